Background: an optimization exercise with open tools, aiming at small area. Do not read the settings as production practice. RTL that was checked went through simulation tests only; none was proved equivalent to the original. The runs stand in the order in which they began. Some may have run side by side, so a run need not build on the results above it, and the first need not be the original design. Not every run is shown, and edits may drop behaviour that the tests do not exercise. The RTL of runs 3 to 5, 9 and 10 was laid out without a check of its function.

<file path="design/flow/design.v">
module chimp_grid_engine #(
    parameter int GRID_W    = 8,
    parameter int GRID_H    = 8,
    parameter int NUM_W     = 5,
    parameter int RAND_W    = 8,
    parameter int RETRY_MAX = 15,
    localparam int XW = $clog2(GRID_W),
    localparam int YW = $clog2(GRID_H)
) (
    input  logic              clk,
    input  logic              iResetn,
    input  logic              iStart,
    input  logic [NUM_W-1:0]  iCount,
    input  logic [RAND_W-1:0] iRandNum,
    input  logic              iClickValid,
    input  logic [XW-1:0]     iClickX,
    input  logic [YW-1:0]     iClickY,
    input  logic [XW-1:0]     iRdX,
    input  logic [YW-1:0]     iRdY,
    output logic              oRdActive,
    output logic              oRdShown,
    output logic [NUM_W-1:0]  oRdNum,
    output logic              oBusy,
    output logic [2:0]        oState,
    output logic [NUM_W-1:0]  oNextNum,
    output logic              oCorrect,
    output logic              oWrong,
    output logic              oWon,
    output logic              oLost
);
    localparam int NC   = GRID_W * GRID_H;
    localparam int IW   = $clog2(NC);
    localparam int NMAX = (1 << NUM_W) - 1;
    localparam int CMAX = (NC < NMAX) ? NC : NMAX;
    localparam int RTW  = $clog2(RETRY_MAX + 1);
    typedef enum logic [2:0] {
        S_IDLE   = 3'd0,
        S_CLEAR  = 3'd1,
        S_LOAD   = 3'd2,
        S_SHOW   = 3'd3,
        S_HIDDEN = 3'd4,
        S_WON    = 3'd5,
        S_LOST   = 3'd6
    } state_t;
    state_t           state_q, state_d;
    logic             act_q [NC];
    logic [NUM_W-1:0] num_q [NC];
    logic [NUM_W-1:0] cnt_q, next_q, tile_q;
    logic [RTW-1:0]   retry_q;
    logic [IW-1:0]    clr_q;
    logic             correct_q, wrong_q;
    logic             rd_act_q, rd_shown_q;
    logic [NUM_W-1:0] rd_num_q;
    logic [XW-1:0]    draw_x;
    logic [YW-1:0]    draw_y;
    logic [IW-1:0]    draw_idx, free_idx, place_idx, click_idx, rd_idx;
    logic             draw_ok, click_in, click_hit, rd_in;
    logic             place, click_good, click_bad;
    logic [NUM_W-1:0] click_num;
    logic             unused_rand;
    function automatic logic [IW-1:0] cell_idx(input logic [XW-1:0] x,
                                               input logic [YW-1:0] y);
        cell_idx = IW'(y * GRID_W + x);
    endfunction
    function automatic logic [NUM_W-1:0] clamp_cnt(input logic [NUM_W-1:0] c);
        if (c == '0)
            clamp_cnt = NUM_W'(1);
        else if (c > CMAX)
            clamp_cnt = NUM_W'(CMAX);
        else
            clamp_cnt = c;
    endfunction
    assign unused_rand = ^{1'b0, iRandNum};
    assign draw_x   = iRandNum[XW-1:0];
    assign draw_y   = iRandNum[XW+YW-1:XW];
    assign draw_idx = cell_idx(draw_x, draw_y);
    assign draw_ok  = (draw_x < GRID_W) && (draw_y < GRID_H)
                      && !act_q[draw_idx];
    assign click_idx = cell_idx(iClickX, iClickY);
    assign click_in  = (iClickX < GRID_W) && (iClickY < GRID_H);
    assign click_hit = iClickValid && click_in && act_q[click_idx];
    assign click_num = num_q[click_idx];
    assign rd_idx = cell_idx(iRdX, iRdY);
    assign rd_in  = (iRdX < GRID_W) && (iRdY < GRID_H);
    always_comb begin
        free_idx = '0;
        for (int i = NC - 1; i >= 0; i--)
            if (!act_q[i])
                free_idx = IW'(i);
    end
    always_comb begin
        state_d    = state_q;
        place      = 1'b0;
        place_idx  = draw_idx;
        click_good = 1'b0;
        click_bad  = 1'b0;
        if (iStart) begin
            state_d = S_CLEAR;
        end else begin
            unique case (state_q)
                S_CLEAR: begin
                    if (clr_q == IW'(NC - 1))
                        state_d = S_LOAD;
                end
                S_LOAD: begin
                    if (draw_ok) begin
                        place = 1'b1;
                    end else if (retry_q == RTW'(RETRY_MAX - 1)) begin
                        place     = 1'b1;
                        place_idx = free_idx;
                    end
                    if (place && tile_q == cnt_q)
                        state_d = S_SHOW;
                end
                S_SHOW, S_HIDDEN: begin
                    if (click_hit) begin
                        if (click_num == next_q) begin
                            click_good = 1'b1;
                            state_d = (click_num == cnt_q) ? S_WON : S_HIDDEN;
                        end else begin
                            click_bad = 1'b1;
                            state_d   = S_LOST;
                        end
                    end
                end
                default: ;
            endcase
        end
    end
    always_ff @(posedge clk or negedge iResetn) begin
        if (!iResetn)
            state_q <= S_IDLE;
        else
            state_q <= state_d;
    end
    always_ff @(posedge clk or negedge iResetn) begin
        if (!iResetn) begin
            for (int i = 0; i < NC; i++) begin
                act_q[i] <= 1'b0;
                num_q[i] <= '0;
            end
            cnt_q      <= '0;
            next_q     <= NUM_W'(1);
            tile_q     <= NUM_W'(1);
            retry_q    <= '0;
            clr_q      <= '0;
            correct_q  <= 1'b0;
            wrong_q    <= 1'b0;
            rd_act_q   <= 1'b0;
            rd_shown_q <= 1'b0;
            rd_num_q   <= '0;
        end else begin
            correct_q  <= click_good;
            wrong_q    <= click_bad;
            rd_act_q   <= rd_in && act_q[rd_idx];
            rd_shown_q <= rd_in && act_q[rd_idx]
                          && (state_q == S_SHOW || state_q == S_LOST);
            rd_num_q   <= rd_in ? num_q[rd_idx] : '0;
            if (iStart) begin
                cnt_q   <= clamp_cnt(iCount);
                next_q  <= NUM_W'(1);
                tile_q  <= NUM_W'(1);
                retry_q <= '0;
                clr_q   <= '0;
            end else begin
                if (state_q == S_CLEAR) begin
                    act_q[clr_q] <= 1'b0;
                    num_q[clr_q] <= '0;
                    clr_q        <= clr_q + 1'b1;
                end
                if (state_q == S_LOAD) begin
                    if (place) begin
                        act_q[place_idx] <= 1'b1;
                        num_q[place_idx] <= tile_q;
                        tile_q           <= tile_q + 1'b1;
                        retry_q          <= '0;
                    end else begin
                        retry_q <= retry_q + 1'b1;
                    end
                end
                if (click_good) begin
                    act_q[click_idx] <= 1'b0;
                    next_q           <= next_q + 1'b1;
                end
            end
        end
    end
    assign oRdActive = rd_act_q;
    assign oRdShown  = rd_shown_q;
    assign oRdNum    = rd_num_q;
    assign oBusy     = (state_q == S_CLEAR) || (state_q == S_LOAD);
    assign oState    = state_q;
    assign oNextNum  = next_q;
    assign oCorrect  = correct_q;
    assign oWrong    = wrong_q;
    assign oWon      = (state_q == S_WON);
    assign oLost     = (state_q == S_LOST);
endmodule
</file>
<file path="design/flow/run.sh">
#!/bin/bash
# synth_recipe.tcl (not shown) runs the flow's synth.tcl, then flattens the netlist and writes it again
# the make line also repeats each setting of config.mk as NAME=value (left out here)
make -C /OpenROAD-flow-scripts/flow DESIGN_CONFIG=/design/flow/config.mk WORK_HOME=/design/flow/orfs CLKGATE_MAP_FILE= SYNTH_SCRIPT=/design/flow/synth_recipe.tcl finish
</file>
<file path="design/flow/config.mk">
export PLATFORM = sky130hd
export DESIGN_NAME = chimp_grid_engine
export DESIGN_NICKNAME = chimp_grid_engine
export VERILOG_FILES = /design/flow/design.v
export SDC_FILE = /design/flow/constraint.sdc
export NUM_CORES = 4
export LEC_CHECK = 0
export CAP_MARGIN = 40
export CORE_MARGIN = 2
export CORE_UTILIZATION = 30
export PLACE_DENSITY = 0.45
export SLEW_MARGIN = 40
</file>
<file path="design/flow/constraint.sdc">
create_clock -name core_clock -period 10.0 [get_ports {clk}]
set_input_delay 2.0000 -clock core_clock [delete_from_list [all_inputs] [get_ports {clk}]]
set_output_delay 2.0000 -clock core_clock [all_outputs]
set_load 0.01 [all_outputs]
</file>
==> results of run 1 <==
[routing by layer]
layer  vias to the layer above  share of wire (%)  routed length (um)  global-route usage [%]
li1                      11327                  -                   -                       -
met3                       794                 13               28300                    18.9
met4                        20                8.3               17900                    31.0
met2                      2829                 40               85800                    65.7
met5                         -              0.092                 199                   0.649
met1                     15868                 39               83100                    59.8
[cell usage after synthesis (14+ instances only)]
cell type,n
mux2i_1,15
a21oi_1,49
nor2b_1,21
nor3_1,79
o22ai_1,38
clkbuf_1,171
a221o_1,45
or2_2,14
a22oi_1,68
nor3b_1,19
a32oi_1,18
inv_1,28
and2_1,15
a221oi_1,94
a2111oi_0,35
buf_2,35
dfrtp_1,419
and3_1,135
a22o_1,300
nand3_1,143
nand4_1,77
a32o_1,35
o21ai_0,154
nand2_1,199
a31oi_1,21
nor2_1,287
o211ai_1,18
[registers in the layout, indices dropped and copies added, names as in the netlist]
name	cells
rd_num_q	5
retry_q	4
tile_q	5
correct_q	1
cnt_q	5
num_q	320
rd_act_q	1
act_q	64
wrong_q	1
clr_q	6
state_q	3
next_q	5
rd_shown_q	1
[worst max-delay path by stage]
stage	start	endpoint	slack [ns]	cells past startpoint
2_1_floorplan	iClickY[0]	act_q[31]	5.02	14
3_3_place_gp	iClickY[2]	act_q[8]	2.07	11
3_5_place_dp	iRandNum[1]	num_q[7][3]	2.44	11
4_1_cts	iRandNum[1]	num_q[7][3]	3.11	11
5_1_grt	iClickX[2]	act_q[40]	3.00	13
6_report	iClickX[2]	act_q[8]	2.85	12
[layout make-up]
cell class	instances	share of cell area, %
diodes	13	0.107
multi-input cells	2162	47.8
clock buffers	72	4.91
flip-flops and latches	421	34.8
clock inverters	25	1.07
well taps	1144	4.73
inverters	28	0.347
repair buffers	230	6.22
[kinds of logic (layout without fill, tap and decap cells)]
kind of cell / count (synthesis) / count (layout) / share of synthesized area (%)
fa+ha+maj: 8 / 8 / 0.389
other cells: 0 / 13 / 0
flops: 421 / 421 / 40.9
mux: 26 / 26 / 1.15
compound gates: 996 / 996 / 30.4
xor+xnor: 20 / 20 / 0.710
buf+inv: 250 / 355 / 4.03
simple gates: 1112 / 1112 / 22.4
[worst register-to-register path, stage by stage (launching register included)]
cell and delay (ns):
dfrtp_1 0.67, nand2_1 0.21, nor3_1 0.72, o311ai_0 0.53, a211oi_1 0.56, nor2_1 0.22, or4_1 0.61, nor3_1 0.74
o21a_1 0.61, o21ai_1 0.34, a22o_1 0.29
[per-stage QoR]
step	std cells	setup WS, ns	utilization (%)
finish	4095	2.85	35.6
global route	4085	3.00	35.5
CTS	4076	3.11	35.4
detailed placement	3979	2.44	33.3
global placement	3976	2.07	33.1
floorplan	2833	5.02	-
==> impl_results.md, run 1 <==
* Critical-path cell list: clkdlybuf4s50_1 > buf_4 > nand4b_1 > nor2_1 > a2111oi_0 > nand4_1 > and4b_1 > o21ai_0 > nor4b_2 > nand2_2 > nor4_1 > a21oi_1
* Area of the multi-input gates at about 14000 um2
* Post-synthesis cell type count at 98
* Final setup fails at 0
* Total Wirelength at between 200000 and 250000 um
* Die X at 297 um
* Sink Count at between 400 and 500
* Max Fanout on Critical Path at 23
* Setup crit start kind: primary input
* Max-Cap Viols at 0
* Routed Antenna Nets at 0
* FF+latch area at 10500 um2
* Initial DRC Count at roughly 5500
* Slew Limit Fails at 0
* Slew @ Worst Pin at between 1 and 1.5 ns
* RePlAce Congestion at ~1.1
* Critical path arrival at 7.66 ns
* Clock latency (worst-skew pair) at 0.69 ns
* Placed Area at around 28000 um2
* Reg2reg setup slack at 4.39 ns
* Largest net degree at the start of global routing at 93
* Register bit total from synthesis at between 400 and 500
* Final Skew at ~0.036 ns
* Floorplan row count at about 110
* Critical path data required time at 10.51 ns
* DRC Markers at 0
* Nets at between 2000 and 3000
* Post-cts gate resize count at 0
* Syn-to-layout area delta at 17.7%
* Max incr delay on CP at between 0.9 and 1 ns
* Router iterations before antenna repair at 8
* Syn Nets at 2870
* Vias in the first global route at 27743
* Period utilization at between 70% and 80%
* Hold Vio Cnt, Final at 0
* Fin area at ~30000 um2
* Ports at roughly 50
* Post-synth ARST share at 100%
* Worst setup EP type: register
* Mapped Cells at ~2800
* Setup Buffers After CTS at 0
* Post-synthesis sequential area ratio at about two fifths
* WHS Path Cells at 1
* CTS tree: done
* Beginning of the worst hold path: retry_q[3]
* Slew HR at about 33%
* Core box area at roughly 85000 um2
* Leading area contributor after synthesis: dfrtp_1
* Total number of vias at just over 30000
* Synth Warn # at 3
* Chip height at roughly 300 um
* Area share of the largest cell type after synthesis at ~41%
* Hold WS at ~0.50 ns
* Tmin final at around 7.2 ns
* Post-DP HPWL at 161000 um
* Setup_tns at 0 ns
* Total track usage at 47.1%
* Netlist Area Pre-Place at 25700 um2
* Remaining Overflow, GRT at 0
* Most common cell after layout, fill and taps aside: dfrtp_1
* Die Area at approximately 90000 um2
* Global-route wire length before repair at 278000 um
* Fmax at between 0.1 and 0.15 GHz
* Reg2reg start: act_q[40]
* Status: complete, no violations
* Number of hold buffers added after CTS at 0
* Initial antenna violation count at 27
* Setup CP Type: primary input to register
* Synth area leaders: dfrtp_1, a22o_1, nor2_1
* Synth Flop Type: dfrtp_1
* Via/cell ratio at 7.53
* Num CTS Buffers at 53
* FILL cells at 8768
* CTS H-tree depth at 2
* Critical R2R Capture: num_q[7][3]
* Commonest non-fill, non-tap cells in the layout: dfrtp_1, a22o_1, nor2_1
* Clock Pin Slew Worst Setup and Hold Paths at ~0.060 ns
* Share of cells above drive strength 1 at ~14%
* Bufs on Longest Clock Path at 3
* Number of synthesized flops with an enable pin at 0
* WP buf/inv at 2
* Initial Util at 30.2%
* Worst hold path class: register to register
* I/O Buffers at 46
* Mean routed wirelength per cell at around 53 um
* RSZ-0062 raised after global routing: no
* R2r worst-path depth at 10
* Avg Cell Area, Syn at between 9 and 10 um2
* Crit-path leading delay family: simple AND/OR/NAND/NOR gates
* CTS root buf: clkbuf_16
* Slowest stage cell, crit path: nor2_1
* WHS Endpoint: retry_q[3]
Power of run 1 is not shown: the default activity estimate is doubtful for this run.
==> inputs of run 2 (changes only) <==
==> design/flow/design.v (replaced) <==
module chimp_grid_engine #(
    parameter int GRID_W    = 8,
    parameter int GRID_H    = 8,
    parameter int NUM_W     = 5,
    parameter int RAND_W    = 8,
    parameter int RETRY_MAX = 15,
    localparam int XW = $clog2(GRID_W),
    localparam int YW = $clog2(GRID_H)
) (
    input  logic              clk,
    input  logic              iResetn,
    input  logic              iStart,
    input  logic [NUM_W-1:0]  iCount,
    input  logic [RAND_W-1:0] iRandNum,
    input  logic              iClickValid,
    input  logic [XW-1:0]     iClickX,
    input  logic [YW-1:0]     iClickY,
    input  logic [XW-1:0]     iRdX,
    input  logic [YW-1:0]     iRdY,
    output logic              oRdActive,
    output logic              oRdShown,
    output logic [NUM_W-1:0]  oRdNum,
    output logic              oBusy,
    output logic [2:0]        oState,
    output logic [NUM_W-1:0]  oNextNum,
    output logic              oCorrect,
    output logic              oWrong,
    output logic              oWon,
    output logic              oLost
);
    localparam int NC  = 64;
    localparam int NT  = 31;
    localparam logic [2:0] S_IDLE   = 3'd0;
    localparam logic [2:0] S_CLEAR  = 3'd1;
    localparam logic [2:0] S_LOAD   = 3'd2;
    localparam logic [2:0] S_SHOW   = 3'd3;
    localparam logic [2:0] S_HIDDEN = 3'd4;
    localparam logic [2:0] S_WON    = 3'd5;
    localparam logic [2:0] S_LOST   = 3'd6;
    logic [2:0]  state_q, state_d;
    logic [4:0]  cnt_q, next_q, hi_q, lo_q;
    logic [3:0]  retry_q;
    logic [5:0]  clr_q, hw_q;
    logic [5:0]  pos_q [1:NT];
    logic [NC-1:0] act_q;
    logic        correct_q, wrong_q, rd_act_q, rd_shown_q;
    logic [4:0]  rd_num_q;
    logic        st_clear, st_load, st_play;
    logic [5:0]  draw_idx, click_idx, rd_idx, free_idx, place_idx, pos_next;
    logic        draw_ok, place, load_done, load_entry;
    logic        click_hit, click_good, click_bad;
    logic [4:0]  rd_raw, rd_num, lo;
    logic        rd_act;
    logic [5:0]  wr_idx;
    logic        wr_en, wr_val;
    assign st_clear = (state_q == S_CLEAR);
    assign st_load  = (state_q == S_LOAD);
    assign st_play  = (state_q == S_SHOW) || (state_q == S_HIDDEN);
    assign draw_idx  = iRandNum[5:0];
    assign click_idx = {iClickY, iClickX};
    assign rd_idx    = {iRdY, iRdX};
    always_comb begin
        free_idx = '0;
        for (int i = NC - 1; i >= 0; i--)
            if (!act_q[i])
                free_idx = 6'(i);
    end
    always_comb begin
        pos_next = pos_q[1];
        for (int k = 2; k <= NT; k++)
            if (next_q == 5'(k))
                pos_next = pos_q[k];
    end
    assign draw_ok    = !act_q[draw_idx];
    assign place      = st_load && (draw_ok || retry_q == 4'd14);
    assign place_idx  = draw_ok ? draw_idx : free_idx;
    assign load_done  = (hi_q + 5'd1 == cnt_q);
    assign load_entry = st_clear && (clr_q == 6'd63);
    assign click_hit  = st_play && iClickValid && act_q[click_idx];
    assign click_good = st_play && iClickValid && (pos_next == click_idx);
    assign click_bad  = click_hit && !click_good;
    always_comb begin
        state_d = state_q;
        if (iStart)
            state_d = S_CLEAR;
        else if (load_entry)
            state_d = S_LOAD;
        else if (place && load_done)
            state_d = S_SHOW;
        else if (click_good)
            state_d = (next_q == hi_q) ? S_WON : S_HIDDEN;
        else if (click_bad)
            state_d = S_LOST;
    end
    always_comb begin
        rd_raw = '0;
        for (int k = 1; k <= NT; k++)
            if (pos_q[k] == rd_idx && 5'(k) <= hi_q)
                rd_raw = rd_raw | 5'(k);
    end
    assign rd_num = (rd_idx < hw_q) ? 5'd0 : rd_raw;
    assign lo     = st_clear ? lo_q : next_q;
    assign rd_act = (lo != 5'd0) && (rd_num >= lo);
    always_comb begin
        wr_idx = click_idx;
        wr_en  = click_good;
        wr_val = 1'b0;
        if (st_clear) begin
            wr_idx = clr_q;
            wr_en  = 1'b1;
        end else if (st_load) begin
            wr_idx = place_idx;
            wr_en  = place;
            wr_val = 1'b1;
        end
    end
    always_ff @(posedge clk) begin
        if (!iStart && wr_en)
            act_q[wr_idx] <= wr_val;
        if (!iStart && place)
            pos_q[hi_q + 5'd1] <= place_idx;
    end
    always_ff @(posedge clk) begin
        if (iStart) begin
            cnt_q   <= (iCount == '0) ? 5'd1 : iCount;
            retry_q <= '0;
            clr_q   <= '0;
            if (!st_clear)
                lo_q <= next_q;
        end else begin
            if (st_clear) begin
                clr_q <= clr_q + 6'd1;
                if (clr_q == hw_q)
                    hw_q <= clr_q + 6'd1;
            end
            if (load_entry)
                hw_q <= '0;
            if (st_load)
                retry_q <= place ? 4'd0 : retry_q + 4'd1;
        end
    end
    always_ff @(posedge clk or negedge iResetn) begin
        if (!iResetn) begin
            state_q    <= S_IDLE;
            next_q     <= 5'd1;
            hi_q       <= '0;
            correct_q  <= 1'b0;
            wrong_q    <= 1'b0;
            rd_act_q   <= 1'b0;
            rd_shown_q <= 1'b0;
            rd_num_q   <= '0;
        end else begin
            state_q    <= state_d;
            correct_q  <= !iStart && click_good;
            wrong_q    <= !iStart && click_bad;
            rd_act_q   <= rd_act;
            rd_shown_q <= rd_act && (state_q == S_SHOW || state_q == S_LOST);
            rd_num_q   <= rd_num;
            if (iStart)
                next_q <= 5'd1;
            else if (click_good)
                next_q <= next_q + 5'd1;
            if (!iStart) begin
                if (load_entry)
                    hi_q <= '0;
                else if (place)
                    hi_q <= hi_q + 5'd1;
            end
        end
    end
    assign oRdActive = rd_act_q;
    assign oRdShown  = rd_shown_q;
    assign oRdNum    = rd_num_q;
    assign oBusy     = st_clear || st_load;
    assign oState    = state_q;
    assign oNextNum  = next_q;
    assign oCorrect  = correct_q;
    assign oWrong    = wrong_q;
    assign oWon      = (state_q == S_WON);
    assign oLost     = (state_q == S_LOST);
endmodule
==> run 2 against run 1 <==
Net effect: register-to-register slack worse by 0.73 ns; wire length is 66% lower; fmax is 5.6% lower; final area is 27% lower; flip-flop and latch count is 123 lower; die area is 24% lower; critical endpoint is now act_q[53]; clock-buffer cell count is 23 lower; worst setup slack worse by 0.42 ns; non-clock buffer count is 145 lower.
==> impl_results.md, run 2 <==
* Max-Cap Viols at 0 (unchanged)
* Number of synthesized flops with an enable pin at 266 (+266)
* Synth Flop Type: edfxtp_1
* Leading area contributor after synthesis: edfxtp_1
* Beginning of the worst hold path: retry_q[3]
* Mapped Cells at 1881 (-34%)
* Worst hold path class: register to register
* Router iterations before antenna repair at 7 (-1)
* Sink Count at 298 (-29%)
* Remaining Overflow, GRT at 0 (unchanged)
* RSZ-0062 raised after global routing: no
* Biggest register: pos_q
* Nets at 1930 (-34%)
* Most common cell in the netlist: edfxtp_1
* Commonest non-fill, non-tap cells in the layout: edfxtp_1, nor2_1, nand2_1
* I/O Buffers at 46 (unchanged)
* Crit-path leading delay family: simple AND/OR/NAND/NOR gates
* Initial DRC Count at 1670 (-69%)
* Initial Util at 30.2% (about the same)
* Synth area leaders: edfxtp_1, xnor2_1, xor2_1
* Worst setup EP type: register
* Area share of the largest cell type after synthesis at 41.1% (+0.39 points)
* Routed Antenna Nets at 0 (unchanged)
* Setup Buffers After CTS at 0 (unchanged)
* Post-synthesis sequential area ratio at 45.0% (+4.1 points)
* Num CTS Buffers at 38 (-28%)
* R2r worst-path depth at 14 (+4)
* Bufs on Longest Clock Path at 3 (unchanged)
* Area of the multi-input gates at 10100 um2 (-30%)
* Ports at 49 (unchanged)
* Hold Vio Cnt, Final at 0 (unchanged)
* CTS H-tree depth at 2 (unchanged)
* Setup crit start kind: primary input
* Clock Pin Slew Worst Setup and Hold Paths at 0.05 ns (about the same)
* Met2 WL at 34700 um (-60%)
* Die Area at 66800 um2 (-24%)
* Synth Warn # at 1 (-2)
* Critical Path Start: iRandNum[0]
* Post-cts gate resize count at 0 (unchanged)
* Max Fanout on Critical Path at 32 (+39%)
* FILL cells at 6566 (-25%)
* RePlAce Congestion at 0.924 (-18%)
* Post-DP HPWL at 50900 um (-68%)
* Slew @ Worst Pin at 0.880 ns (-0.127 ns)
* DRC Markers at 0 (unchanged)
* Reg2reg setup slack at 3.66 ns (-0.73 ns)
* Total number of vias at 16143 (-48%)
* Slew HR at 41.2% (+8.4 points)
* WHS Endpoint: retry_q[3]
* Vias in the first global route at 15966 (-42%)
* Ant. Diodes at 0 (-13)
* Largest net degree at the start of global routing at 61 (-34%)
* CTS root buf: clkbuf_16
* Post-synthesis cell type count at 86 (-12%)
* Core box area at 64200 um2 (-25%)
* Netlist Area Pre-Place at 19400 um2 (-25%)
* Final setup fails at 0 (unchanged)
* Critical path arrival at 7.89 ns (+0.23 ns)
* Avg Cell Area, Syn at 10.3 um2 (+14%)
* Max incr delay on CP at 0.98 ns (+0.06 ns)
* Critical-path cell list: clkdlybuf4s50_1 > mux4_2 > a22oi_1 > nand2_1 > or4bb_1 > nand2_1 > nand2_1 > o21ai_2 > buf_4 > a21boi_0 > ha_1 > xnor2_1 > nand2_1 > nor3_1 > mux2_1
* Met3 wire len at 4690 um (-83%)
* Setup CP Type: primary input to register
* Most common cell after layout, fill and taps aside: edfxtp_1
* WP buf/inv at 2 (unchanged)
* Floorplan row count at 93 (-13%)
* Syn-to-layout area delta at 13.3%
* Number of hold buffers added after CTS at 0 (unchanged)
* Critical path data required time at 10.31 ns (-0.20 ns)
* Chip height at 258 um (-13%)
* Post-synth top cells: edfxtp_1, nor2_1, nand2_1
* Die X at 258 um (-13%)
* Initial antenna violation count at 1 (-96%)
* FF+latch area at 8740 um2 (-17%)
* Share of cells above drive strength 1 at 10.3% (-3.7 points)
* Status: complete, no violations
* Register bit total from synthesis at 298 (-29%)
* Tmin final at 7.58 ns (+0.425 ns)
* Total track usage at 21.7% (-25 points)
* CTS tree: done
* Regs by FF count: pos_q (186), act_q (64)
* WHS Path Cells at 2 (+1)
* Highest routed layer: met5
* Reg2reg start: next_q[0]
* Post-synth ARST share at 7.38% (-93 points)
* Most common cell on crit path: nand2_1
* Final Skew at 0.0444 ns (+0.00873 ns)
* Met1 wire length at 31200 um (-62%)
* Setup_tns at 0 ns (unchanged)
* Max reg flops at 186 (-42%)
* Syn Nets at 1936 (-33%)
* Via/cell ratio at 5.85 (-22%)
* Period utilization at 75.8% (+4.2 points)
* Mean routed wirelength per cell at 26.7 um (-49%)
* Fmax at 0.132 GHz (-5.6%)
* Critical R2R Capture: act_q[28]
* Clock latency (worst-skew pair) at 0.59 ns (-0.10 ns)
* Slew Limit Fails at 0 (unchanged)
* Slowest stage cell, crit path: clkdlybuf4s50_1
* Global-route wire length before repair at 109000 um (-61%)
* Hold WS at 0.537 ns (+0.0387 ns)
* Total Wirelength at 73600 um (-66%)
-- run 2: cell count changes after synthesis, moves of 61 or more --
cell | before | now
xnor2_1 | 9 | 127
xor2_1 | 10 | 95
nand3_1 | 143 | 82
dfrtp_1 | 419 | 21
and3_1 | 135 | 15
o21ai_0 | 154 | 69
a22o_1 | 300 | 8
nand2_1 | 199 | 132
nor2_1 | 287 | 137
clkbuf_1 | 171 | 100
edfxtp_1 | 0 | 266
a221oi_1 | 94 | 7
-- run 2: worst max path at each step --
stage | end | slack [ns] | cells after the start
floorplan | act_q[0] | 1.83 | 11
global placement | act_q[39] | 2.06 | 15
detailed placement | act_q[53] | 1.95 | 15
CTS | act_q[13] | 2.52 | 15
global route | act_q[6] | 2.00 | 15
finish | act_q[53] | 2.42 | 15
-- run 2: per-layer routing --
metal | vias up | GRT usage [%]
met2 | 711 | 35.8
li1 | 7135 | -
met3 | 160 | 2.98
met5 | - | 0
met1 | 8135 | 28.8
met4 | 2 | 8.80
-- run 2: area by class of cell --
class / instances / share of cell area (%)
Multi-Input combinational cell: 1405 / 45.7
Sequential cell: 298 / 39.7
Tap cell: 855 / 4.86
Clock buffer: 49 / 4.70
Timing Repair Buffer: 85 / 3.32
Clock inverter: 19 / 0.847
Inverter: 47 / 0.802
-- run 2: per-stage QoR --
step	worst slack [ns]	cells	area [um2]	utilization, %
2_1_floorplan	1.83	1881	19400	-
3_3_place_gp	2.06	2688	20700	32.3
3_5_place_dp	1.95	2690	20800	32.3
4_1_cts	2.52	2758	22000	34.2
5_1_grt	2.00	2758	22000	34.3
6_report	2.42	2758	22000	34.3
-- run 2: cell families after synthesis --
group,after synthesis,synth area share [%]
compound gates,365,12.9
xor+xnor,223,10.1
fa+ha+maj,26,1.67
buf+inv,178,3.56
flops,298,45.0
mux,115,8.21
simple gates,676,18.6
-- run 2: worst reg2reg max path: stages (launching register included) --
cell and delay [ns]:
dfstp_2 0.64, ha_1 0.18, buf_4 0.36, and3_1 0.26, ha_1 0.37, clkinv_1 0.36
o221ai_1 0.55, o22ai_1 0.21, or4_1 0.64, a211oi_1 0.21, a211oi_1 0.08, nor4b_1 0.49
nand4_1 0.56, a31oi_4 0.55, buf_4 0.49
Power of run 2 is not shown: the default activity estimate is doubtful for this run.
==> inputs of run 3 (changes only) <==
--- a/design/flow/design.v
+++ b/design/flow/design.v
@@ -53,3 +53,4 @@
     logic        rd_act;
-    logic [5:0]  wr_idx;
+    logic [5:0]  wr_idx, look_idx;
+    logic        look_act;
     logic        wr_en, wr_val;
@@ -73,3 +74,5 @@
     end
-    assign draw_ok    = !act_q[draw_idx];
+    assign look_idx   = st_load ? draw_idx : click_idx;
+    assign look_act   = act_q[look_idx];
+    assign draw_ok    = !look_act;
     assign place      = st_load && (draw_ok || retry_q == 4'd14);
@@ -78,3 +81,3 @@
     assign load_entry = st_clear && (clr_q == 6'd63);
-    assign click_hit  = st_play && iClickValid && act_q[click_idx];
+    assign click_hit  = st_play && iClickValid && look_act;
     assign click_good = st_play && iClickValid && (pos_next == click_idx);
--- a/design/flow/config.mk
+++ b/design/flow/config.mk
@@ -7,6 +7,7 @@
 export LEC_CHECK = 0
+export ABC_AREA = 1
 export CAP_MARGIN = 40
 export CORE_MARGIN = 2
-export CORE_UTILIZATION = 30
-export PLACE_DENSITY = 0.45
+export CORE_UTILIZATION = 60
+export PLACE_DENSITY = 0.7
 export SLEW_MARGIN = 40
==> run 3 against run 2 <==
Net effect: wire length decreased by 15%; first-iteration DRC count increased by 69%; cell count shrank 1.7%; die area down 51%; still clean on timing, DRC and antenna; clock skew down 0.028 ns; via count up 8.8%; worst hold slack worse by 0.017 ns; final area is 6.8% lower; flip-flop and latch count unchanged; core utilization increased by 33 points; global-route usage is 16 points higher; worst setup slack lost 0.43 ns.
==> impl_results.md, run 3 <==
* Status: complete, no violations
* Tmin final at 8.01 ns (+0.433 ns)
* Die X at 180 um (-30%)
* Global-route wire length before repair at 94800 um (-13%)
* Floorplan row count at 64 (-31%)
* Number of hold buffers added after CTS at 0 (unchanged)
* Max reg flops at 186 (unchanged)
* Worst hold path class: register to register
* Ports at 49 (unchanged)
* Slowest stage cell, crit path: nor3_2
* Synth Warn # at 1 (unchanged)
* Die Area at 32500 um2 (-51%)
* Routed Antenna Nets at 0 (unchanged)
* RSZ-0062 raised after global routing: no
* Clock Pin Slew Worst Setup and Hold Paths at 0.06 ns (about the same)
* CTS root buf: clkbuf_16
* CTS tree: done
* Largest net degree at the start of global routing at 65 (+6.6%)
* RePlAce Congestion at 1.04 (+12%)
* Leading area contributor after synthesis: edfxtp_1
* Synth area leaders: edfxtp_1, nand2_1, nor2_1
* Max Fanout on Critical Path at 35 (+9.4%)
* Most common cell after layout, fill and taps aside: nand2_1
* Slew @ Worst Pin at 0.960 ns (+0.0807 ns)
* Critical path arrival at 8.28 ns (+0.39 ns)
* Hold Vio Cnt, Final at 0 (unchanged)
* Fmax at 0.125 GHz (-5.4%)
* Post-synth top cells: nand2_1, edfxtp_1, nor2_1
* Core box area at 30600 um2 (-52%)
* Mean routed wirelength per cell at 23.1 um (-13%)
* Number of synthesized flops with an enable pin at 266 (unchanged)
* Router iterations before antenna repair at 8 (+1)
* Setup Buffers After CTS at 0 (unchanged)
* Setup CP Type: primary input to register
* Setup crit start kind: primary input
* Register bit total from synthesis at 298 (unchanged)
* Biggest register: pos_q
* Post-synthesis cell type count at 58 (-33%)
* Post-synth ARST share at 7.38% (unchanged)
* I/O Buffers at 46 (unchanged)
* Total track usage at 37.8% (+16 points)
* Post-DP HPWL at 42500 um (-17%)
* Slew Limit Fails at 0 (unchanged)
* Worst setup EP type: register
* Netlist Area Pre-Place at 18600 um2 (-4.0%)
* Syn Nets at 2335 (+21%)
* Avg Cell Area, Syn at 8.18 um2 (-21%)
* CTS H-tree depth at 2 (unchanged)
* Regs by FF count: pos_q (186), act_q (64)
* Bufs on Longest Clock Path at 3 (unchanged)
* Share of cells above drive strength 1 at 6.83% (-3.5 points)
* FILL cells at 2607 (-60%)
* Max incr delay on CP at 0.71 ns (-0.27 ns)
* Most common cell on crit path: nand2_1
* Area share of the largest cell type after synthesis at 42.8% (+1.7 points)
* Num CTS Buffers at 34 (-11%)
* Most common cell in the netlist: nand2_1
* WP buf/inv at 6 (+4)
* Chip height at 180 um (-30%)
* Max-Cap Viols at 0 (unchanged)
* Mapped Cells at 2279 (+21%)
* Critical Path Start: iClickX[0]
* Initial antenna violation count at 1 (unchanged)
* Critical path data required time at 10.27 ns (-0.04 ns)
* Syn-to-layout area delta at 9.97%
* Via/cell ratio at 6.48 (+11%)
* Reg2reg start: next_q[0]
* Period utilization at 80.1% (+4.3 points)
* Setup_tns at 0 ns (unchanged)
* Beginning of the worst hold path: retry_q[0]
* Nets at 2348 (+22%)
* Remaining Overflow, GRT at 0 (unchanged)
* Total number of vias at 17565 (+8.8%)
* Final Skew at 0.0167 ns (-0.0277 ns)
* Ant. Diodes at 0 (unchanged)
* DRC Markers at 0 (unchanged)
* Final setup fails at 0 (unchanged)
* Sink Count at 298 (unchanged)
* Vias in the first global route at 16446 (+3.0%)
* Post-synthesis sequential area ratio at 46.9% (+1.9 points)
* Slew HR at 35.4% (-5.8 points)
* Total Wirelength at 62700 um (-15%)
* Crit-path leading delay family: simple AND/OR/NAND/NOR gates
* Initial Util at 61.0% (+31 points)
* Initial DRC Count at 2818 (+69%)
* Clock latency (worst-skew pair) at 0.52 ns (-0.07 ns)
* Post-cts gate resize count at 0 (unchanged)
* Synth Flop Type: edfxtp_1
* Commonest non-fill, non-tap cells in the layout: nand2_1, edfxtp_1, nor2_1
run 3: cell types whose count changed after synthesis, moves of 31 or more:
cell      change
mux4_2       -31
o21ai_0      +56
nand3_1      +54
nor2_1       +94
nand2_1     +427
xor2_1       -55
nor3_1       -34
nand4_1      +49
inv_1       +166
clkbuf_1     -48
xnor2_1      -87
mux2i_1      -34
run 3: final cells by class:
class	instances	area [um2]	area share, %
clock buffers	48	977	4.77
clock inverters	11	46.3	0.226
inverters	225	847	4.13
flip-flops and latches	298	8740	42.6
repair buffers	74	694	3.39
multi-input cells	1659	8700	42.4
well taps	396	495	2.42
run 3: logic make-up after synthesis:
group           after synthesis  synth area share, %
compound gates              375                 12.2
buf+inv                     322                 7.01
simple gates               1172                 28.1
fa+ha+maj                    27                 1.81
flops                       298                 46.9
xor+xnor                     80                 3.76
mux                           5                0.268
run 3: metrics by stage:
| step | worst slack (ns) | instance area [um2] | util (%) | hold WS [ns] | cells |
|---|---|---|---|---|---|
| floorplan | 2.13 | 18600 | - | 0.475 | 2279 |
| global placement | 1.60 | 19400 | 63.4 | 0.494 | 2651 |
| detailed placement | 1.60 | 19500 | 63.6 | 0.512 | 2652 |
| CTS | 2.14 | 20500 | 66.9 | 0.525 | 2711 |
| global route | 1.51 | 20500 | 67.0 | 0.552 | 2711 |
| finish | 1.99 | 20500 | 67.0 | 0.520 | 2711 |
run 3: worst paths after layout:
kind	endpoint	slack [ns]	cells after the start
worst max-delay path	act_q[23]	1.99	28
worst min-delay path	retry_q[0]	0.52	2
worst max register to register	act_q[46]	2.23	42
worst min register to register	retry_q[0]	0.52	2
max in group asynchronous	next_q[0]	7.84	2
min in group asynchronous	hi_q[4]	1.85	2
run 3: tightest hold or removal path, stage by stage, from the launching register on:
cell and delay, ns:
dfxtp_1 0.34, nand2_1 0.08, a21oi_1 0.05
run 3: metal layers:
layer,up-vias,routed length (um),global-route usage [%]
li1,7940,-,-
met1,8264,24800,52.0
met2,1161,27000,56.7
met3,198,8500,11.7
met4,2,2400,13.7
met5,-,15,0
Power of run 3 is not shown: the default activity estimate is doubtful for this run.
==> inputs of run 4 (changes only) <==
--- a/design/flow/config.mk
+++ b/design/flow/config.mk
@@ -11,2 +11,4 @@
 export CORE_UTILIZATION = 60
+export CTS_BUF_LIST = sky130_fd_sc_hd__clkbuf_4 sky130_fd_sc_hd__clkbuf_8
+export CTS_CLUSTER_SIZE = 30
 export PLACE_DENSITY = 0.7
==> run 4 against run 3 <==
Net effect: fmax grew 0.88%; sequential share of layout area shrank 0.067 points; flip-flop and latch count stayed put; die area did not move; synthesized area unchanged; worst hold slack lost 0.0049 ns; critical path depth decreased by 1; first-iteration DRC count decreased by 6.1%; via count hardly changed.
==> impl_results.md, run 4 <==
* Post-cts gate resize count at 0 (unchanged)
* Fmax at 0.126 GHz (+0.88%)
* Initial Util at 61.0% (unchanged)
* Most common cell after layout, fill and taps aside: nand2_1
* Regs by FF count: pos_q (186), act_q (64)
* Syn-to-layout area delta at 10.1%
* RSZ-0062 raised after global routing: no
* Biggest register: pos_q
* Remaining Overflow, GRT at 0 (unchanged)
* Router iterations before antenna repair at 6 (-2)
* Largest net degree at the start of global routing at 65 (unchanged)
* Final setup fails at 0 (unchanged)
* Avg Cell Area, Syn at 8.18 um2 (unchanged)
* CTS root buf: clkbuf_8
* Hold Vio Cnt, Final at 0 (unchanged)
* Critical R2R Capture: act_q[52]
* Reg2reg start: next_q[0]
* Clock Pin Slew Worst Setup and Hold Paths at 0.06 ns (about the same)
* Chip height at 180 um (unchanged)
* Placed Instances at 2652 (unchanged)
* Bufs on Longest Clock Path at 3 (unchanged)
* Commonest non-fill, non-tap cells in the layout: nand2_1, edfxtp_1, nor2_1
* Routed Antenna Nets at 0 (unchanged)
* Reg2reg setup slack at 2.16 ns (-0.07 ns)
* Area share of the largest cell type after synthesis at 42.8% (unchanged)
* Number of hold buffers added after CTS at 0 (unchanged)
* Worst setup EP type: register
* Floorplan row count at 64 (unchanged)
* Num CTS Buffers at 52 (+53%)
* Synth area leaders: edfxtp_1, nand2_1, nor2_1
* RePlAce Congestion at 1.04 (unchanged)
* Setup Buffers After CTS at 0 (unchanged)
* Post-DP HPWL at 42500 um (unchanged)
* Core box area at 30600 um2 (unchanged)
* Finished Layout Cells at 2745 (+1.3%)
* Setup crit end: act_q[25]
* Total track usage at 37.9% (+0.079 points)
* Share of cells above drive strength 1 at 8.60% (+1.8 points)
* Max Fanout on Critical Path at 35 (unchanged)
* Initial antenna violation count at 0 (-1)
* Sink Count at 298 (unchanged)
* Netlist Area Pre-Place at 18600 um2 (unchanged)
* Critical Path Start: iClickX[0]
* Number of synthesized flops with an enable pin at 266 (unchanged)
* Clock latency (worst-skew pair) at 0.60 ns (+0.08 ns)
* Mean routed wirelength per cell at 22.8 um (-1.3%)
* Ports at 49 (unchanged)
* Period utilization at 79.4% (-0.70 points)
* Syn Nets at 2335 (unchanged)
* Post-synth top cells: nand2_1, edfxtp_1, nor2_1
* Register bit total from synthesis at 298 (unchanged)
* Worst hold path class: register to register
* Die X at 180 um (unchanged)
* CTS H-tree depth at 2 (unchanged)
* Final Skew at 0.0296 ns (+0.0129 ns)
* Total Wirelength at 62700 um (-0.10%)
* Total number of vias at 17552 (-0.074%)
* CTS tree: done
* DRC Markers at 0 (unchanged)
* Critical path arrival at 8.28 ns (about the same)
* Tmin final at 7.94 ns (-0.0701 ns)
* Synth Flop Type: edfxtp_1
* Most common cell in the netlist: nand2_1
* Status: complete, no violations
* Max reg flops at 186 (unchanged)
* Max-Cap Viols at 0 (unchanged)
* I/O Buffers at 46 (unchanged)
* Global-route wire length before repair at 95200 um (+0.37%)
* Leading area contributor after synthesis: edfxtp_1
* Synth Warn # at 1 (unchanged)
* Post-synth ARST share at 7.38% (unchanged)
* Nets at 2366 (+0.77%)
* Slew @ Worst Pin at 0.885 ns (-0.0757 ns)
* Slew HR at 40.5% (+5.1 points)
* Critical path data required time at 10.34 ns (+0.07 ns)
* Via/cell ratio at 6.39 (-1.3%)
* Post-synthesis sequential area ratio at 46.9% (unchanged)
* Slew Limit Fails at 0 (unchanged)
* Die Area at 32500 um2 (unchanged)
* Mapped Cells at 2279 (unchanged)
* Setup_tns at 0 ns (unchanged)
* Setup crit start kind: primary input
* Setup CP Type: primary input to register
* Post-synthesis cell type count at 58 (unchanged)
* Vias in the first global route at 16572 (+0.77%)
* Initial DRC Count at 2646 (-6.1%)
* R2r worst-path depth at 39 (-7.1%)
-- run 4: cell counts after synthesis --
No cell type changed its count.
-- run 4: routing by layer --
| layer | wire length (um) | global-route usage [%] |
|---|---|---|
| met2 | 27000 | 56.7 |
| met1 | 24900 | 52.7 |
| met4 | 2330 | 13.7 |
| met3 | 8420 | 11.0 |
| met5 | 0 | 0 |
-- run 4: worst min path at each step --
stage                from         end  slack (ns)  cells past startpoint
3_3_place_gp   retry_q[0]  retry_q[0]        0.49                      2
4_1_cts        retry_q[0]  retry_q[0]        0.52                      2
6_report       retry_q[0]  retry_q[0]        0.52                      2
2_1_floorplan  retry_q[0]  retry_q[0]        0.47                      2
3_5_place_dp   retry_q[0]  retry_q[0]        0.51                      2
5_1_grt        retry_q[0]  retry_q[0]        0.55                      2
-- run 4: layout make-up --
| class | instances | area (um2) |
|---|---|---|
| inverter | 225 | 847 |
| timing repair buffer | 74 | 694 |
| clock buffer | 74 | 918 |
| multi-input combinational | 1659 | 8700 |
| fill | 2629 | 10100 |
| tap | 396 | 495 |
| antenna | 1 | 2.50 |
| clock inverter | 18 | 135 |
| sequential | 298 | 8740 |
-- run 4: critical path, cell delays in order --
cell,delay [ns]
clkdlybuf4s50_1,0.50
inv_1,0.08
nand2_1,0.12
nand2_2,0.47
inv_2,0.57
nand2_1,0.10
a22o_1,0.23
o21ai_0,0.17
o21ai_0,0.11
o211ai_1,0.16
nand2_1,0.31
nor3_1,0.29
inv_1,0.08
o22ai_2,0.11
buf_4,0.51
nand2_1,0.10
nand3_1,0.08
o21ai_0,0.13
ha_1,0.24
nand2_1,0.11
inv_1,0.06
nor2_2,0.46
inv_1,0.35
nor2_2,0.57
nand4_1,0.17
nand2_1,0.11
nand2_1,0.06
-- run 4: cells by family (layout without fill, tap and decap cells) --
| kind of cell | Yosys count | after routing | synth area share, % |
|---|---|---|---|
| AND/OR/NAND/NOR | 1172 | 1172 | 28.1 |
| AO/OA/AOI/OAI | 375 | 375 | 12.2 |
| buffers and inverters | 322 | 391 | 7.01 |
| flip-flops | 298 | 298 | 46.9 |
| XOR/XNOR | 80 | 80 | 3.76 |
| adder cells (fa/ha/maj) | 27 | 27 | 1.81 |
| multiplexers | 5 | 5 | 0.268 |
| other | 0 | 1 | 0 |
-- run 4: stage by stage --
stage	worst slack (ns)	area, um2	hold slack (ns)	util [%]
final	2.06	20500	0.515	67.1
after global routing	1.58	20500	0.551	67.1
after CTS	2.23	20500	0.520	67.0
after detailed placement	1.60	19500	0.512	63.6
after global placement	1.60	19400	0.494	63.4
after floorplan	2.13	18600	0.475	-
Power of run 4 is not shown: the default activity estimate is doubtful for this run.
==> inputs of run 5 (changes only) <==
==> design/flow/flow/run.sh (new file) <==
#!/bin/bash
# Standard ORFS layout, except that the combinational logic is mapped by ABC with
# flow/abc.script instead of ORFS's script. Synthesis up to the flip-flop mapping,
# and everything after ABC, is the standard flow (see flow/custom_synth.tcl).
set -euo pipefail
here=$(pwd)
export MY_ABC_SCRIPT=$here/flow/abc.script
export CTS_ARGS="-sink_clustering_enable -repair_clock_nets -dont_use_dummy_load"
sed "s#SYNTH_SCRIPT=[^ ]*#SYNTH_SCRIPT=$here/flow/custom_synth.tcl#" standard.sh > standard_custom.sh
bash standard_custom.sh > flow.log 2>&1
==> design/flow/flow/abc.script (new file) <==
strash; &get -n; &deepsyn -T 60; &put; &get -n; &dch -f; &nf -R 1000; &put
==> design/flow/flow/custom_synth.tcl (new file) <==
proc synth {args} { yosys synth -nofsm -noshare {*}$args }
proc abc {args} {
  set i [lsearch -exact $args -script]
  if { $i >= 0 && [info exists ::env(MY_ABC_SCRIPT)] } {
    set args [lreplace $args $i [expr {$i + 1}] -script $::env(MY_ABC_SCRIPT)]
  }
  puts "custom abc: $args"
  yosys abc {*}$args
}
source $::env(SCRIPTS_DIR)/synth.tcl
# left out here: clear keep_hierarchy, flatten, clean up, hide names made inside functions, write 1_2_yosys.v
==> design/flow/standard.sh (new file) <==
#!/bin/bash
# synth_recipe.tcl (not shown) runs the flow's synth.tcl, then flattens the netlist and writes it again
# the make line also repeats each setting of config.mk as NAME=value (left out here)
make -C /OpenROAD-flow-scripts/flow DESIGN_CONFIG=/design/flow/config.mk WORK_HOME=/design/flow/orfs CLKGATE_MAP_FILE= SYNTH_SCRIPT=/design/flow/synth_recipe.tcl "${@:-finish}"
--- a/design/flow/config.mk
+++ b/design/flow/config.mk
@@ -7,3 +7,2 @@
 export LEC_CHECK = 0
-export ABC_AREA = 1
 export CAP_MARGIN = 40
@@ -11,4 +10,2 @@
 export CORE_UTILIZATION = 60
-export CTS_BUF_LIST = sky130_fd_sc_hd__clkbuf_4 sky130_fd_sc_hd__clkbuf_8
-export CTS_CLUSTER_SIZE = 30
 export PLACE_DENSITY = 0.7
removed: design/flow/run.sh
==> run 5 against run 4 <==
Net effect: still clean; core utilization rose by 1.1 points; critical path depth fell by 3; via count fell by 15%; first-iteration DRC count rose by 5.9%; flip-flop and latch count did not move; worst setup slack got worse by 0.24 ns; clock-buffer cell count fell by 43; highest routed layer is now met5.
==> impl_results.md, run 5 <==
* Syn Nets at 1651 (-29%)
* Biggest register: pos_q
* Post-synthesis mux area share at 0.313% (+0.045 points)
* Floorplan row count at 60 (-6.3%)
* Mapped Cells at 1595 (-30%)
* Hold WS at 0.510 ns (-0.00529 ns)
* Most common cell after layout, fill and taps aside: edfxtp_1
* Critical path arrival at 8.43 ns (+0.15 ns)
* Simple-Gate Fraction of Synth Area at 16.6% (-11 points)
* Synthesized-area fraction occupied by adder cells at 2.06% (+0.25 points)
* Chip height at 169 um (-6.2%)
* Router iterations before antenna repair at 6 (unchanged)
* Setup crit start kind: primary input
* Total track usage at 39.1% (+1.2 points)
* CTS root buf: clkbuf_16
* FILL cells at 2133 (-19%)
* Number of synthesized flops with an enable pin at 266 (unchanged)
* Max Fanout on Critical Path at 32 (-8.6%)
* Leading area contributor after synthesis: edfxtp_1
* Initial antenna violation count at 4 (+4)
* Clock latency (worst-skew pair) at 0.57 ns (-0.03 ns)
* Register bit total from synthesis at 298 (unchanged)
* Tmin final at 8.18 ns (+0.236 ns)
* Initial DRC Count at 2803 (+5.9%)
* Core box area at 26900 um2 (-12%)
* Post-cts gate resize count at 0 (unchanged)
* Initial Util at 60.9% (-0.065 points)
* Slew HR at 38.5% (-1.9 points)
* Post-synthesis compound-gate area fraction at 19.8% (+7.7 points)
* Synth Flop Type: edfxtp_1
* Area share of the largest cell type after synthesis at 48.8% (+6.0 points)
* Post-DP HPWL at 38800 um (-8.6%)
* RSZ-0062 raised after global routing: no
* Max reg flops at 186 (unchanged)
* RePlAce Congestion at 1.03 (-0.28%)
* Area share of xor/xnor cells in the synthesized design at 5.94% (+2.2 points)
* CTS tree: done
* Period utilization at 81.8% (+2.4 points)
* Commonest non-fill, non-tap cells in the layout: edfxtp_1, nor2_1, nand2_1
* Bufs on Longest Clock Path at 3 (unchanged)
* Largest net degree at the start of global routing at 74 (+14%)
* Hold Vio Cnt, Final at 0 (unchanged)
* CTS H-tree depth at 1 (-1)
* Most common cell in the netlist: edfxtp_1
* DRC Markers at 0 (unchanged)
* Post-synthesis sequential area ratio at 53.4% (+6.5 points)
* Sink Count at 298 (unchanged)
* Critical path data required time at 10.26 ns (-0.08 ns)
* Die X at 169 um (-6.2%)
* Clock Pin Slew Worst Setup and Hold Paths at 0.06 ns (about the same)
* Status: complete, no violations
* Worst setup EP type: register
* Syn-to-layout area delta at 12.0%
* Netlist Area Pre-Place at 16400 um2 (-12%)
* Post-synthesis cell type count at 63 (+8.6%)
* Setup_tns at 0 ns (unchanged)
* Post-synth ARST share at 7.38% (unchanged)
* Final setup fails at 0 (unchanged)
* Worst hold path class: register to register
* Slew @ Worst Pin at 0.914 ns (+0.0290 ns)
* Synth area leaders: edfxtp_1, nor2_1, nand2_1
* Ant. Diodes at 0 (-1)
* Remaining Overflow, GRT at 0 (unchanged)
* Via/cell ratio at 7.26 (+14%)
* Reg2reg setup slack at 2.21 ns (+0.05 ns)
* Final Skew at 0.0307 ns (+0.00101 ns)
* Setup Buffers After CTS at 0 (unchanged)
* Ports at 49 (unchanged)
* Slew Limit Fails at 0 (unchanged)
* Mean routed wirelength per cell at 27.7 um (+22%)
* Total Wirelength at 56700 um (-9.5%)
* Num CTS Buffers at 31 (-40%)
* Nets at 1761 (-26%)
* Fmax at 0.122 GHz (-2.9%)
* Share of cells above drive strength 1 at 4.87% (-3.7 points)
* Max-Cap Viols at 0 (unchanged)
* Total number of vias at 14845 (-15%)
* Regs by FF count: pos_q (186), act_q (64)
* Setup CP Type: primary input to register
* Avg Cell Area, Syn at 10.3 um2 (+25%)
* Synth Warn # at 1 (unchanged)
* Post-synth top cells: edfxtp_1, nor2_1, nand2_1
* Routed Antenna Nets at 0 (unchanged)
* Global-route wire length before repair at 83800 um (-12%)
* Vias in the first global route at 13809 (-17%)
* Largest family of logic cells by synthesized area: compound AO/OA/AOI/OAI gates
* Die Area at 28600 um2 (-12%)
* Number of hold buffers added after CTS at 0 (unchanged)
* I/O Buffers at 46 (unchanged)
==> run 5: critical path, cell delays in order <==
cell             delay [ns]
clkdlybuf4s50_1        0.53
and3_1                 0.21
a31oi_1                0.14
buf_4                  0.28
nand2b_1               0.45
o21ai_0                0.40
o41ai_1                0.12
nor4_1                 0.48
o21ai_0                0.18
o21ai_0                0.10
buf_4                  0.21
nor2_1                 0.10
a22o_1                 0.18
buf_4                  0.27
o21ai_0                0.62
ha_1                   0.34
nand2_1                0.09
nor2_1                 0.13
xnor2_1                0.37
clkinv_1               0.31
and2_0                 0.33
and2_0                 0.33
a21oi_1                0.19
a31oi_1                0.05
==> run 5: cell type report <==
cell class                 instances  area [um2]  share of cell area, %
clock buffer                      31         776                   4.23
inverter                          76         285                   1.56
multi-input combinational       1217        7390                   40.3
sequential                       298        8740                   47.7
tap                              341         427                   2.33
timing repair buffer              81         714                   3.90
==> run 5: kinds of logic after synthesis <==
logic type,Yosys count
AND/OR/NAND/NOR,597
AO/OA/AOI/OAI,477
buffers and inverters,80
flip-flops,298
XOR/XNOR,111
multiplexers,5
adder cells (fa/ha/maj),27
==> run 5: metrics by stage <==
| step | util (%) | std cells | worst slack [ns] | area [um2] |
|---|---|---|---|---|
| finish | 68.2 | 2044 | 1.82 | 18300 |
| floorplan | - | 1595 | 2.37 | 16400 |
| global route | 68.2 | 2044 | 1.41 | 18300 |
| CTS | 68.1 | 2043 | 2.07 | 18300 |
| detailed placement | 65.2 | 2012 | 1.54 | 17500 |
| global placement | 65.1 | 2011 | 1.74 | 17500 |
==> run 5: final timing paths <==
path                            startpoint           to  depth (start not counted)
worst max-delay path            iClickX[0]    act_q[23]                         24
worst min-delay path            retry_q[3]   retry_q[3]                          2
worst max register to register  state_q[1]    act_q[23]                         26
worst min register to register  retry_q[3]   retry_q[3]                          2
max in group asynchronous          iResetn    next_q[0]                          1
min in group asynchronous          iResetn  rd_num_q[0]                          1
==> run 5: layer usage <==
layer	GRT usage [%]	vias to the layer above	part of all wire, %
li1	-	6448	-
met1	54.2	6980	38
met2	55.6	1180	41
met3	15.4	235	16
met4	15.3	2	4.1
met5	0	-	0.023
Power of run 5 is not shown: the default activity estimate is doubtful for this run.
==> inputs of run 6 (changes only) <==
--- a/design/flow/design.v
+++ b/design/flow/design.v
@@ -68,7 +68,8 @@
     end
+    logic [6*32-1:0] pos_flat;
     always_comb begin
-        pos_next = pos_q[1];
-        for (int k = 2; k <= NT; k++)
-            if (next_q == 5'(k))
-                pos_next = pos_q[k];
+        pos_flat[5:0] = pos_q[1];
+        for (int k = 1; k <= NT; k++)
+            pos_flat[6*k +: 6] = pos_q[k];
+        pos_next = pos_flat[6*next_q +: 6];
     end
@@ -97,7 +98,12 @@
     end
+    logic [NT:1] rd_eq;
     always_comb begin
-        rd_raw = '0;
         for (int k = 1; k <= NT; k++)
-            if (pos_q[k] == rd_idx && 5'(k) <= hi_q)
-                rd_raw = rd_raw | 5'(k);
+            rd_eq[k] = (pos_q[k] == rd_idx) && (hi_q >= 5'(k));
+        for (int b = 0; b < 5; b++) begin
+            rd_raw[b] = 1'b0;
+            for (int k = 1; k <= NT; k++)
+                if (k[b])
+                    rd_raw[b] = rd_raw[b] | rd_eq[k];
+        end
     end
@@ -110,6 +116,3 @@
         wr_val = 1'b0;
-        if (st_clear) begin
-            wr_idx = clr_q;
-            wr_en  = 1'b1;
-        end else if (st_load) begin
+        if (st_load) begin
             wr_idx = place_idx;
@@ -120,3 +123,5 @@
     always_ff @(posedge clk) begin
-        if (!iStart && wr_en)
+        if (!iStart && load_entry)
+            act_q <= '0;
+        else if (!iStart && wr_en)
             act_q[wr_idx] <= wr_val;
--- a/design/flow/flow/run.sh
+++ b/design/flow/flow/run.sh
@@ -7,3 +7,4 @@
 export MY_ABC_SCRIPT=$here/flow/abc.script
-export CTS_ARGS="-sink_clustering_enable -repair_clock_nets -dont_use_dummy_load"
+export CTS_ARGS="-sink_clustering_enable -repair_clock_nets -dont_use_dummy_load -sink_clustering_size 30 -sink_clustering_max_diameter 100"
+export BUFFER_PORTS_ARGS="-buffer_cell sky130_fd_sc_hd__buf_1"
 sed "s#SYNTH_SCRIPT=[^ ]*#SYNTH_SCRIPT=$here/flow/custom_synth.tcl#" standard.sh > standard_custom.sh
==> run 6 against run 5 <==
Net effect: still clean on timing, DRC and antenna; via count decreased by 7.9%; first-iteration DRC count decreased by 9.2%; register-to-register slack about the same; clock-buffer cell count decreased by 17; wire length decreased by 10%; worst hold slack improved by 0.021 ns; worst setup slack improved by 0.30 ns; flip-flop and latch count did not move; non-clock buffer count decreased by 1; clock skew is 0.022 ns higher; critical path type unchanged.
==> impl_results.md, run 6 <==
* Routed Antenna Nets at 0 (unchanged)
* Leading area contributor after synthesis: edfxtp_1
* Initial antenna violation count at 3 (-1)
* Hold WS at 0.531 ns (+0.0209 ns)
* Initial DRC Count at 2545 (-9.2%)
* Die Area at 26800 um2 (-6.2%)
* Worst hold path class: register to register
* Clock Pin Slew Worst Setup and Hold Paths at 0.11 ns (+0.05 ns)
* Number of hold buffers added after CTS at 0 (unchanged)
* Largest net degree at the start of global routing at 33 (-55%)
* Hold Vio Cnt, Final at 0 (unchanged)
* Mean routed wirelength per cell at 26.8 um (-3.3%)
* Via/cell ratio at 7.19 (-1.0%)
* Vias in the first global route at 12520 (-9.3%)
* Number of synthesized flops with an enable pin at 202 (-24%)
* Most common cell in the netlist: edfxtp_1
* Synth area leaders: edfxtp_1, dfxtp_1, o21ai_0
* Critical path data required time at 10.39 ns (+0.13 ns)
* RSZ-0062 raised after global routing: no
* Synth Flop Type: edfxtp_1
* CTS tree: done
* Post-synthesis sequential area ratio at 52.8% (-0.57 points)
* Slew @ Worst Pin at 0.890 ns (-0.0233 ns)
* Setup_tns at 0 ns (unchanged)
* Most common cell after layout, fill and taps aside: edfxtp_1
* RePlAce Congestion at 1.01 (-2.5%)
* Fmax at 0.127 GHz (+3.8%)
* Post-cts gate resize count at 0 (unchanged)
* Num CTS Buffers at 14 (-55%)
* Highest routed layer: met4
* Biggest register: pos_q
* Syn Nets at 1531 (-7.3%)
* Worst setup EP type: register
* Total Wirelength at 51100 um (-10%)
* Floorplan row count at 58 (-3.3%)
* Setup Buffers After CTS at 0 (unchanged)
* DRC Markers at 0 (unchanged)
* Global-route wire length before repair at 75900 um (-9.4%)
* Total number of vias at 13669 (-7.9%)
* Bufs on Longest Clock Path at 3 (unchanged)
* Remaining Overflow, GRT at 0 (unchanged)
* Netlist Area Pre-Place at 15300 um2 (-6.3%)
* Chip height at 164 um (-3.1%)
* Clock latency (worst-skew pair) at 0.52 ns (-0.05 ns)
* Area of the multi-input gates at 7040 um2 (-4.7%)
* Slew HR at 40.6% (+2.1 points)
* Critical Path Start: iClickX[0]
* Final Skew at 0.0525 ns (+0.0218 ns)
* Core box area at 25100 um2 (-6.6%)
* Met2 WL at 21800 um (-7.1%)
* Max Fanout on Critical Path at 14 (-56%)
* Die X at 164 um (-3.1%)
* Period utilization at 78.7% (-3.0 points)
* Avg Cell Area, Syn at 10.4 um2 (+1.0%)
* FF+latch area at 8100 um2 (-7.3%)
* Area share of the largest cell type after synthesis at 39.6% (-9.2 points)
* Max reg flops at 186 (unchanged)
* Slew Limit Fails at 0 (unchanged)
* Syn-to-layout area delta at 8.06%
* Router iterations before antenna repair at 7 (+1)
* Post-synthesis cell type count at 58 (-7.9%)
* Critical path arrival at 8.27 ns (-0.16 ns)
* Post-DP HPWL at 35500 um (-8.4%)
* Reg2reg start: act_q[62]
* FILL cells at 2052 (-3.8%)
* Beginning of the worst hold path: act_q[2]
* Post-synth top cells: edfxtp_1, o21ai_0, nand2_1
* Setup CP Type: primary input to register
* Regs by FF count: pos_q (186), act_q (64)
* Post-synth ARST share at 7.38% (unchanged)
* CTS root buf: clkbuf_16
* Ports at 49 (unchanged)
* Setup crit start kind: primary input
* Tmin final at 7.87 ns (-0.301 ns)
* Register bit total from synthesis at 298 (unchanged)
* Synth Warn # at 1 (unchanged)
* Commonest non-fill, non-tap cells in the layout: edfxtp_1, o21ai_0, nand2_1
* Met1 wire length at 20500 um (-5.9%)
* Mapped Cells at 1479 (-7.3%)
* Met3 wire len at 6640 um (-28%)
* CTS H-tree depth at 1 (unchanged)
* Total track usage at 37.9% (-1.2 points)
* I/O Buffers at 46 (unchanged)
* Sink Count at 298 (unchanged)
* Final setup fails at 0 (unchanged)
* Share of cells above drive strength 1 at 4.21% (-0.67 points)
* Nets at 1623 (-7.8%)
* Status: complete, no violations
* Max-Cap Viols at 0 (unchanged)
* Initial Util at 61.0% (+0.16 points)
* Placed Area at 16200 um2 (-7.5%)
* Fin area at 16600 um2 (-9.7%)
-- run 6: cell count changes after synthesis, sizes merged, moves of 18 or more --
| cell | previous run | this run |
|---|---|---|
| nand3 | 44 | 65 |
| nor2 | 208 | 69 |
| clkinv | 76 | 58 |
| o21ai | 57 | 181 |
| xor2 | 65 | 84 |
| a21oi | 120 | 68 |
| edfxtp | 266 | 202 |
| dfxtp | 10 | 74 |
| a31oi | 46 | 28 |
| nand2 | 169 | 136 |
| and2 | 11 | 39 |
-- run 6: logic make-up (layout without fill, tap and decap cells) --
kind of cell	count (synthesis)	count (layout)	synth area share, %
adder cells (fa/ha/maj)	23	23	1.88
AO/OA/AOI/OAI	482	482	20.2
flip-flops	298	298	52.8
buffers and inverters	62	152	1.52
multiplexers	5	5	0.327
AND/OR/NAND/NOR	470	470	15.3
other	0	3	0
XOR/XNOR	139	139	7.94
-- run 6: cell type report --
class / instances / area share (%)
flip-flops and latches: 298 / 48.9
multi-input cells: 1119 / 42.5
repair buffers: 80 / 2.61
well taps: 330 / 2.49
clock buffers: 14 / 2.11
inverters: 58 / 1.31
diodes: 3 / 0.0453
-- run 6: per-stage QoR --
step           std cells  util, %  setup slack (ns)
6_report            1902     66.0              2.13
5_1_grt             1900     66.0              1.35
4_1_cts             1899     65.9              2.08
3_5_place_dp        1885     64.5              1.59
3_3_place_gp        1885     64.4              1.68
2_1_floorplan       1479        -              1.77
-- run 6: final timing paths --
path	slack, ns	to	depth (start not counted)
max	2.13	act_q[57]	24
max in group asynchronous	8.26	next_q[0]	2
min in group asynchronous	1.45	rd_num_q[1]	2
max reg2reg	2.20	act_q[57]	53
min	0.53	act_q[2]	2
min reg2reg	0.53	act_q[2]	2
-- run 6: worst max-delay path, stage by stage --
cell and delay (ns):
buf_1 0.13, nand2_1 0.11, and2_0 0.30, nor2b_2 0.51
buf_4 0.25, a222oi_1 0.08, a31oi_1 0.17, nand4_1 0.14
a32oi_1 0.65, nand2_1 0.11, a21oi_1 0.13, a21oi_1 0.07
o21ai_0 0.39, clkinv_1 0.49, ha_1 0.41, nand3_1 0.16
clkinv_1 0.08, and3_1 0.24, nor2b_1 0.49, and2_0 0.52
nand3b_1 0.26, nor2b_1 0.26, o21ai_0 0.18, o21ai_0 0.11
-- run 6: layer usage --
| metal | GRT usage (%) | up-vias |
|---|---|---|
| li1 | - | 5910 |
| met1 | 54.3 | 6567 |
| met2 | 55.9 | 1024 |
| met3 | 9.34 | 168 |
| met4 | 14.6 | 0 |
| met5 | 0 | - |
Power of run 6 is not shown: the default activity estimate is doubtful for this run.
==> inputs of run 7 (changes only) <==
--- a/design/flow/flow/run.sh
+++ b/design/flow/flow/run.sh
@@ -7,3 +7,3 @@
 export MY_ABC_SCRIPT=$here/flow/abc.script
-export CTS_ARGS="-sink_clustering_enable -repair_clock_nets -dont_use_dummy_load -sink_clustering_size 30 -sink_clustering_max_diameter 100"
+export CTS_ARGS="-sink_clustering_enable -repair_clock_nets -dont_use_dummy_load -sink_clustering_size 24 -sink_clustering_max_diameter 80"
 export BUFFER_PORTS_ARGS="-buffer_cell sky130_fd_sc_hd__buf_1"
==> run 7 against run 6 <==
Net effect: fmax is essentially flat; still clean; worst hold slack gained 0.0025 ns; flip-flop and latch count is the same; critical path type unchanged; synthesized cell count is the same; worst setup slack gained 0.0060 ns; register-to-register slack gained 0.04 ns.
==> impl_results.md, run 7 <==
* Netlist Area Pre-Place at 15300 um2 (unchanged)
* Nets at 1625 (+0.12%)
* Final Skew at 0.0317 ns (-0.0208 ns)
* Most common cell on crit path: o21ai_0
* Met3 wire len at 6910 um (+4.0%)
* Critical Path Start: iClickX[0]
* RePlAce Congestion at 1.01 (unchanged)
* Period utilization at 78.7% (about the same)
* Area share of the largest cell type after synthesis at 39.6% (unchanged)
* Slew @ Worst Pin at 0.883 ns (-0.00721 ns)
* Max incr delay on CP at 0.65 ns (about the same)
* Number of hold buffers added after CTS at 0 (unchanged)
* Met1 wire length at 20200 um (-1.6%)
* Critical path arrival at 8.25 ns (-0.02 ns)
* I/O Buffers at 46 (unchanged)
* Setup_tns at 0 ns (unchanged)
* Initial Util at 61.0% (unchanged)
* Tmin final at 7.87 ns (-0.00598 ns)
* Total Wirelength at 50900 um (-0.31%)
* WHS Path Cells at 2 (unchanged)
* RSZ-0062 raised after global routing: no
* Crit-path leading delay family: simple AND/OR/NAND/NOR gates
* Router iterations before antenna repair at 7 (unchanged)
* Via/cell ratio at 7.12 (-0.94%)
* Highest routed layer: met4
* Largest family of logic cells by synthesized area: compound AO/OA/AOI/OAI gates
* Most common cell in the netlist: edfxtp_1
* Initial DRC Count at 2440 (-4.1%)
* Post-synthesis compound-gate area fraction at 20.2% (unchanged)
* Global-route wire length before repair at 76100 um (+0.26%)
* Floorplan row count at 58 (unchanged)
* CTS root buf: clkbuf_16
* Initial antenna violation count at 1 (-2)
* Sink Count at 298 (unchanged)
* Total track usage at 38.0% (+0.071 points)
* Worst hold path class: register to register
* Critical path data required time at 10.38 ns (about the same)
* Met2 WL at 21500 um (-1.1%)
* Post-synthesis sequential area ratio at 52.8% (unchanged)
* Syn Nets at 1531 (unchanged)
* Area share of xor/xnor cells in the synthesized design at 7.94% (unchanged)
* Mapped Cells at 1479 (unchanged)
* Critical R2R Capture: act_q[57]
* Post-synth top cells: edfxtp_1, o21ai_0, nand2_1
* Hold Vio Cnt, Final at 0 (unchanged)
* Ports at 49 (unchanged)
* Synth Flop Type: edfxtp_1
* Post-cts gate resize count at 0 (unchanged)
* Critical-path cell list: buf_1 > nand2_1 > and2_0 > nor2b_2 > buf_4 > a222oi_1 > a31oi_1 > nand4_1 > a32oi_1 > nand2_1 > a21oi_1 > a21oi_1 > o21ai_0 > clkinv_1 > ha_1 > nand3_1 > clkinv_1 > and3_1 > nor2b_1 > and2_0 > nand3b_1 > nor2b_1 > o21ai_0 > o21ai_0
* Slowest stage cell, crit path: a32oi_1
* Number of synthesized flops with an enable pin at 202 (unchanged)
* Fmax at 0.127 GHz (about the same)
* Total number of vias at 13541 (-0.94%)
* Most common cell after layout, fill and taps aside: edfxtp_1
* Clock latency (worst-skew pair) at 0.52 ns (about the same)
* Mean routed wirelength per cell at 26.8 um (-0.31%)
* Beginning of the worst hold path: retry_q[3]
* Post-synthesis mux area share at 0.327% (unchanged)
* Synthesized-area fraction occupied by adder cells at 1.88% (unchanged)
* Remaining Overflow, GRT at 0 (unchanged)
* FILL cells at 2044 (-0.39%)
* Slew Limit Fails at 0 (unchanged)
* Post-synth ARST share at 7.38% (unchanged)
* R2r worst-path depth at 53 (unchanged)
* Status: complete, no violations
* Simple-Gate Fraction of Synth Area at 15.3% (unchanged)
* Register bit total from synthesis at 298 (unchanged)
* Die X at 164 um (unchanged)
* Final setup fails at 0 (unchanged)
* Largest net degree at the start of global routing at 33 (unchanged)
* Post-DP HPWL at 35500 um (unchanged)
* WHS Endpoint: retry_q[3]
* Syn-to-layout area delta at 8.36%
* Setup crit start kind: primary input
* Num CTS Buffers at 16 (+2)
* Commonest non-fill, non-tap cells in the layout: edfxtp_1, o21ai_0, nand2_1
* Reg2reg setup slack at 2.24 ns (+0.04 ns)
* Synth Warn # at 1 (unchanged)
* Reg2reg start: act_q[62]
* Avg Cell Area, Syn at 10.4 um2 (unchanged)
* Leading area contributor after synthesis: edfxtp_1
* Share of cells above drive strength 1 at 4.33% (+0.12 points)
* Clock Pin Slew Worst Setup and Hold Paths at 0.10 ns (about the same)
* Chip height at 164 um (unchanged)
* Setup CP Type: primary input to register
* WP buf/inv at 4 (unchanged)
* Max-Cap Viols at 0 (unchanged)
* Worst setup EP type: register
* Setup Buffers After CTS at 0 (unchanged)
* Biggest register: pos_q
* Vias in the first global route at 12532 (+0.096%)
* Synth area leaders: edfxtp_1, dfxtp_1, o21ai_0
* Regs by FF count: pos_q (186), act_q (64)
* Routed Antenna Nets at 0 (unchanged)
* Post-synthesis cell type count at 58 (unchanged)
* CTS H-tree depth at 1 (unchanged)
* DRC Markers at 0 (unchanged)
* Bufs on Longest Clock Path at 3 (unchanged)
* CTS tree: done
* Core box area at 25100 um2 (unchanged)
* Max reg flops at 186 (unchanged)
* Max Fanout on Critical Path at 14 (unchanged)
* Die Area at 26800 um2 (unchanged)
* Slew HR at 40.6% (-0.062 points)
run 7: cell type report:
cell class	count	area (um2)	share of cell area [%]
diodes	1	2.50	0.0151
clock buffers	16	400	2.41
inverters	58	218	1.31
multi-input cells	1119	7040	42.4
flip-flops and latches	298	8100	48.8
well taps	330	413	2.49
repair buffers	80	433	2.61
run 7: per-layer routing:
layer,vias to the layer above,global-route usage [%]
li1,5900,-
met5,-,0
met2,991,56.1
met3,190,9.77
met1,6460,54.1
met4,0,14.6
run 7: worst max-delay path by stage:
stage / slack (ns) / cells past startpoint / endpoint
after floorplan: 1.77 / 21 / act_q[41]
after global placement: 1.68 / 24 / act_q[41]
after detailed placement: 1.59 / 24 / act_q[57]
after CTS: 2.07 / 24 / act_q[57]
after global routing: 1.34 / 53 / act_q[41]
final: 2.13 / 24 / act_q[57]
run 7: logic make-up after synthesis:
logic type,after synthesis
xor gates and xnor gates,139
AOI/OAI and AO/OA,482
buffers and inverters,62
and+or+nand+nor,470
adders and majority gates,23
DFF,298
muxes,5
run 7: worst reg2reg max path: cells and delay by family, from the launching register on:
family | cells | cell delay (ns)
simple gates | 31 | 3.49
compound gates | 18 | 2.66
buf+inv | 3 | 0.65
fa+ha+maj | 1 | 0.42
flops | 1 | 0.40
run 7: through the flow:
| step | util [%] | worst slack [ns] | instance area [um2] | instances | hold slack (ns) |
|---|---|---|---|---|---|
| 3_3_place_gp | 64.4 | 1.68 | 16200 | 1885 | 0.494 |
| 2_1_floorplan | - | 1.77 | 15300 | 1479 | 0.477 |
| 4_1_cts | 66.1 | 2.07 | 16600 | 1901 | 0.529 |
| 6_report | 66.2 | 2.13 | 16600 | 1902 | 0.533 |
| 3_5_place_dp | 64.5 | 1.59 | 16200 | 1885 | 0.501 |
| 5_1_grt | 66.2 | 1.34 | 16600 | 1902 | 0.551 |
Power of run 7 is not shown: the default activity estimate is doubtful for this run.
==> inputs of run 8 (changes only) <==
--- a/design/flow/config.mk
+++ b/design/flow/config.mk
@@ -7,6 +7,7 @@
 export LEC_CHECK = 0
-export CAP_MARGIN = 40
+export CAP_MARGIN = 10
 export CORE_MARGIN = 2
 export CORE_UTILIZATION = 60
+export GPL_TIMING_DRIVEN = 0
 export PLACE_DENSITY = 0.7
-export SLEW_MARGIN = 40
+export SLEW_MARGIN = 10
==> run 8 against run 7 <==
Net effect: still clean on timing, DRC and antenna; first-iteration DRC count up 2.4%; clock-buffer cell count unchanged; worst hold slack worse by 0.0086 ns; critical path type unchanged.
==> impl_results.md, run 8 <==
* Share of cells above drive strength 1 at 3.22% (-1.1 points)
* Chip height at 164 um (unchanged)
* Clock latency (worst-skew pair) at 0.52 ns (about the same)
* Period utilization at 88.0% (+9.3 points)
* Final setup fails at 0 (unchanged)
* Initial antenna violation count at 0 (-1)
* Worst setup EP type: register
* Met2 WL at 22800 um (+6.2%)
* Worst hold path class: register to register
* Largest family of logic cells by synthesized area: compound AO/OA/AOI/OAI gates
* Setup CP Type: primary input to register
* Core box area at 25100 um2 (unchanged)
* Initial DRC Count at 2498 (+2.4%)
* Met3 wire len at 7520 um (+8.9%)
* Mean routed wirelength per cell at 28.0 um (+4.5%)
* Routed Antenna Nets at 0 (unchanged)
* Vias in the first global route at 12599 (+0.53%)
* Via/cell ratio at 7.27 (+2.2%)
* Netlist Area Pre-Place at 15300 um2 (unchanged)
* Post-synth top cells: edfxtp_1, o21ai_0, nand2_1
* Total number of vias at 13680 (+1.0%)
* Max-Cap Viols at 0 (unchanged)
* Mapped Cells at 1479 (unchanged)
* Post-synthesis sequential area ratio at 52.8% (unchanged)
* Slew Limit Fails at 0 (unchanged)
* Setup Buffers After CTS at 0 (unchanged)
* CTS H-tree depth at 1 (unchanged)
* Initial Util at 61.0% (unchanged)
* Post-cts gate resize count at 0 (unchanged)
* Commonest non-fill, non-tap cells in the layout: edfxtp_1, o21ai_0, nand2_1
* Simple-Gate Fraction of Synth Area at 15.3% (unchanged)
* Critical path data required time at 10.38 ns (about the same)
* Post-DP HPWL at 36200 um (+1.8%)
* Syn-to-layout area delta at 8.14%
* Pre-CTS worst setup slack at 0.982 ns (-0.612 ns)
* Highest routed layer: met4
* I/O Buffers at 46 (unchanged)
* CTS root buf: clkbuf_16
* RSZ-0062 raised after global routing: no
* Regs by FF count: pos_q (186), act_q (64)
* Sink Count at 298 (unchanged)
* Bufs on Longest Clock Path at 3 (unchanged)
* Number of synthesized flops with an enable pin at 202 (unchanged)
* Setup crit start kind: primary input
* Finished Layout Cells at 1881 (-1.1%)
* Hold Vio Cnt, Final at 0 (unchanged)
* Met1 wire length at 20200 um (+0.12%)
* Final Skew at 0.0423 ns (+0.0106 ns)
* Fin worst setup slack at 1.20 ns (-0.928 ns)
* Max reg flops at 186 (unchanged)
* Die Area at 26800 um2 (unchanged)
* Syn Nets at 1531 (unchanged)
* Biggest register: pos_q
* Synthesized-area fraction occupied by adder cells at 1.88% (unchanged)
* Total track usage at 39.1% (+1.1 points)
* Ant. Diodes at 0 (-1)
* Number of hold buffers added after CTS at 0 (unchanged)
* Router iterations before antenna repair at 7 (unchanged)
* Tmin final at 8.80 ns (+0.928 ns)
* Post-synthesis mux area share at 0.327% (unchanged)
* Remaining Overflow, GRT at 0 (unchanged)
* Area share of the largest cell type after synthesis at 39.6% (unchanged)
* Status: complete, no violations
* Synth area leaders: edfxtp_1, dfxtp_1, o21ai_0
* Most common cell after layout, fill and taps aside: edfxtp_1
* Placed Instances at 1865 (-1.1%)
* Slew @ Worst Pin at 1.31 ns (+0.427 ns)
* Register bit total from synthesis at 298 (unchanged)
* Synth Warn # at 1 (unchanged)
* DRC Markers at 0 (unchanged)
* Slew HR at 12.4% (-28 points)
* Post-synthesis cell type count at 58 (unchanged)
* Critical path arrival at 9.17 ns (+0.92 ns)
* CTS tree: done
* Max Fanout on Critical Path at 32 (+18)
* Clock Pin Slew Worst Setup and Hold Paths at 0.10 ns (about the same)
* Floorplan row count at 58 (unchanged)
* Die X at 164 um (unchanged)
* Largest net degree at the start of global routing at 33 (unchanged)
* Global-route wire length before repair at 77900 um (+2.3%)
* Leading area contributor after synthesis: edfxtp_1
* Avg Cell Area, Syn at 10.4 um2 (unchanged)
* Num CTS Buffers at 16 (unchanged)
* RePlAce Congestion at 1.00 (-0.42%)
* Post-synth ARST share at 7.38% (unchanged)
* Post-synthesis compound-gate area fraction at 20.2% (unchanged)
* Synth Flop Type: edfxtp_1
* FILL cells at 1997 (-2.3%)
* Ports at 49 (unchanged)
* Total Wirelength at 52600 um (+3.4%)
* Area share of xor/xnor cells in the synthesized design at 7.94% (unchanged)
* Most common cell in the netlist: edfxtp_1
* Fmax at 0.114 GHz (-11%)
* Nets at 1605 (-1.2%)
run 8: kinds of logic after synthesis:
logic type / after synthesis
buf+inv: 62
mux: 5
flops: 298
fa+ha+maj: 23
compound gates: 482
simple gates: 470
xor+xnor: 139
run 8: stage by stage:
| step | TNS [ns] | utilization [%] | cell area, um2 | hold slack, ns |
|---|---|---|---|---|
| 6_report | 0 | 66.0 | 16600 | 0.525 |
| 5_1_grt | 0 | 66.0 | 16600 | 0.570 |
| 4_1_cts | 0 | 66.0 | 16600 | 0.522 |
| 3_5_place_dp | 0 | 64.4 | 16200 | 0.500 |
| 3_3_place_gp | -278.97 | 63.4 | 15900 | 0.496 |
| 2_1_floorplan | 0 | - | 15300 | 0.477 |
run 8: worst paths after layout:
| check | startpoint | end | slack [ns] | depth (start not counted) |
|---|---|---|---|---|
| max | iClickX[0] | act_q[41] | 1.20 | 22 |
| min | act_q[24] | act_q[24] | 0.52 | 2 |
| max reg2reg | state_q[1] | act_q[41] | 1.76 | 22 |
| min reg2reg | act_q[24] | act_q[24] | 0.52 | 2 |
| max in group asynchronous | iResetn | next_q[0] | 8.14 | 1 |
| min in group asynchronous | iResetn | hi_q[2] | 1.48 | 1 |
run 8: area by class of cell:
type	instances	area [um2]	share of cell area, %
plain buffers	4	15.0	0.0906
clock buffers	16	400	2.42
inverters	58	218	1.31
multi-input cells	1119	7070	42.6
flip-flops and latches	298	8100	48.9
well taps	330	413	2.49
repair buffers	56	362	2.18
run 8: worst max-delay path: stages:
cell	delay [ns]
buf_1	0.15
nand2_1	0.15
o22ai_2	0.10
buf_6	0.18
nor2_1	1.00
a221oi_1	0.27
a31oi_1	0.24
nand4_1	0.14
a32oi_1	0.69
nand3_1	0.26
or2_0	0.34
nor2_1	0.18
and2_0	0.18
a22o_2	0.74
o21ai_0	0.39
and3_1	0.33
nor2b_1	0.50
and2_0	0.56
nand3b_1	0.23
nor2b_1	0.26
o21ai_0	0.15
o21ai_0	0.11
run 8: metal layers:
| metal | track usage [%] | up-vias |
|---|---|---|
| met3 | 9.34 | 185 |
| met5 | 0 | - |
| li1 | - | 5868 |
| met1 | 55.8 | 6546 |
| met4 | 13.4 | 0 |
| met2 | 58.8 | 1081 |
Power of run 8 is not shown: the default activity estimate is doubtful for this run.
==> inputs of run 9 (changes only) <==
--- a/design/flow/design.v
+++ b/design/flow/design.v
@@ -40,5 +40,4 @@
     logic [2:0]  state_q, state_d;
-    logic [4:0]  cnt_q, next_q, hi_q, lo_q;
-    logic [3:0]  retry_q;
-    logic [5:0]  clr_q, hw_q;
+    logic [4:0]  cnt_q, next_q, hi_q;
+    logic [5:0]  ctr_q, hw_q;     
     logic [5:0]  pos_q [1:NT];
@@ -51,3 +50,3 @@
     logic        click_hit, click_good, click_bad;
-    logic [4:0]  rd_raw, rd_num, lo;
+    logic [4:0]  rd_raw, rd_num;
     logic        rd_act;
@@ -78,6 +77,6 @@
     assign draw_ok    = !look_act;
-    assign place      = st_load && (draw_ok || retry_q == 4'd14);
+    assign place      = st_load && (draw_ok || ctr_q == 6'd14);
     assign place_idx  = draw_ok ? draw_idx : free_idx;
     assign load_done  = (hi_q + 5'd1 == cnt_q);
-    assign load_entry = st_clear && (clr_q == 6'd63);
+    assign load_entry = st_clear && (ctr_q == 6'd63);
     assign click_hit  = st_play && iClickValid && look_act;
@@ -110,4 +109,3 @@
     assign rd_num = (rd_idx < hw_q) ? 5'd0 : rd_raw;
-    assign lo     = st_clear ? lo_q : next_q;
-    assign rd_act = (lo != 5'd0) && (rd_num >= lo);
+    assign rd_act = act_q[rd_idx] && (rd_num != 5'd0);
     always_comb begin
@@ -133,11 +131,8 @@
             cnt_q   <= (iCount == '0) ? 5'd1 : iCount;
-            retry_q <= '0;
-            clr_q   <= '0;
-            if (!st_clear)
-                lo_q <= next_q;
+            ctr_q   <= '0;
         end else begin
             if (st_clear) begin
-                clr_q <= clr_q + 6'd1;
-                if (clr_q == hw_q)
-                    hw_q <= clr_q + 6'd1;
+                ctr_q <= ctr_q + 6'd1;
+                if (ctr_q == hw_q)
+                    hw_q <= ctr_q + 6'd1;
             end
@@ -146,3 +141,3 @@
             if (st_load)
-                retry_q <= place ? 4'd0 : retry_q + 4'd1;
+                ctr_q <= place ? 6'd0 : ctr_q + 6'd1;
         end
==> design/flow/flow/abc.script (replaced) <==
strash; &get -n; &deepsyn -I 4 -T 90; &put; &get -n; &dch -f; &nf -R 1000; &put
--- a/design/flow/config.mk
+++ b/design/flow/config.mk
@@ -7,7 +7,6 @@
 export LEC_CHECK = 0
-export CAP_MARGIN = 10
+export CAP_MARGIN = 40
 export CORE_MARGIN = 2
 export CORE_UTILIZATION = 60
-export GPL_TIMING_DRIVEN = 0
 export PLACE_DENSITY = 0.7
-export SLEW_MARGIN = 10
+export SLEW_MARGIN = 40
==> run 9 against run 8 <==
Net effect: largest cell class unchanged; clock skew up 0.012 ns; first-iteration DRC count up 7.2%; still clean on timing, DRC and antenna; core utilization about the same; sequential share of layout area down 1.4 points.
==> impl_results.md, run 9 <==
* Status: complete, no violations
* CTS root buf: clkbuf_16
* Most common cell in the netlist: edfxtp_1
* Register bit total from synthesis at 289 (-3.0%)
* Met2 WL at 24200 um (+6.0%)
* Mean routed wirelength per cell at 30.0 um (+7.4%)
* Initial Util at 60.8% (-0.25 points)
* Setup CP Type: primary input to register
* Clock latency (worst-skew pair) at 0.54 ns (+0.02 ns)
* Floorplan row count at 58 (unchanged)
* Tmin final at 8.15 ns (-0.652 ns)
* Vias in the first global route at 13364 (+6.1%)
* Area share of the largest cell type after synthesis at 38.8% (-0.82 points)
* Syn Nets at 1548 (+1.1%)
* Clock Pin Slew Worst Setup and Hold Paths at 0.10 ns (about the same)
* Highest routed layer: met4
* CTS H-tree depth at 1 (unchanged)
* Post-DP HPWL at 39100 um (+8.0%)
* Ports at 49 (unchanged)
* Setup_tns at 0 ns (unchanged)
* Post-synthesis cell type count at 64 (+10%)
* Router iterations before antenna repair at 10 (+3)
* Synth Flop Type: edfxtp_1
* Routed Antenna Nets at 0 (unchanged)
* Bufs on Longest Clock Path at 3 (unchanged)
* Met1 wire length at 21000 um (+4.2%)
* Netlist Area Pre-Place at 15300 um2 (-0.41%)
* Core box area at 25100 um2 (unchanged)
* Post-synth ARST share at 7.61% (+0.23 points)
* Post-synth top cells: edfxtp_1, o21ai_0, nand2_1
* Biggest register: pos_q
* WP buf/inv at 5 (+3)
* Initial DRC Count at 2677 (+7.2%)
* Critical path arrival at 8.52 ns (-0.65 ns)
* Die X at 164 um (-0.20%)
* Share of cells above drive strength 1 at 4.83% (+1.6 points)
* Syn-to-layout area delta at 8.64%
* Setup crit start kind: primary input
* Met3 wire len at 9470 um (+26%)
* Hold WS at 0.523 ns (-0.00166 ns)
* Max Fanout on Critical Path at 32 (unchanged)
* Setup Buffers After CTS at 0 (unchanged)
* Util after Layout at 66.1% (about the same)
* Placed Area at 16200 um2 (about the same)
* Slew @ Worst Pin at 0.910 ns (-0.400 ns)
* Total number of vias at 14488 (+5.9%)
* Total track usage at 42.9% (+3.8 points)
* Chip height at 164 um (-0.20%)
* Leading area contributor after synthesis: edfxtp_1
* Crit-path leading delay family: simple AND/OR/NAND/NOR gates
* CTS tree: done
* FILL cells at 2050 (+2.7%)
* Mapped Cells at 1502 (+1.6%)
* Max reg flops at 186 (unchanged)
* Commonest non-fill, non-tap cells in the layout: edfxtp_1, o21ai_0, nand2_1
* I/O Buffers at 46 (unchanged)
* Largest net degree at the start of global routing at 34 (+3.0%)
* Via/cell ratio at 7.52 (+3.4%)
* Fin area at 16600 um2 (about the same)
* Total Wirelength at 57900 um (+10%)
* Global-route wire length before repair at 83900 um (+7.8%)
* Slew Limit Fails at 0 (unchanged)
* Most common cell after layout, fill and taps aside: edfxtp_1
* RSZ-0062 raised after global routing: no
* Post-synthesis sequential area ratio at 51.5% (-1.3 points)
* Num CTS Buffers at 16 (unchanged)
* Die Area at 26700 um2 (-0.40%)
* Remaining Overflow, GRT at 0 (unchanged)
* Slowest stage cell, crit path: nor2_1
* Regs by FF count: pos_q (186), act_q (64)
* Final Skew at 0.0540 ns (+0.0117 ns)
* Number of hold buffers added after CTS at 0 (unchanged)
* Post-cts gate resize count at 0 (unchanged)
* Hold Vio Cnt, Final at 0 (unchanged)
* Sink Count at 289 (-3.0%)
* DRC Markers at 0 (unchanged)
* Period utilization at 81.5% (-6.5 points)
* Nets at 1642 (+2.3%)
* Number of synthesized flops with an enable pin at 197 (-2.5%)
* Max incr delay on CP at 0.73 ns (-0.27 ns)
* Worst setup EP type: register
* Synth area leaders: edfxtp_1, dfxtp_1, o21ai_0
* Fmax at 0.123 GHz (+8.0%)
* Final setup fails at 0 (unchanged)
* Slew HR at 38.8% (+26 points)
* Critical path data required time at 10.37 ns (about the same)
* Synth Warn # at 1 (unchanged)
* Worst hold path class: register to register
* RePlAce Congestion at 1.05 (+5.1%)
* Max-Cap Viols at 0 (unchanged)
* Avg Cell Area, Syn at 10.2 um2 (-1.9%)
* Initial antenna violation count at 3 (+3)
run 9: cell count changes after synthesis, moves of 9 or more:
cell and delta:
o22ai_1 +17, a31oi_1 -14, nand3_1 -30, xor2_1 -19
nand2_1 +13, nor2_1 +9, xnor2_1 +12, a21oi_1 +28
run 9: logic make-up (layout without fill, tap and decap cells):
kind of cell | Yosys count | in the layout | synth area share [%]
AO/OA/AOI/OAI | 541 | 541 | 22.9
AND/OR/NAND/NOR | 464 | 464 | 15.0
flip-flops | 289 | 289 | 51.5
XOR/XNOR | 132 | 132 | 7.57
buffers and inverters | 56 | 148 | 1.38
adder cells (fa/ha/maj) | 17 | 17 | 1.39
multiplexers | 3 | 3 | 0.287
other | 0 | 3 | 0
run 9: path summary, 6_finish.rpt:
kind | startpoint | slack (ns) | to | depth (start not counted)
setup / recovery | iClickX[1] | 1.85 | act_q[57] | 28
hold / removal | ctr_q[5] | 0.52 | ctr_q[5] | 2
setup reg to reg | state_q[2] | 2.31 | act_q[57] | 28
hold reg to reg | ctr_q[5] | 0.52 | ctr_q[5] | 2
max in group asynchronous | iResetn | 8.20 | next_q[0] | 2
min in group asynchronous | iResetn | 1.45 | rd_num_q[2] | 2
run 9: final cells by class:
type                       instances  area (um2)  share of cell area (%)
sequential                       289        7870                    47.4
multi-input combinational       1157        7260                    43.8
timing repair buffer              80         438                    2.64
tap                              330         413                    2.49
clock buffer                      16         400                    2.41
inverter                          52         196                    1.18
antenna                            3        7.51                  0.0453
run 9: tightest hold or removal path: stages, from the launching register on:
cell,delay (ns)
dfxtp_1,0.35
nand2_1,0.06
o21ai_0,0.07
run 9: metal layers:
layer,vias to the layer above,GRT usage (%)
met2,1337,63.2
met4,0,18.7
li1,6064,-
met1,6799,57.9
met5,-,0
met3,288,14.3
run 9: metrics by stage:
stage                     std cells  setup slack (ns)
after floorplan                1502              2.59
after global placement         1908              1.75
after detailed placement       1908              1.60
after CTS                      1924              2.10
after global routing           1924              1.48
final                          1927              1.85
Power of run 9 is not shown: the default activity estimate is doubtful for this run.
==> inputs of run 10 (changes only) <==
--- a/design/flow/config.mk
+++ b/design/flow/config.mk
@@ -9,4 +9,4 @@
 export CORE_MARGIN = 2
-export CORE_UTILIZATION = 60
-export PLACE_DENSITY = 0.7
+export CORE_UTILIZATION = 70
+export PLACE_DENSITY = 0.78
 export SLEW_MARGIN = 40
==> run 10 against run 9 <==
Net effect: highest routed layer is now met5; still clean; clock-buffer cell count is the same; cell count shrank 2.7%; critical path depth grew 1; wire length increased by 0.98%; synthesized area stayed put.
==> impl_results.md, run 10 <==
* Synth area leaders: edfxtp_1, dfxtp_1, o21ai_0
* Post-synth ARST share at 7.61% (unchanged)
* Setup crit start kind: primary input
* Leading area contributor after synthesis: edfxtp_1
* RePlAce Congestion at 1.02 (-3.1%)
* Via/cell ratio at 7.96 (+5.9%)
* CTS root buf: clkbuf_16
* Mean routed wirelength per cell at 31.2 um (+3.8%)
* Final Skew at 0.0619 ns (+0.00796 ns)
* Biggest register: pos_q
* Initial antenna violation count at 1 (-2)
* Setup_tns at 0 ns (unchanged)
* Setup Buffers After CTS at 0 (unchanged)
* Floorplan row count at 54 (-6.9%)
* Area share of the largest cell type after synthesis at 38.8% (unchanged)
* Bufs on Longest Clock Path at 3 (unchanged)
* Vias in the first global route at 14001 (+4.8%)
* I/O Buffers at 46 (unchanged)
* Commonest non-fill, non-tap cells in the layout: edfxtp_1, o21ai_0, nand2_1
* Chip height at 152 um (-7.2%)
* Nets at 1643 (+0.061%)
* Initial DRC Count at 3282 (+23%)
* Hold Vio Cnt, Final at 0 (unchanged)
* Mapped Cells at 1502 (unchanged)
* Regs by FF count: pos_q (186), act_q (64)
* Initial Util at 70.6% (+9.8 points)
* Critical path arrival at 8.55 ns (+0.03 ns)
* Netlist Area Pre-Place at 15300 um2 (unchanged)
* Router iterations before antenna repair at 10 (unchanged)
* CTS tree: done
* Area share of xor/xnor cells in the synthesized design at 7.57% (unchanged)
* Sink Count at 289 (unchanged)
* Simple-Gate Fraction of Synth Area at 15.0% (unchanged)
* Total number of vias at 14922 (+3.0%)
* Number of synthesized flops with an enable pin at 197 (unchanged)
* Worst setup EP type: register
* Largest net degree at the start of global routing at 34 (unchanged)
* Post-synthesis compound-gate area fraction at 22.9% (unchanged)
* Num CTS Buffers at 16 (unchanged)
* Die X at 152 um (-7.2%)
* Post-synthesis sequential area ratio at 51.5% (unchanged)
* Period utilization at 81.9% (+0.42 points)
* Post-DP HPWL at 37800 um (-3.2%)
* Max incr delay on CP at 0.61 ns (-0.12 ns)
* Syn Nets at 1548 (unchanged)
* Final setup fails at 0 (unchanged)
* DRC Markers at 0 (unchanged)
* Number of hold buffers added after CTS at 0 (unchanged)
* Die Area at 23000 um2 (-14%)
* Remaining Overflow, GRT at 0 (unchanged)
* Share of cells above drive strength 1 at 4.95% (+0.12 points)
* Slew HR at 37.8% (-1.0 points)
* Most common cell in the netlist: edfxtp_1
* Worst hold path class: register to register
* Avg Cell Area, Syn at 10.2 um2 (unchanged)
* Core box area at 21600 um2 (-14%)
* Ports at 49 (unchanged)
* Post-synthesis cell type count at 64 (unchanged)
* Synth Flop Type: edfxtp_1
* Register bit total from synthesis at 289 (unchanged)
* Synth Warn # at 1 (unchanged)
* Clock Pin Slew Worst Setup and Hold Paths at 0.09 ns (about the same)
* RSZ-0062 raised after global routing: no
* Total track usage at 50.3% (+7.4 points)
* Global-route wire length before repair at 84500 um (+0.63%)
* Post-synth top cells: edfxtp_1, o21ai_0, nand2_1
* Tmin final at 8.19 ns (+0.0423 ns)
* CTS H-tree depth at 1 (unchanged)
* Post-synthesis mux area share at 0.287% (unchanged)
* Max-Cap Viols at 0 (unchanged)
* Most common cell on crit path: a21oi_1
* Routed Antenna Nets at 0 (unchanged)
* Fmax at 0.122 GHz (-0.52%)
* Slew Limit Fails at 0 (unchanged)
* Status: complete, no violations
* FILL cells at 1496 (-27%)
* Largest family of logic cells by synthesized area: compound AO/OA/AOI/OAI gates
* Total Wirelength at 58400 um (+0.98%)
* Synthesized-area fraction occupied by adder cells at 1.39% (unchanged)
* Max reg flops at 186 (unchanged)
* Slew @ Worst Pin at 0.933 ns (+0.0231 ns)
* Syn-to-layout area delta at 8.20%
* Max Fanout on Critical Path at 32 (unchanged)
* Clock latency (worst-skew pair) at 0.53 ns (about the same)
* Slowest stage cell, crit path: nor2_1
* Ant. Diodes at 0 (-3)
* Critical path data required time at 10.36 ns (about the same)
* Setup CP Type: primary input to register
* Most common cell after layout, fill and taps aside: edfxtp_1
* Post-cts gate resize count at 0 (unchanged)
run 10: metal layers:
metal / global-route usage [%] / up-vias / part of all wire [%]
li1: - / 6064 / -
met4: 29.2 / 2 / 7.7
met5: 0 / - / 0.031
met2: 70.2 / 1597 / 40
met1: 63.7 / 6809 / 32
met3: 24.2 / 450 / 20
run 10: final cells by class:
class / count / area (um2) / area share [%]
Tap cell: 280 / 350 / 2.12
Clock buffer: 16 / 400 / 2.42
Multi-Input combinational cell: 1157 / 7260 / 43.9
Sequential cell: 289 / 7870 / 47.6
Inverter: 52 / 196 / 1.19
Timing Repair Buffer: 81 / 443 / 2.68
run 10: cells by family after synthesis:
group,Yosys count
buf+inv,56
compound gates,541
xor+xnor,132
fa+ha+maj,17
mux,3
simple gates,464
flops,289
run 10: worst paths after layout:
path                             from          end  cells after the start  slack, ns
max                        iClickX[1]    act_q[60]                     29       1.81
min                          ctr_q[5]     ctr_q[5]                      2       0.53
max reg2reg                 act_q[62]    act_q[60]                     64       2.01
min reg2reg                  ctr_q[5]     ctr_q[5]                      2       0.53
max in group asynchronous     iResetn    next_q[0]                      2       8.22
min in group asynchronous     iResetn  rd_num_q[2]                      2       1.44
run 10: per-stage QoR:
step | setup slack [ns] | std cells | hold slack (ns) | instance area [um2] | util, %
detailed placement | 1.52 | 1858 | 0.512 | 16100 | 74.4
global placement | 1.66 | 1858 | 0.485 | 16000 | 74.2
floorplan | 2.59 | 1502 | 0.466 | 15300 | -
global route | 1.41 | 1875 | 0.581 | 16500 | 76.4
finish | 1.81 | 1875 | 0.526 | 16500 | 76.4
CTS | 2.01 | 1874 | 0.524 | 16500 | 76.3
run 10: critical path: cells and delay by family:
family,cells,cell delay (ns)
XOR/XNOR,1,0.20
AO/OA/AOI/OAI,10,1.94
AND/OR/NAND/NOR,13,3.20
buffers and inverters,5,1.16
Power of run 10 is not shown: the default activity estimate is doubtful for this run.
==> inputs of run 11 (changes only) <==
--- a/design/flow/design.v
+++ b/design/flow/design.v
@@ -100,6 +100,6 @@
         for (int k = 1; k <= NT; k++)
-            rd_eq[k] = (pos_q[k] == rd_idx) && (hi_q >= 5'(k));
+            rd_eq[k] = (pos_q[k] == rd_idx);
         for (int b = 0; b < 5; b++) begin
-            rd_raw[b] = 1'b0;
-            for (int k = 1; k <= NT; k++)
+            rd_raw[b] = (b == 0) && rd_eq[1];
+            for (int k = 2; k <= NT; k++)
                 if (k[b])
@@ -108,3 +108,4 @@
     end
-    assign rd_num = (rd_idx < hw_q) ? 5'd0 : rd_raw;
+    assign rd_num = (rd_idx < hw_q || hi_q == 5'd0) ? 5'd0 :
+                    rd_eq[1] ? 5'd1 : rd_raw;
     assign rd_act = act_q[rd_idx] && (rd_num != 5'd0);
@@ -126,3 +127,5 @@
         if (!iStart && place)
-            pos_q[hi_q + 5'd1] <= place_idx;
+            for (int k = 1; k <= NT; k++)
+                if (hi_q == 5'd0 || hi_q + 5'd1 == 5'(k))
+                    pos_q[k] <= place_idx;
     end
==> design/flow/flow/abc.script (replaced) <==
strash; &get -n; &deepsyn -T 60; &put; &get -n; &dch -f; &nf -R 1000; &put
--- a/design/flow/config.mk
+++ b/design/flow/config.mk
@@ -9,4 +9,4 @@
 export CORE_MARGIN = 2
-export CORE_UTILIZATION = 70
-export PLACE_DENSITY = 0.78
+export CORE_UTILIZATION = 60
+export PLACE_DENSITY = 0.7
 export SLEW_MARGIN = 40
==> run 11 against run 10 <==
Net effect: wire length is 10% lower; highest routed layer is now met4; clock skew is 0.015 ns lower; critical path type unchanged; worst hold slack better by 0.026 ns; largest cell class unchanged; worst setup slack better by 0.61 ns; clock-buffer cell count stayed put; non-clock buffer count stayed put; synthesized cell count is 3.0% higher; register-to-register slack better by 0.55 ns; sequential share of layout area is 0.22 points lower; still clean on timing, DRC and antenna; first-iteration DRC count is 38% lower.
==> impl_results.md, run 11 <==
* Status: complete, no violations
* Commonest non-fill, non-tap cells in the layout: o21ai_0, edfxtp_1, nand2_1
* Regs by FF count: pos_q (186), act_q (64)
* Setup crit start kind: primary input
* Initial Util at 60.9% (-9.7 points)
* Setup Buffers After CTS at 0 (unchanged)
* Ports at 49 (unchanged)
* Total track usage at 39.4% (-11 points)
* Crit-path leading delay family: simple AND/OR/NAND/NOR gates
* Router iterations before antenna repair at 8 (-2)
* Total Wirelength at 52500 um (-10%)
* Vias in the first global route at 13139 (-6.2%)
* Clock latency (worst-skew pair) at 0.51 ns (-0.02 ns)
* Syn Nets at 1590 (+2.7%)
* Met3 wire len at 6540 um (-43%)
* I/O Buffers at 46 (unchanged)
* Die Area at 26700 um2 (+16%)
* Critical path arrival at 7.91 ns (-0.64 ns)
* Period utilization at 75.8% (-6.1 points)
* FILL cells at 2088 (+40%)
* Synth Flop Type: edfxtp_1
* Mapped Cells at 1547 (+3.0%)
* Avg Cell Area, Syn at 9.86 um2 (-3.0%)
* Setup CP Type: primary input to register
* Slew @ Worst Pin at 0.897 ns (-0.0363 ns)
* Fmax at 0.132 GHz (+8.1%)
* Initial DRC Count at 2034 (-38%)
* Post-synth top cells: o21ai_0, edfxtp_1, nand2_1
* Worst setup EP type: register
* Tmin final at 7.58 ns (-0.610 ns)
* Post-synth ARST share at 7.61% (unchanged)
* Hold WS at 0.552 ns (+0.0263 ns)
* CTS root buf: clkbuf_16
* Area share of the largest cell type after synthesis at 38.8% (+0.051 points)
* Max Fanout on Critical Path at 32 (unchanged)
* Critical path data required time at 10.33 ns (-0.03 ns)
* Post-cts gate resize count at 0 (unchanged)
* Util after Layout at 66.3% (-10 points)
* Fin worst setup slack at 2.42 ns (+0.610 ns)
* Pre-CTS worst setup slack at 1.78 ns (+0.257 ns)
* Highest routed layer: met4
* CTS H-tree depth at 1 (unchanged)
* CTS tree: done
* Worst hold path class: register to register
* Biggest register: pos_q
* Largest net degree at the start of global routing at 39 (+15%)
* Post-synthesis cell type count at 62 (-3.1%)
* Slowest stage cell, crit path: and2_0
* Setup_tns at 0 ns (unchanged)
* Ant. Diodes at 0 (unchanged)
* RePlAce Congestion at 1.02 (-0.58%)
* Slew Limit Fails at 0 (unchanged)
* Leading area contributor after synthesis: edfxtp_1
* Max incr delay on CP at 0.69 ns (+0.08 ns)
* Post-synthesis sequential area ratio at 51.6% (+0.068 points)
* Post-synthesis mux area share at 0.353% (+0.066 points)
* Sink Count at 289 (unchanged)
* Max-Cap Viols at 0 (unchanged)
* Remaining Overflow, GRT at 0 (unchanged)
* Area share of xor/xnor cells in the synthesized design at 7.53% (-0.048 points)
* Hold Vio Cnt, Final at 0 (unchanged)
* WP buf/inv at 2 (-3)
* Floorplan row count at 58 (+7.4%)
* Synth Warn # at 2 (+1)
* Synthesized-area fraction occupied by adder cells at 1.15% (-0.24 points)
* DRC Markers at 0 (unchanged)
* Syn-to-layout area delta at 8.81%
* Post-synthesis compound-gate area fraction at 23.0% (+0.096 points)
* Largest family of logic cells by synthesized area: compound AO/OA/AOI/OAI gates
* Global-route wire length before repair at 78600 um (-6.9%)
* Number of synthesized flops with an enable pin at 197 (unchanged)
* Total number of vias at 14158 (-5.1%)
* Num CTS Buffers at 16 (unchanged)
* Final setup fails at 0 (unchanged)
* Register bit total from synthesis at 289 (unchanged)
* Initial antenna violation count at 0 (-1)
* Clock Pin Slew Worst Setup and Hold Paths at 0.06 ns (-0.03 ns)
* Mean routed wirelength per cell at 26.7 um (-14%)
* Final Skew at 0.0466 ns (-0.0153 ns)
* Die X at 163 um (+7.7%)
* Nets at 1685 (+2.6%)
* Chip height at 163 um (+7.7%)
* Max reg flops at 186 (unchanged)
* Netlist Area Pre-Place at 15200 um2 (-0.13%)
* Met2 WL at 23100 um (-1.9%)
* Most common cell on crit path: nor2_1
* Simple-Gate Fraction of Synth Area at 14.9% (-0.087 points)
* Via/cell ratio at 7.19 (-9.7%)
* Bufs on Longest Clock Path at 3 (unchanged)
* Most common cell after layout, fill and taps aside: o21ai_0
* Routed Antenna Nets at 0 (unchanged)
* Number of hold buffers added after CTS at 0 (unchanged)
* Post-DP HPWL at 35500 um (-6.1%)
* Core box area at 25000 um2 (+16%)
* Most common cell in the netlist: o21ai_0
* RSZ-0062 raised after global routing: no
* Slew HR at 40.2% (+2.4 points)
* Synth area leaders: edfxtp_1, dfxtp_1, o21ai_0
* Share of cells above drive strength 1 at 4.57% (-0.38 points)
* Met1 wire length at 20300 um (+7.1%)
-- run 11: cell types whose count changed in the layout (fill, tap and decap cells not counted), sizes merged, moves of 12 or more --
| cell | previous run | this run |
|---|---|---|
| and2 | 38 | 9 |
| nor4 | 28 | 14 |
| nand4 | 27 | 13 |
| o21ai | 189 | 216 |
| xor2 | 65 | 85 |
| o22ai | 60 | 124 |
| nor3 | 34 | 46 |
| a21oi | 96 | 61 |
| a222oi | 38 | 5 |
| xnor2 | 67 | 46 |
| nand2 | 149 | 172 |
| nor2 | 78 | 105 |
-- run 11: worst min-delay path: cells and delay by family (launching register included) --
kind / cells / cell delay, ns
flops: 1 / 0.35
compound gates: 2 / 0.15
-- run 11: cell type report --
| class | count | area, um2 | area share [%] |
|---|---|---|---|
| inverter | 58 | 219 | 1.32 |
| clock buffer | 16 | 400 | 2.41 |
| sequential | 289 | 7870 | 47.4 |
| multi-input combinational | 1196 | 7230 | 43.6 |
| tap | 330 | 413 | 2.49 |
| timing repair buffer | 81 | 463 | 2.79 |
-- run 11: cells by family after synthesis --
| logic type | count (synthesis) |
|---|---|
| XOR/XNOR | 131 |
| flip-flops | 289 |
| buffers and inverters | 62 |
| AO/OA/AOI/OAI | 564 |
| AND/OR/NAND/NOR | 483 |
| multiplexers | 4 |
| adder cells (fa/ha/maj) | 14 |
-- run 11: worst paths after layout --
path | depth (start not counted) | endpoint | from | slack [ns]
max | 25 | act_q[6] | iClickX[0] | 2.42
min | 2 | act_q[4] | act_q[4] | 0.55
max reg2reg | 62 | act_q[6] | act_q[61] | 2.56
min reg2reg | 2 | act_q[4] | act_q[4] | 0.55
max in group asynchronous | 2 | next_q[0] | iResetn | 8.22
min in group asynchronous | 2 | rd_num_q[0] | iResetn | 1.48
-- run 11: per-stage QoR --
step | instances | instance area (um2)
6_report | 1970 | 16600
5_1_grt | 1970 | 16600
4_1_cts | 1970 | 16600
3_5_place_dp | 1954 | 16200
3_3_place_gp | 1953 | 16100
2_1_floorplan | 1547 | 15200
-- run 11: routing by layer --
metal,GRT usage [%],vias to the layer above
li1,-,6162
met1,55.9,6770
met2,60.1,1050
met3,6.45,176
met4,17.5,0
met5,0,-
Power of run 11 is not shown: the default activity estimate is doubtful for this run.
==> inputs of run 12 (changes only) <==
--- a/design/flow/flow/run.sh
+++ b/design/flow/flow/run.sh
@@ -7,3 +7,3 @@
 export MY_ABC_SCRIPT=$here/flow/abc.script
-export CTS_ARGS="-sink_clustering_enable -repair_clock_nets -dont_use_dummy_load -sink_clustering_size 24 -sink_clustering_max_diameter 80"
+export CTS_ARGS="-sink_clustering_enable -repair_clock_nets -dont_use_dummy_load -sink_clustering_size 12 -sink_clustering_max_diameter 60 -buf_list sky130_fd_sc_hd__clkbuf_8"
 export BUFFER_PORTS_ARGS="-buffer_cell sky130_fd_sc_hd__buf_1"
==> run 12 against run 11 <==
Net effect: final area hardly changed; wire length about the same; largest cell class unchanged; via count decreased by 0.76%; still clean; worst hold slack got worse by 0.0020 ns.
==> impl_results.md, run 12 <==
* Status: complete, no violations
* Router iterations before antenna repair at 6 (-2)
* Number of synthesized flops with an enable pin at 197 (unchanged)
* Register bit total from synthesis at 289 (unchanged)
* Commonest non-fill, non-tap cells in the layout: o21ai_0, edfxtp_1, nand2_1
* Critical path data required time at 10.41 ns (+0.08 ns)
* Most common cell in the netlist: o21ai_0
* Reg2reg setup slack at 2.54 ns (-0.02 ns)
* Slew Limit Fails at 0 (unchanged)
* Global-route wire length before repair at 78400 um (-0.25%)
* Biggest register: pos_q
* Setup Buffers After CTS at 0 (unchanged)
* Post-synthesis cell type count at 62 (unchanged)
* Nets at 1697 (+0.71%)
* Setup CP Type: primary input to register
* CTS H-tree depth at 1 (unchanged)
* Worst setup EP type: register
* Worst hold path class: register to register
* Core box area at 25000 um2 (unchanged)
* Regs by FF count: pos_q (186), act_q (64)
* WP buf/inv at 2 (unchanged)
* RSZ-0062 raised after global routing: no
* Vias in the first global route at 13241 (+0.78%)
* Reg2reg start: act_q[61]
* Die Area at 26700 um2 (unchanged)
* Post-DP HPWL at 35500 um (unchanged)
* Post-cts gate resize count at 0 (unchanged)
* Syn-to-layout area delta at 8.72% (about the same)
* Netlist Area Pre-Place at 15200 um2 (unchanged)
* Max reg flops at 186 (unchanged)
* Setup_tns at 0 ns (unchanged)
* Hold Vio Cnt, Final at 0 (unchanged)
* Most common cell after layout, fill and taps aside: o21ai_0
* Most common cell on crit path: nor2_1
* CTS tree: done
* Bufs on Longest Clock Path at 3 (unchanged)
* Post-synthesis sequential area ratio at 51.6% (unchanged)
* Slowest stage cell, crit path: and2_0
* Floorplan row count at 58 (unchanged)
* Share of cells above drive strength 1 at 5.27% (+0.69 points)
* Final setup fails at 0 (unchanged)
* Leading area contributor after synthesis: edfxtp_1
* Mapped Cells at 1547 (unchanged)
* Initial DRC Count at 2320 (+14%)
* Post-synth ARST share at 7.61% (unchanged)
* Clock Pin Slew Worst Setup and Hold Paths at 0.07 ns (about the same)
* Routed Antenna Nets at 0 (unchanged)
* Num CTS Buffers at 28 (+12)
* Avg Cell Area, Syn at 9.86 um2 (unchanged)
* Placed Instances at 1954 (unchanged)
* Placed Area at 16200 um2 (unchanged)
* R2r worst-path depth at 62 (unchanged)
* Fin area at 16600 um2 (about the same)
* Synth Flop Type: edfxtp_1
* Initial Util at 60.9% (unchanged)
* Ant. Diodes at 0 (unchanged)
* Total track usage at 39.3% (-0.073 points)
* Area share of the largest cell type after synthesis at 38.8% (unchanged)
* Mean routed wirelength per cell at 26.5 um (-0.64%)
* Remaining Overflow, GRT at 0 (unchanged)
* Final Skew at 0.0882 ns (+0.0416 ns)
* Ports at 49 (unchanged)
* Slew @ Worst Pin at 0.879 ns (-0.0178 ns)
* Max-Cap Viols at 0 (unchanged)
* Total Wirelength at 52500 um (about the same)
* Largest net degree at the start of global routing at 39 (unchanged)
* Critical path arrival at 7.98 ns (+0.07 ns)
* RePlAce Congestion at 1.02 (unchanged)
* I/O Buffers at 46 (unchanged)
* Syn Nets at 1590 (unchanged)
* WHS Endpoint: act_q[4]
* Via/cell ratio at 7.09 (-1.4%)
* Die X at 163 um (unchanged)
* Synth Warn # at 2 (unchanged)
* Beginning of the worst hold path: act_q[4]
* Setup crit start kind: primary input
* Period utilization at 75.7% (about the same)
* Slew HR at 41.4% (+1.2 points)
* Initial antenna violation count at 0 (unchanged)
* Total number of vias at 14050 (-0.76%)
* Tmin final at 7.57 ns (-0.00570 ns)
* Critical R2R Capture: act_q[6]
* CTS root buf: clkbuf_8
* Post-synth top cells: o21ai_0, edfxtp_1, nand2_1
* Crit-path leading delay family: simple AND/OR/NAND/NOR gates
* Number of hold buffers added after CTS at 0 (unchanged)
* Fmax at 0.132 GHz (about the same)
* DRC Markers at 0 (unchanged)
* Synth area leaders: edfxtp_1, dfxtp_1, o21ai_0
* WHS Path Cells at 2 (unchanged)
* Finished Layout Cells at 1982 (+0.61%)
* Max Fanout on Critical Path at 32 (unchanged)
* Max incr delay on CP at 0.66 ns (-0.03 ns)
* Clock latency (worst-skew pair) at 0.63 ns (+0.12 ns)
* Chip height at 163 um (unchanged)
* Sink Count at 289 (unchanged)
[run 12: area by class of cell]
cell class / count / area, um2
multi-input combinational: 1196 / 7230
timing repair buffer: 81 / 463
inverter: 58 / 219
sequential: 289 / 7870
fill: 2088 / 8460
tap: 330 / 413
clock buffer: 28 / 385
[run 12: how the worst max path moves through the flow]
stage / startpoint / to / slack, ns / depth (start not counted)
2_1_floorplan: iClickX[1] / act_q[16] / 2.76 / 19
3_3_place_gp: iClickX[1] / act_q[23] / 1.71 / 21
3_5_place_dp: iClickX[1] / act_q[34] / 1.78 / 24
5_1_grt: act_q[61] / act_q[22] / 1.66 / 62
6_report: iClickX[0] / act_q[6] / 2.43 / 25
4_1_cts: iClickX[1] / act_q[38] / 2.34 / 24
[run 12: per-stage QoR]
| stage | worst slack [ns] | hold slack (ns) | util, % |
|---|---|---|---|
| final | 2.43 | 0.550 | 66.2 |
| after global routing | 1.66 | 0.583 | 66.2 |
| after CTS | 2.34 | 0.553 | 66.2 |
| after detailed placement | 1.78 | 0.538 | 64.6 |
| after global placement | 1.71 | 0.523 | 64.3 |
| after floorplan | 2.76 | 0.479 | - |
[run 12: tightest hold or removal path, cell delays in order (launching register included)]
cell	delay, ns
dfxtp_1	0.35
o21ai_0	0.08
o21ai_0	0.07
[run 12: routing by layer]
layer,wire (um),global-route usage (%)
met1,20400,55.3
met5,0,0
met3,6470,6.75
met2,22900,59.8
met4,2720,18.4
[run 12: logic make-up after synthesis]
group	synth area share, %
simple gates	14.9
compound gates	23.0
fa+ha+maj	1.15
buf+inv	1.53
mux	0.353
flops	51.6
xor+xnor	7.53
Power of run 12 is not shown: the default activity estimate is doubtful for this run.
==> inputs of run 13 (changes only) <==
--- a/design/flow/config.mk
+++ b/design/flow/config.mk
@@ -7,6 +7,7 @@
 export LEC_CHECK = 0
-export CAP_MARGIN = 40
+export CAP_MARGIN = 20
 export CORE_MARGIN = 2
 export CORE_UTILIZATION = 60
+export GPL_TIMING_DRIVEN = 0
 export PLACE_DENSITY = 0.7
-export SLEW_MARGIN = 40
+export SLEW_MARGIN = 20
==> run 13 against run 12 <==
Net effect: first-iteration DRC count down 11%; die area did not move; worst setup slack got worse by 0.69 ns; still clean; critical path type unchanged; sequential share of layout area shrank 0.23 points.
==> impl_results.md, run 13 <==
* Status: complete, no violations
* Hold Vio Cnt, Final at 0 (unchanged)
* Avg Cell Area, Syn at 9.86 um2 (unchanged)
* Mapped Cells at 1547 (unchanged)
* Clock latency (worst-skew pair) at 0.62 ns (about the same)
* Num CTS Buffers at 30 (+7.1%)
* Tmin final at 8.26 ns (+0.688 ns)
* Total Wirelength at 51700 um (-1.6%)
* Most common cell after layout, fill and taps aside: o21ai_0
* I/O Buffers at 46 (unchanged)
* Setup_tns at 0 ns (unchanged)
* Register bit total from synthesis at 289 (unchanged)
* Die Area at 26700 um2 (unchanged)
* Most common cell in the netlist: o21ai_0
* Initial antenna violation count at 0 (unchanged)
* Highest routed layer: met4
* Ant. Diodes at 0 (unchanged)
* CTS tree: done
* Critical path arrival at 8.65 ns (+0.67 ns)
* Post-synth top cells: o21ai_0, edfxtp_1, nand2_1
* Router iterations before antenna repair at 6 (unchanged)
* Bufs on Longest Clock Path at 3 (unchanged)
* Fmax at 0.121 GHz (-8.3%)
* Critical path data required time at 10.39 ns (-0.02 ns)
* Worst hold path class: register to register
* Routed Antenna Nets at 0 (unchanged)
* Setup CP Type: primary input to register
* Floorplan row count at 58 (unchanged)
* Initial DRC Count at 2063 (-11%)
* Core box area at 25000 um2 (unchanged)
* Final Skew at 0.0636 ns (-0.0246 ns)
* Die X at 163 um (unchanged)
* Nets at 1682 (-0.88%)
* Initial Util at 60.9% (unchanged)
* FILL cells at 2050 (-1.8%)
* RSZ-0062 raised after global routing: no
* Share of cells above drive strength 1 at 4.46% (-0.81 points)
* Met1 wire length at 19800 um (-2.9%)
* Synth area leaders: edfxtp_1, dfxtp_1, o21ai_0
* Leading area contributor after synthesis: edfxtp_1
* Via/cell ratio at 7.08 (-0.16%)
* Ports at 49 (unchanged)
* Syn-to-layout area delta at 9.25%
* Post-synthesis sequential area ratio at 51.6% (unchanged)
* Post-synth ARST share at 7.61% (unchanged)
* Worst setup EP type: register
* Largest net degree at the start of global routing at 37 (-5.1%)
* Remaining Overflow, GRT at 0 (unchanged)
* Area of the multi-input gates at 7230 um2 (about the same)
* Total number of vias at 13921 (-0.92%)
* Slew Limit Fails at 0 (unchanged)
* Commonest non-fill, non-tap cells in the layout: o21ai_0, edfxtp_1, nand2_1
* Post-synthesis cell type count at 62 (unchanged)
* Total track usage at 38.7% (-0.63 points)
* Slew @ Worst Pin at 1.11 ns (+0.226 ns)
* Netlist Area Pre-Place at 15200 um2 (unchanged)
* Area share of the largest cell type after synthesis at 38.8% (unchanged)
* RePlAce Congestion at 0.989 (-2.7%)
* Number of synthesized flops with an enable pin at 197 (unchanged)
* Met2 WL at 22600 um (-1.7%)
* Clock Pin Slew Worst Setup and Hold Paths at 0.08 ns (about the same)
* Setup crit start kind: primary input
* Setup Buffers After CTS at 0 (unchanged)
* Regs by FF count: pos_q (186), act_q (64)
* Slew HR at 26.1% (-15 points)
* Met3 wire len at 6620 um (+2.4%)
* Synth Warn # at 2 (unchanged)
* Biggest register: pos_q
* Period utilization at 82.6% (+6.9 points)
* CTS root buf: clkbuf_8
* Max Fanout on Critical Path at 11 (-66%)
* Mean routed wirelength per cell at 26.3 um (-0.85%)
* Max reg flops at 186 (unchanged)
* CTS H-tree depth at 1 (unchanged)
* Syn Nets at 1590 (unchanged)
* Sink Count at 289 (unchanged)
* Post-cts gate resize count at 0 (unchanged)
* Post-DP HPWL at 35600 um (+0.29%)
* Chip height at 163 um (unchanged)
* Synth Flop Type: edfxtp_1
* DRC Markers at 0 (unchanged)
* FF+latch area at 7870 um2 (unchanged)
* Max-Cap Viols at 0 (unchanged)
* Final setup fails at 0 (unchanged)
* Global-route wire length before repair at 77700 um (-0.90%)
* Vias in the first global route at 13231 (-0.076%)
* Number of hold buffers added after CTS at 0 (unchanged)
==> run 13: layer usage <==
| metal | vias to the layer above | track usage, % |
|---|---|---|
| li1 | 6150 | - |
| met1 | 6609 | 53.3 |
| met2 | 973 | 59.7 |
| met3 | 189 | 7.49 |
| met4 | 0 | 17.3 |
| met5 | - | 0 |
==> run 13: cell families (layout without fill, tap and decap cells) <==
kind of cell               count (synthesis)  count (layout)  share of synthesized area, %
DFF                                      289             289                          51.6
xor gates and xnor gates                 131             131                          7.53
muxes                                      4               4                         0.353
adders and majority gates                 14              14                          1.15
AOI/OAI and AO/OA                        564             564                          23.0
buffers and inverters                     62             152                          1.53
and+or+nand+nor                          483             483                          14.9
==> run 13: critical path, stage by stage <==
cell	delay [ns]
buf_1	0.09
nand2_1	0.08
a21boi_0	0.67
nor2b_1	0.88
a22oi_1	0.15
a21oi_1	0.25
nor3_1	0.08
a311oi_1	0.37
a31oi_1	0.26
nor2_1	0.38
nand4_1	0.17
nor2_1	0.18
and2_0	0.18
a22oi_1	0.12
o21ai_0	0.88
nor3b_1	0.23
nor2b_1	0.21
and2_0	0.66
nand2_1	0.17
nor2_1	0.29
nor2_1	0.08
o21ai_0	0.15
o21ai_0	0.10
==> run 13: final cells by class <==
cell class                 instances  area share (%)
buffer                             4          0.0901
inverter                          58            1.34
tap                              330            2.48
sequential                       289            47.2
timing repair buffer              60            2.94
multi-input combinational       1196            43.4
clock buffer                      30            2.48
==> run 13: path summary, 6_finish.rpt <==
check                           startpoint          to  slack [ns]  depth (start not counted)
worst max-delay path            iClickX[1]   act_q[54]        1.74                         23
worst min-delay path             act_q[57]   act_q[57]        0.55                          2
worst max register to register  state_q[2]   act_q[54]        2.13                         23
worst min register to register   act_q[57]   act_q[57]        0.55                          2
max in group asynchronous          iResetn   next_q[4]        8.18                          1
min in group asynchronous          iResetn  state_q[2]        1.39                          1
==> run 13: stage by stage <==
stage | hold WS (ns) | utilization (%) | setup WS [ns] | instance area [um2] | instances
global route | 0.563 | 66.5 | 1.32 | 16700 | 1967
CTS | 0.544 | 66.3 | 2.07 | 16600 | 1965
detailed placement | 0.532 | 64.7 | 1.48 | 16200 | 1935
global placement | 0.512 | 63.2 | -0.711 | 15800 | 1923
floorplan | 0.479 | - | 2.76 | 15200 | 1547
finish | 0.546 | 66.5 | 1.74 | 16700 | 1967
Power of run 13 is not shown: the default activity estimate is doubtful for this run.

## separate check: timing with driven ports
Ports are ideal in the flow. The routed layouts listed here were re-timed in OpenROAD.
Step 1: set_driving_cell puts a clkbuf_16 on clk and a buf_2 on each other input, an assumption about the parent block.
Step 2, shift: input delay + t, output delay - t, t = (earliest + latest rising clock arrival at the registers) / 2. This alone moves slack from input paths to output paths.
a / b / c = ideal ports / drivers / drivers and shift; a / b = the first two.
| run | t, ns | slack for setup (ns) | worst data-port slew with drivers (ns) |
|---|---|---|---|
| run 1 | 0.741 | 2.848 / 2.881 / 2.140 | 0.06 |
| run 2 | 0.625 | 2.423 / 2.458 / 1.833 | 0.04 |
| run 3 | 0.568 | 1.990 / 2.012 / 1.445 | 0.05 |
| run 4 | 0.637 | 2.060 / 2.078 / 1.441 | 0.05 |
| run 5 | 0.607 | 1.824 / 1.852 / 1.244 | 0.05 |
| run 6 | 0.548 | 2.125 / 2.158 / 1.610 | 0.04 |
| run 7 | 0.559 | 2.131 / 2.165 / 1.606 | 0.04 |
| run 8 | 0.550 | 1.203 / 1.229 / 0.679 | 0.03 |
| run 9 | 0.561 | 1.855 / 1.866 / 1.305 | 0.12 |
| run 10 | 0.546 | 1.813 / 1.832 / 1.286 | 0.11 |
| run 11 | 0.538 | 2.423 / 2.454 / 1.916 | 0.04 |
| run 12 | 0.633 | 2.428 / 2.457 / 1.824 | 0.03 |
| run 13 | 0.630 | 1.740 / 1.764 / 1.134 | 0.03 |
After both steps every run listed still meets setup and hold. For run 1, which loses most, drivers alone change the setup slack by +0.033 ns; drivers and shift together by -0.708 ns.
